Background: an optimization exercise with open tools, aiming at a short achievable clock period and few clock cycles. Do not read the settings as production practice. Only simulation tests tie the RTL to the original design; equivalence was not proved. Runs are listed by start time; runs that overlapped did not see each other's results, and the first one shown may already differ from the original design. Not every run is shown, and edits may drop behaviour that the tests do not exercise. Power figures rest on the tool's default switching activity, not on a simulated workload.

==> design/flow/config.mk <==
export PLATFORM = sky130hd
export DESIGN_NAME = rvCore
export DESIGN_NICKNAME = rvCore
export VERILOG_FILES = /design/flow/design.v
export SDC_FILE = /design/flow/constraint.sdc
export NUM_CORES = 4
export LEC_CHECK = 0
export CAP_MARGIN = 20
export CORE_MARGIN = 2
export CORE_UTILIZATION = 40
export PLACE_DENSITY = 0.6
export SLEW_MARGIN = 20
==> design/flow/constraint.sdc <==
create_clock -name core_clock -period 8.0 [get_ports {Clock}]
set_input_delay 1.6000 -clock core_clock [delete_from_list [all_inputs] [get_ports {Clock}]]
set_output_delay 1.6000 -clock core_clock [all_outputs]
set_load 0.01 [all_outputs]
==> design/flow/design.v <==
package rvCorePkg;
  localparam int wordW = 32;   
  typedef logic [wordW-1:0] word_t;
  typedef logic [4:0] regAddr_t;   
  localparam word_t resetPc = '0;
endpackage
package rvIsaPkg;
  typedef enum logic [6:0] {
    LUI    = 7'b0110111,
    AUIPC  = 7'b0010111,
    JAL    = 7'b1101111,
    JALR   = 7'b1100111,
    BRANCH = 7'b1100011,
    LOAD   = 7'b0000011,
    STORE  = 7'b0100011,
    I_OP   = 7'b0010011,   
    R_OP   = 7'b0110011    
  } opcode_t;
  typedef enum logic [3:0] {
    ADD, SUB, SLL, SLT, SLTU, XOR, SRL, SRA, OR, AND
  } aluOp_t;
  typedef enum logic [2:0] {
    BEQ  = 3'b000,
    BNE  = 3'b001,
    BLT  = 3'b100,
    BGE  = 3'b101,
    BLTU = 3'b110,
    BGEU = 3'b111
  } branchOp_t;
  typedef enum logic [2:0] {I_TYPE, S_TYPE, B_TYPE, U_TYPE, J_TYPE} immType_t;
  localparam logic [31:0] nopInstr = 32'h0000_0013;   
endpackage
module fetchUnit (
  input  logic  Clock,
  input  logic  rst,
  input  logic  pcEn,          
  input  logic  redirect,
  input  rvCorePkg::word_t redirectPc,
  output rvCorePkg::word_t imemAddr,
  output rvCorePkg::word_t pcQ101,
  output rvCorePkg::word_t pcPlus4Q101
);
  rvCorePkg::word_t pc;        
  rvCorePkg::word_t pcPlus4;
  assign imemAddr = pc;
  assign pcPlus4  = pc + rvCorePkg::wordW'(4);
  always_ff @(posedge Clock) begin
    if (rst) pc <= rvCorePkg::resetPc;
    else if (redirect) pc <= redirectPc;   
    else if (pcEn) pc <= pcPlus4;
  end
  always_ff @(posedge Clock) begin
    if (pcEn) begin
      pcQ101      <= pc;
      pcPlus4Q101 <= pcPlus4;
    end
  end
endmodule
module hazardUnit (
  input  logic     Clock,
  input  logic     rst,
  input  rvCorePkg::word_t    imemData,    
  input  logic     flush,       
  input  rvCorePkg::regAddr_t rdQ102,
  input  logic     loadQ102,
  output logic     pcEn,
  output rvCorePkg::word_t    instrQ101
);
  rvCorePkg::word_t prevInstr;   
  logic  stall;
  logic  replay;      
  logic  flushDly;    
  logic  rs1Hit;
  logic  rs2Hit;
  assign rs1Hit = (imemData[19:15] == rdQ102);
  assign rs2Hit = (imemData[24:20] == rdQ102);
  assign stall  = loadQ102 && (rs1Hit || rs2Hit);   
  assign pcEn   = !stall;
  always_comb begin
    if (flush || flushDly || stall) instrQ101 = rvIsaPkg::nopInstr;
    else if (replay) instrQ101 = prevInstr;   
    else instrQ101 = imemData;
  end
  always_ff @(posedge Clock) begin
    if (rst) begin
      replay   <= 1'b0;
      flushDly <= 1'b1;   
    end else begin
      replay   <= stall;
      flushDly <= flush;
    end
  end
  always_ff @(posedge Clock) prevInstr <= imemData;
endmodule
module instrDecoder (
  input  rvCorePkg::word_t     instrQ101,
  output rvCorePkg::regAddr_t  rs1,
  output rvCorePkg::regAddr_t  rs2,
  output rvCorePkg::regAddr_t  rd,
  output rvIsaPkg::aluOp_t    aluOp,
  output rvIsaPkg::branchOp_t branchOp,
  output rvCorePkg::word_t     imm,
  output logic      selAluPc,    
  output logic      selAluImm,   
  output logic      isLui,
  output logic      isBranch,
  output logic      isJump,
  output logic      isLoad,
  output logic      isStore,
  output logic      regWrEn
);
  rvIsaPkg::opcode_t    opcode;
  logic [2:0] funct3;
  logic       altFunct;   
  rvIsaPkg::immType_t   immType;
  logic       writesRd;
  assign opcode   = rvIsaPkg::opcode_t'(instrQ101[6:0]);
  assign funct3   = instrQ101[14:12];
  assign altFunct = instrQ101[30];
  assign rs1      = instrQ101[19:15];
  assign rs2      = instrQ101[24:20];
  assign rd       = instrQ101[11:7];
  assign branchOp = rvIsaPkg::branchOp_t'(funct3);
  assign selAluPc  = (opcode == rvIsaPkg::JAL || opcode == rvIsaPkg::BRANCH || opcode == rvIsaPkg::AUIPC);   
  assign selAluImm = (opcode != rvIsaPkg::R_OP);
  assign isLui     = (opcode == rvIsaPkg::LUI);
  assign isBranch  = (opcode == rvIsaPkg::BRANCH);
  assign isJump    = (opcode == rvIsaPkg::JAL || opcode == rvIsaPkg::JALR);
  assign isLoad    = (opcode == rvIsaPkg::LOAD);
  assign isStore   = (opcode == rvIsaPkg::STORE);
  assign writesRd  = (opcode == rvIsaPkg::LUI || opcode == rvIsaPkg::AUIPC || opcode == rvIsaPkg::JAL || opcode == rvIsaPkg::JALR || opcode == rvIsaPkg::LOAD || opcode == rvIsaPkg::I_OP || opcode == rvIsaPkg::R_OP);
  assign regWrEn   = writesRd && (rd != '0);   
  always_comb begin
    aluOp = rvIsaPkg::ADD;
    if ((opcode == rvIsaPkg::R_OP || opcode == rvIsaPkg::I_OP)) begin
      case (funct3)
        3'b000:  aluOp = (opcode == rvIsaPkg::R_OP && altFunct) ? rvIsaPkg::SUB : rvIsaPkg::ADD;   
        3'b001:  aluOp = rvIsaPkg::SLL;
        3'b010:  aluOp = rvIsaPkg::SLT;
        3'b011:  aluOp = rvIsaPkg::SLTU;
        3'b100:  aluOp = rvIsaPkg::XOR;
        3'b101:  aluOp = altFunct ? rvIsaPkg::SRA : rvIsaPkg::SRL;
        3'b110:  aluOp = rvIsaPkg::OR;
        default: aluOp = rvIsaPkg::AND;
      endcase
    end
  end
  always_comb begin
    case (opcode)
      rvIsaPkg::STORE:      immType = rvIsaPkg::S_TYPE;
      rvIsaPkg::BRANCH:     immType = rvIsaPkg::B_TYPE;
      rvIsaPkg::LUI, rvIsaPkg::AUIPC: immType = rvIsaPkg::U_TYPE;
      rvIsaPkg::JAL:        immType = rvIsaPkg::J_TYPE;
      default:    immType = rvIsaPkg::I_TYPE;   
    endcase
  end
  always_comb begin
    case (immType)
      rvIsaPkg::S_TYPE:  imm = {{20{instrQ101[31]}}, instrQ101[31:25], instrQ101[11:7]};
      rvIsaPkg::B_TYPE:  imm = {{20{instrQ101[31]}}, instrQ101[7], instrQ101[30:25],
                      instrQ101[11:8], 1'b0};
      rvIsaPkg::U_TYPE:  imm = {instrQ101[31:12], 12'b0};   
      rvIsaPkg::J_TYPE:  imm = {{12{instrQ101[31]}}, instrQ101[19:12], instrQ101[20],
                      instrQ101[30:21], 1'b0};
      default: imm = {{20{instrQ101[31]}}, instrQ101[31:20]};
    endcase
  end
endmodule
module regFile (
  input  logic     Clock,
  input  rvCorePkg::regAddr_t rs1,
  input  rvCorePkg::regAddr_t rs2,
  output rvCorePkg::word_t    rdData1,
  output rvCorePkg::word_t    rdData2,
  input  logic     wrEn,     
  input  rvCorePkg::regAddr_t wrAddr,
  input  rvCorePkg::word_t    wrData
);
  rvCorePkg::word_t regs [1:31];   
  function automatic rvCorePkg::word_t readPort(rvCorePkg::regAddr_t addr);
    if (addr == 5'd0) readPort = 32'd0;
    else if (wrEn && addr == wrAddr) readPort = wrData;   
    else readPort = regs[addr];
  endfunction
  always_comb begin
    rdData1 = readPort(rs1);
    rdData2 = readPort(rs2);
  end
  always_ff @(posedge Clock) begin
    if (wrEn && wrAddr != '0) regs[wrAddr] <= wrData;
  end
endmodule
module executeStage (
  input  logic      Clock,
  input  logic      rst,
  input  rvCorePkg::regAddr_t  rs1,
  input  rvCorePkg::regAddr_t  rs2,
  input  rvCorePkg::regAddr_t  rd,
  input  rvIsaPkg::aluOp_t    aluOp,
  input  rvIsaPkg::branchOp_t branchOp,
  input  rvCorePkg::word_t     imm,
  input  logic      selAluPc,
  input  logic      selAluImm,
  input  logic      isLui,
  input  logic      isBranch,
  input  logic      isJump,
  input  logic      isLoad,
  input  logic      isStore,
  input  logic      regWrEn,
  input  rvCorePkg::word_t     pcQ101,
  input  rvCorePkg::word_t     pcPlus4Q101,
  input  rvCorePkg::word_t     rdData1,
  input  rvCorePkg::word_t     rdData2,
  input  rvCorePkg::word_t     aluOutQ103,
  input  logic      fwdWrEn,
  input  rvCorePkg::regAddr_t  fwdAddr,
  input  logic      wbWrEn,
  input  rvCorePkg::regAddr_t  wbAddr,
  input  rvCorePkg::word_t     wbData,
  output logic      redirect,
  output rvCorePkg::word_t     redirectPc,
  output rvCorePkg::word_t     aluOut,
  output rvCorePkg::word_t     storeData,
  output rvCorePkg::regAddr_t  rdQ102,
  output logic      loadQ102,
  output logic      storeQ102,
  output logic      regWrEnQ102,
  output logic      linkQ102,     
  output rvCorePkg::word_t     pcPlus4Q102
);
  rvCorePkg::regAddr_t  rs1Q102;
  rvCorePkg::regAddr_t  rs2Q102;
  rvIsaPkg::aluOp_t    aluOpQ102;
  rvIsaPkg::branchOp_t branchOpQ102;
  rvCorePkg::word_t     immQ102;
  rvCorePkg::word_t     pcQ102;
  rvCorePkg::word_t     data1Q102;
  rvCorePkg::word_t     data2Q102;
  logic      selAluPcQ102;
  logic      selAluImmQ102;
  logic      luiQ102;
  logic      branchQ102;
  rvCorePkg::word_t     src1;        
  rvCorePkg::word_t     src2;
  rvCorePkg::word_t     opA;
  rvCorePkg::word_t     opB;
  logic      condMet;
  always_ff @(posedge Clock) begin
    if (rst || redirect) begin   
      branchQ102  <= 1'b0;
      linkQ102    <= 1'b0;
      loadQ102    <= 1'b0;
      storeQ102   <= 1'b0;
      regWrEnQ102 <= 1'b0;
    end else begin
      branchQ102  <= isBranch;
      linkQ102    <= isJump;
      loadQ102    <= isLoad;
      storeQ102   <= isStore;
      regWrEnQ102 <= regWrEn;
    end
  end
  always_ff @(posedge Clock) begin
    rs1Q102       <= rs1;
    rs2Q102       <= rs2;
    rdQ102        <= rd;
    aluOpQ102     <= aluOp;
    branchOpQ102  <= branchOp;
    immQ102       <= imm;
    pcQ102        <= pcQ101;
    pcPlus4Q102   <= pcPlus4Q101;
    data1Q102     <= rdData1;
    data2Q102     <= rdData2;
    selAluPcQ102  <= selAluPc;
    selAluImmQ102 <= selAluImm;
    luiQ102       <= isLui;
  end
  function automatic rvCorePkg::word_t fwdOperand(rvCorePkg::regAddr_t src, rvCorePkg::word_t regVal);
    if (fwdWrEn && fwdAddr == src) fwdOperand = aluOutQ103;
    else if (wbWrEn && wbAddr == src) fwdOperand = wbData;
    else fwdOperand = regVal;
  endfunction
  always_comb begin
    src1 = fwdOperand(rs1Q102, data1Q102);
    src2 = fwdOperand(rs2Q102, data2Q102);
  end
  assign opA       = selAluPcQ102 ? pcQ102 : src1;
  assign opB       = selAluImmQ102 ? immQ102 : src2;
  assign storeData = src2;
  always_comb begin
    case (aluOpQ102)
      rvIsaPkg::SUB:     aluOut = opA - opB;
      rvIsaPkg::SLL:     aluOut = opA << opB[4:0];   
      rvIsaPkg::SLT:     aluOut = rvCorePkg::word_t'($signed(opA) < $signed(opB));
      rvIsaPkg::SLTU:    aluOut = rvCorePkg::word_t'(opA < opB);
      rvIsaPkg::XOR:     aluOut = opA ^ opB;
      rvIsaPkg::SRL:     aluOut = opA >> opB[4:0];
      rvIsaPkg::SRA:     aluOut = $signed(opA) >>> opB[4:0];
      rvIsaPkg::OR:      aluOut = opA | opB;
      rvIsaPkg::AND:     aluOut = opA & opB;
      default: aluOut = opA + opB;   
    endcase
    if (luiQ102) aluOut = opB;   
  end
  always_comb begin
    case (branchOpQ102)
      rvIsaPkg::BEQ:     condMet = (src1 == src2);
      rvIsaPkg::BNE:     condMet = (src1 != src2);
      rvIsaPkg::BLT:     condMet = ($signed(src1) < $signed(src2));
      rvIsaPkg::BGE:     condMet = ($signed(src1) >= $signed(src2));
      rvIsaPkg::BLTU:    condMet = (src1 < src2);
      rvIsaPkg::BGEU:    condMet = (src1 >= src2);
      default: condMet = 1'b0;
    endcase
  end
  assign redirect   = linkQ102 || (branchQ102 && condMet);
  assign redirectPc = {aluOut[rvCorePkg::wordW-1:1], 1'b0};   
endmodule
module memWbStage (
  input  logic     Clock,
  input  logic     rst,
  input  rvCorePkg::word_t    aluOut,
  input  rvCorePkg::word_t    storeData,
  input  rvCorePkg::regAddr_t rdQ102,
  input  logic     loadQ102,
  input  logic     storeQ102,
  input  logic     regWrEnQ102,
  input  logic     linkQ102,
  input  rvCorePkg::word_t    pcPlus4Q102,
  output rvCorePkg::word_t    dmemAddr,
  output rvCorePkg::word_t    dmemWrData,
  output logic     dmemWrEn,
  output logic     dmemRdEn,
  input  rvCorePkg::word_t    dmemRdData,    
  output rvCorePkg::word_t    aluOutQ103,
  output logic     fwdWrEn,       
  output rvCorePkg::regAddr_t fwdAddr,
  output logic     wbWrEn,        
  output rvCorePkg::regAddr_t wbAddr,
  output rvCorePkg::word_t    wbData
);
  rvCorePkg::word_t pcPlus4Q103;
  rvCorePkg::word_t aluOutQ104;
  rvCorePkg::word_t pcPlus4Q104;
  logic  linkQ103;
  logic  loadQ104;
  logic  linkQ104;
  always_ff @(posedge Clock) begin
    if (rst) begin
      dmemWrEn <= 1'b0;
      dmemRdEn <= 1'b0;
      fwdWrEn  <= 1'b0;
      linkQ103 <= 1'b0;
      loadQ104 <= 1'b0;
      wbWrEn   <= 1'b0;
      linkQ104 <= 1'b0;
    end else begin
      dmemWrEn <= storeQ102;
      dmemRdEn <= loadQ102;
      fwdWrEn  <= regWrEnQ102;
      linkQ103 <= linkQ102;
      loadQ104 <= dmemRdEn;
      wbWrEn   <= fwdWrEn;
      linkQ104 <= linkQ103;
    end
  end
  always_ff @(posedge Clock) begin
    aluOutQ103  <= aluOut;
    dmemWrData  <= storeData;   
    fwdAddr     <= rdQ102;
    pcPlus4Q103 <= pcPlus4Q102;
    aluOutQ104  <= aluOutQ103;
    wbAddr      <= fwdAddr;
    pcPlus4Q104 <= pcPlus4Q103;
  end
  assign dmemAddr = aluOutQ103;
  assign wbData = linkQ104 ? pcPlus4Q104 :
                  loadQ104 ? dmemRdData  :
                             aluOutQ104;
endmodule
module rvCore (
  input  logic  Clock,
  input  logic  rst,
  output rvCorePkg::word_t imemAddr,     
  input  rvCorePkg::word_t imemData,     
  output rvCorePkg::word_t dmemAddr,
  output rvCorePkg::word_t dmemWrData,
  output logic  dmemWrEn,
  output logic  dmemRdEn,
  input  rvCorePkg::word_t dmemRdData    
);
  logic      pcEn;
  logic      redirect;
  rvCorePkg::word_t     redirectPc;
  rvCorePkg::word_t     pcQ101;
  rvCorePkg::word_t     pcPlus4Q101;
  rvCorePkg::word_t     instrQ101;
  rvCorePkg::regAddr_t  rs1;
  rvCorePkg::regAddr_t  rs2;
  rvCorePkg::regAddr_t  rd;
  rvIsaPkg::aluOp_t    aluOp;
  rvIsaPkg::branchOp_t branchOp;
  rvCorePkg::word_t     imm;
  logic      selAluPc;
  logic      selAluImm;
  logic      isLui;
  logic      isBranch;
  logic      isJump;
  logic      isLoad;
  logic      isStore;
  logic      regWrEn;
  rvCorePkg::word_t     rdData1;
  rvCorePkg::word_t     rdData2;
  rvCorePkg::word_t     aluOut;
  rvCorePkg::word_t     storeData;
  rvCorePkg::regAddr_t  rdQ102;
  logic      loadQ102;
  logic      storeQ102;
  logic      regWrEnQ102;
  logic      linkQ102;
  rvCorePkg::word_t     pcPlus4Q102;
  rvCorePkg::word_t     aluOutQ103;
  logic      fwdWrEn;
  rvCorePkg::regAddr_t  fwdAddr;
  logic      wbWrEn;
  rvCorePkg::regAddr_t  wbAddr;
  rvCorePkg::word_t     wbData;
  fetchUnit    fetchUnit_i    (.*);
  hazardUnit   hazardUnit_i   (.*, .flush(redirect));   
  instrDecoder instrDecoder_i (.*);
  regFile      regFile_i      (.*, .wrEn(wbWrEn), .wrAddr(wbAddr), .wrData(wbData));
  executeStage executeStage_i (.*);
  memWbStage   memWbStage_i   (.*);
endmodule
==> design/flow/run.sh <==
#!/bin/bash
# synth_recipe.tcl (not shown) runs the flow's synth.tcl, then flattens the netlist and writes it again
# the make line also repeats each setting of config.mk as NAME=value (left out here)
make -C /OpenROAD-flow-scripts/flow DESIGN_CONFIG=/design/flow/config.mk WORK_HOME=/design/flow/orfs CLKGATE_MAP_FILE= SYNTH_SCRIPT=/design/flow/synth_recipe.tcl finish
==> flow_metrics.tcl, run 1 <==
set metrics [dict create \
    dp_cells 9804 \
    io_pins 164 \
    n_fill_cell 17100 \
    synthXorXnorAreaFrac 0.0140 \
    synth_nets 7502 \
    remaining_drc_errors 0 \
    path_delay_family "simple AND/OR/NAND/NOR gates" \
    ys_seq_area_frac 0.541 \
    port_buffers 162 \
    synthDistinctLibCells 100 \
    grt_pass1_vias 61700 \
    coreArea_um2 185000 \
    synth_top_area_frac 0.426 \
    routedLengthMet1_mm 131 \
    pwr-share-seq 0.445 \
    max_stage_delay_ns 0.76 \
    met2_length_mm 147 \
    synthSimpleGateAreaFrac 0.132 \
    yosysWarnings 6 \
    h-tree-depth 4 \
    fp-row-count 158 \
    setup.worst_path.class "flip-flop to flip-flop" \
    stdcell_count 10100 \
    cts_sinks 1480 \
    finalCriticalPeriod_ns 7.62 \
    hold_viol_final 0 \
    hp-class "flip-flop to flip-flop" \
    grt.overflow.total 0 \
    skew_ns 0.0435 \
    antenna_found_initial 25 \
    clk_latency_ns 0.85 \
    start_kind "flip-flop" \
    drt-initial-drc-count 10500 \
    finalSetupViolCount 0 \
    async_reset_ff_frac 0 \
    die_area_um2 189000 \
    grt_use_total 0.354 \
    relSlewSlack 0.286 \
    power_density_nw_per_um2 236 \
    cts_setup_buffers 0 \
    worstPathCellList "xnor2_1 > and4_1 > nand2_1 > buf_12 > mux2i_1 > nor2_1 > a21oi_1 > ha_1 > nand4_1 > nor4_1 > o41a_1 > or4_1 > and3_1 > buf_4 > nand3_2 > inv_2 > buf_12 > nand2_1 > a32oi_1 > nand2_1 > a2111oi_0 > a21oi_1" \
    avgRoutedWirePerCell_um 34.0 \
    dp_hpwl_mm 230 \
    synth_compound_area_frac 0.183 \
    critPathMostFrequentCell "nand2_1" \
    routed-wl-met3_mm 40.1 \
    power.total_mw 20.3 \
    wirelength_mm 344 \
    grt_max_degree 139 \
    grt_setup_unrepaired "false" \
    yosysMostFrequentCell "nand2_1" \
    yosys-top-cells-area "edfxtp_1 (43%), dfxtp_1 (12%), nand2_1 (7.1%)" \
    cts_tree "built" \
    vdd_drop_max_mv 0.189 \
    drive_gt1_frac 0.117 \
    combinationalPowerShare 0.180 \
    p_sw_mw 6.11 \
    cts.repair.resized 0 \
    cts.clk_slew.worst_paths_ns 0.07 \
    grt_pass1_wl_mm 474 \
    p_int_mw 14.2 \
    multiInputGateArea_um2 31700 \
    crit_path_max_fanout 33 \
    ys_ff_latch 1480 \
    power_frac_clock 0.375 \
    vias 66200 \
    worstPathArrival_ns 8.32 \
    via_per_inst 6.54 \
    swShare 0.301 \
    synth_commonest_cells "nand2_1 (1407), edfxtp_1 (1053), a21oi_1 (701)" \
    gp_congestion 1.03 \
    syn2layout_area_growth_pct 16.1 \
    ant_nets 0 \
    cts_inserted_buffers 161 \
    max_freq_mhz 131 \
    end_kind "flip-flop" \
    drv_cap 0 \
    synth_edf_count 1053 \
    postSynthAreaPerCell_um2 10.2 \
    period_share 0.952 \
    finalSetupTns_ns 0 \
    slowest_stage "nor4_1" \
    synth_area_um2 74200 \
    die_y_um 435 \
    nets 7685 \
    slew_viol_final 0 \
    cts_hold_buf 0 \
    synth_comb_area_leader "compound AO/OA/AOI/OAI gates" \
    synthAdderAreaFrac 0.0225 \
    cts_buffer_depth 3 \
    cp.buffers_inverters 4 \
    ff_latch_area_um2 40200 \
    status "timing/DRC/antenna clean" \
    power_leakage_nw 31.8 \
    required_ns 8.70 \
    cts_root_buf "clkbuf_16" \
    synth_mux_area_frac 0.0675 \
    initial_utilization 0.401 \
    dr.pass1.iters 6 \
    synthFlopType "edfxtp_1" \
    dieWidth_um 435 \
    tightest_slew_ns 1.07 \
    highest_layer "met5" \
    post-synth-top-area-cell "edfxtp_1" \
    synthCells 7304 \
]
## stage by stage
stage | setup slack, ns | area [um^2] | util | hold WS, ns
final | 0.382 | 86100 | 0.466 | 0.317
after global routing | 0.300 | 86100 | 0.466 | 0.310
after CTS | 0.481 | 86100 | 0.466 | 0.315
after detailed placement | -0.263 | 80800 | 0.437 | 0.312
after global placement | -0.116 | 80700 | 0.437 | 0.310
after floorplan | 0.639 | 74200 | - | 0.310
## cells in the final DEF (no fill, tap or decap), types with 32 or more instances in the layout
master           count
o21ai_2             32
a211o_1             34
inv_1              147
a21oi_1            700
clkbuf_16          163
nor2_4              39
nor2_1             245
mux2_2              71
a311oi_1            39
dfxtp_1            421
and3_1              61
a31oi_1            148
a221oi_1            98
a2111oi_0           38
nand4_1             58
clkdlybuf4s50_1    162
a22oi_1             34
nand2_1           1406
a211oi_1            73
xnor2_1             84
ha_1               130
clkbuf_1            45
xor2_1              35
o221ai_1            62
nand3_1            213
o22ai_1             57
o21ai_0            317
mux2i_1            395
buf_4              385
o211ai_1            33
edfxtp_1          1053
nor3_1             100
a22o_1              55
a32oi_1            125
## path summary, 6_finish.rpt
check,depth (start not counted),start,slack (ns),to
min reg2reg,0,memWbStage_i.pcPlus4Q103[6]$_DFF_P_,0.32,memWbStage_i.pcPlus4Q104[6]$_DFF_P_
max reg2reg,22,memWbStage_i.wbAddr[2]$_DFF_P_,0.38,executeStage_i.data2Q102[13]$_SDFF_PN0_
min,0,memWbStage_i.pcPlus4Q103[6]$_DFF_P_,0.32,memWbStage_i.pcPlus4Q104[6]$_DFF_P_
max,22,memWbStage_i.wbAddr[2]$_DFF_P_,0.38,executeStage_i.data2Q102[13]$_SDFF_PN0_
## layer usage
layer / vias to the layer above / track usage
li1: 27600 / -
met1: 32500 / 0.462
met2: 4908 / 0.523
met3: 1085 / 0.0840
met4: 28 / 0.233
met5: - / 0
## cell type report
cell class | count | area share
diodes | 13 | 0.000378
repair buffers | 579 | 0.0597
clock inverters | 77 | 0.0104
well taps | 2480 | 0.0360
multi-input cells | 5105 | 0.368
inverters | 160 | 0.00724
flip-flops and latches | 1480 | 0.467
clock buffers | 222 | 0.0516
## logic make-up (layout without fill, tap and decap cells)
group                      after synthesis  after routing
AOI/OAI and AO/OA                     2083           2083
DFF                                   1480           1480
muxes                                  483            483
xor gates and xnor gates               119            119
other                                    1             14
and+or+nand+nor                       2287           2287
adders and majority gates              132            132
buffers and inverters                  719           1038
## worst register-to-register path, delay by kind of cell, from the launching register on
family | cells | cell delay [ns]
and+or+nand+nor | 10 | 2.99
AOI/OAI and AO/OA | 5 | 1.89
buffers and inverters | 4 | 1.23
DFF | 1 | 0.69
adders and majority gates | 1 | 0.26
xor gates and xnor gates | 1 | 0.21
muxes | 1 | 0.21
## flip-flops by register name, summed over array words and instances (netlist names), 3 cells and up
register / cells
executeStage_i.rs1Q102: 5
fetchUnit_i.pcQ101: 30
executeStage_i.rdQ102: 5
executeStage_i.data2Q102: 32
memWbStage_i.aluOutQ104: 32
executeStage_i.rs2Q102: 5
memWbStage_i.dmemWrData: 32
memWbStage_i.aluOutQ103: 32
executeStage_i.pcPlus4Q102: 31
executeStage_i.immQ102: 32
memWbStage_i.wbAddr: 5
regFile_i.regs: 992
executeStage_i.pcQ102: 30
fetchUnit_i.pcPlus4Q101: 31
executeStage_i.branchOpQ102: 3
memWbStage_i.pcPlus4Q104: 31
memWbStage_i.fwdAddr: 5
hazardUnit_i.prevInstr: 32
executeStage_i.aluOpQ102: 4
fetchUnit_i.pc: 31
executeStage_i.data1Q102: 32
memWbStage_i.pcPlus4Q103: 31
## power by group through the flow
| stage | logic (mW) | clock network, mW | registers, mW |
|---|---|---|---|
| CTS | 3.51 | 7.65 | 9.01 |
| floorplan | 1.76 | 0 | 9.06 |
| finish | 3.65 | 7.61 | 9.03 |
| global route | 3.77 | 7.94 | 9.01 |
| detailed placement | 3.50 | 0 | 9.17 |
| global placement | 3.49 | 0 | 9.18 |
Testbench counts, summed over its fixed seeds: cycles 56,978.
==> inputs of run 2 (changes only) <==
==> design/flow/design.v (replaced) <==
package rvCorePkg;
  localparam int wordW = 32;   
  typedef logic [wordW-1:0] word_t;
  typedef logic [4:0] regAddr_t;   
  localparam word_t resetPc = '0;
endpackage
package rvIsaPkg;
  typedef enum logic [6:0] {
    LUI    = 7'b0110111,
    AUIPC  = 7'b0010111,
    JAL    = 7'b1101111,
    JALR   = 7'b1100111,
    BRANCH = 7'b1100011,
    LOAD   = 7'b0000011,
    STORE  = 7'b0100011,
    I_OP   = 7'b0010011,   
    R_OP   = 7'b0110011    
  } opcode_t;
  typedef enum logic [3:0] {
    ADD, SUB, SLL, SLT, SLTU, XOR, SRL, SRA, OR, AND
  } aluOp_t;
  typedef enum logic [2:0] {
    BEQ  = 3'b000,
    BNE  = 3'b001,
    BLT  = 3'b100,
    BGE  = 3'b101,
    BLTU = 3'b110,
    BGEU = 3'b111
  } branchOp_t;
  typedef enum logic [2:0] {I_TYPE, S_TYPE, B_TYPE, U_TYPE, J_TYPE} immType_t;
  localparam logic [31:0] nopInstr = 32'h0000_0013;   
endpackage
module regFile (
  input  logic                Clock,
  input  rvCorePkg::regAddr_t rs1,
  input  rvCorePkg::regAddr_t rs2,
  output rvCorePkg::word_t    rdData1,
  output rvCorePkg::word_t    rdData2,
  input  logic                wrEn,
  input  rvCorePkg::regAddr_t wrAddr,
  input  rvCorePkg::word_t    wrData
);
  rvCorePkg::word_t regs [1:31];
  function automatic rvCorePkg::word_t readPort(rvCorePkg::regAddr_t addr);
    if (addr == 5'd0) readPort = 32'd0;
    else if (wrEn && addr == wrAddr) readPort = wrData;
    else readPort = regs[addr];
  endfunction
  always_comb begin
    rdData1 = readPort(rs1);
    rdData2 = readPort(rs2);
  end
  always_ff @(posedge Clock) begin
    if (wrEn && wrAddr != '0) regs[wrAddr] <= wrData;
  end
endmodule
module rvCore (
  input  logic  Clock,
  input  logic  rst,
  output rvCorePkg::word_t imemAddr,
  input  rvCorePkg::word_t imemData,
  output rvCorePkg::word_t dmemAddr,
  output rvCorePkg::word_t dmemWrData,
  output logic  dmemWrEn,
  output logic  dmemRdEn,
  input  rvCorePkg::word_t dmemRdData
);
  typedef rvCorePkg::word_t word_t;
  typedef rvCorePkg::regAddr_t regAddr_t;
  logic  eRedirect, dRedirect;
  word_t eTarget, dTarget;
  logic  stallD;
  logic     vE, wenE, ldE, stE, brE, jalrE, fusedE, auipcE, predE, usePreE;
  regAddr_t rdE;
  word_t    opAE, opBE, sdE, preE, altE;
  logic     fA1E, fA2E, fB1E, fB2E, fS1E, fS2E;
  logic     aAdd, aSub, aSll, aSlt, aSltu, aXor, aSrl, aSra, aOr, aAnd;
  logic [2:0] bf3E;
  logic     wenM, ldM;
  regAddr_t rdM;
  word_t    resM;
  logic     wenW, ldW;
  regAddr_t rdW;
  word_t    resW;
  word_t    wbData;
  word_t pc;         
  logic  pcNew;      
  logic  f2V;        
  word_t pcF2;       
  logic [1:0] occ;   
  word_t b0I, b0P, b1I, b1P;
  logic  irV;
  word_t ir, pcD;
  logic  dTake;      
  logic [1:0] occAfter;
  logic  advance;
  assign imemAddr = pc;
  assign dTake    = !irV || !stallD;
  always_comb begin
    occAfter = occ;
    if (dTake) begin
      if (occ != 2'd0) occAfter = occ - 2'd1 + {1'b0, f2V};
      else             occAfter = 2'd0;
    end else begin
      occAfter = occ + {1'b0, f2V};
    end
  end
  assign advance = ({1'b0, occAfter} + {2'b0, pcNew}) <= 3'd1;
  always_ff @(posedge Clock) begin
    if (rst) begin
      pc    <= rvCorePkg::resetPc;
      pcNew <= 1'b1;
      f2V   <= 1'b0;
    end else begin
      f2V  <= pcNew && !eRedirect && !dRedirect;
      if (eRedirect) begin
        pc <= eTarget;
        pcNew <= 1'b1;
      end else if (dRedirect) begin
        pc <= dTarget;
        pcNew <= 1'b1;
      end else if (advance) begin
        pc <= pc + 32'd4;
        pcNew <= 1'b1;
      end else begin
        pcNew <= 1'b0;
      end
    end
    pcF2 <= pc;
  end
  always_ff @(posedge Clock) begin
    if (rst || eRedirect || dRedirect) begin
      occ <= 2'd0;
    end else begin
      occ <= occAfter;
    end
    if (dTake) begin
      if (occ == 2'd2) begin
        b0I <= b1I; b0P <= b1P;
        b1I <= imemData; b1P <= pcF2;
      end else begin
        b0I <= imemData; b0P <= pcF2;
      end
    end else if (f2V) begin
      if (occ == 2'd0) begin
        b0I <= imemData; b0P <= pcF2;
      end else begin
        b1I <= imemData; b1P <= pcF2;
      end
    end
  end
  always_ff @(posedge Clock) begin
    if (rst || eRedirect || dRedirect) begin
      irV <= 1'b0;
    end else if (dTake) begin
      irV <= (occ != 2'd0) || f2V;
    end
    if (dTake) begin
      if (occ != 2'd0) begin
        ir <= b0I; pcD <= b0P;
      end else begin
        ir <= imemData; pcD <= pcF2;
      end
    end
  end
  logic [6:0] op;
  logic [2:0] f3;
  regAddr_t   rs1, rs2, rd;
  logic isLui, isAuipc, isJal, isJalr, isBr, isLd, isSt, isOpI, isOp;
  logic wenD, useA, useB, useS;
  word_t immI, immS, immB, immU, immJ;
  assign op  = ir[6:0];
  assign f3  = ir[14:12];
  assign rd  = ir[11:7];
  assign rs1 = ir[19:15];
  assign rs2 = ir[24:20];
  assign isLui   = (op == 7'b0110111);
  assign isAuipc = (op == 7'b0010111);
  assign isJal   = (op == 7'b1101111);
  assign isJalr  = (op == 7'b1100111);
  assign isBr    = (op == 7'b1100011);
  assign isLd    = (op == 7'b0000011);
  assign isSt    = (op == 7'b0100011);
  assign isOpI   = (op == 7'b0010011);
  assign isOp    = (op == 7'b0110011);
  assign wenD = (isLui || isAuipc || isJal || isJalr || isLd || isOpI || isOp) && (rd != 5'd0);
  assign useA = isJalr || isBr || isLd || isSt || isOpI || isOp;
  assign useB = isBr || isOp;    
  assign useS = isSt;            
  assign immI = {{20{ir[31]}}, ir[31:20]};
  assign immS = {{20{ir[31]}}, ir[31:25], ir[11:7]};
  assign immB = {{20{ir[31]}}, ir[7], ir[30:25], ir[11:8], 1'b0};
  assign immU = {ir[31:12], 12'b0};
  assign immJ = {{12{ir[31]}}, ir[19:12], ir[20], ir[30:21], 1'b0};
  word_t rf1, rf2;
  regFile regFile_i (
    .Clock  (Clock),
    .rs1    (rs1),
    .rs2    (rs2),
    .rdData1(rf1),
    .rdData2(rf2),
    .wrEn   (wenW),
    .wrAddr (rdW),
    .wrData (wbData)
  );
  logic aHitE, aHitM, bHitE, bHitM;
  assign aHitE = wenE && (rdE == rs1);
  assign aHitM = wenM && (rdM == rs1);
  assign bHitE = wenE && (rdE == rs2);
  assign bHitM = wenM && (rdM == rs2);
  assign stallD = irV && (
      (useA && ((aHitE && ldE) || (aHitM && ldM))) ||
      (useB && ((bHitE && ldE) || (bHitM && ldM))) ||
      (useS && bHitE && ldE));
  word_t pcImm, pcPlus4, fusedTarget;
  logic  fusedD, predD;
  assign pcImm       = pcD + (isJal ? immJ : isBr ? immB : immU);
  assign pcPlus4     = pcD + 32'd4;
  assign fusedD      = isJalr && auipcE && aHitE;   
  assign fusedTarget = preE + immI;
  assign predD       = isJal || (isBr && ir[31]) || fusedD;
  logic dGo;
  assign dGo       = irV && !stallD && !eRedirect;
  assign dRedirect = dGo && predD;
  assign dTarget   = fusedD ? {fusedTarget[31:1], 1'b0} : pcImm;
  always_ff @(posedge Clock) begin
    if (rst || !dGo) begin
      vE <= 1'b0; wenE <= 1'b0; ldE <= 1'b0; stE <= 1'b0; brE <= 1'b0;
      jalrE <= 1'b0; auipcE <= 1'b0;
    end else begin
      vE <= 1'b1; wenE <= wenD; ldE <= isLd; stE <= isSt; brE <= isBr;
      jalrE <= isJalr; auipcE <= isAuipc;
    end
    fusedE  <= fusedD;
    predE   <= predD;
    rdE     <= rd;
    usePreE <= isLui || isAuipc || isJal || isJalr;
    preE    <= isLui ? immU : isAuipc ? pcImm : pcPlus4;
    altE    <= (isBr && ir[31]) ? pcPlus4 : pcImm;
    bf3E    <= f3;
    opAE    <= rf1;
    opBE    <= useB ? rf2 : isSt ? immS : immI;
    sdE     <= rf2;
    fA1E    <= useA && aHitE;
    fA2E    <= useA && !aHitE && aHitM;
    fB1E    <= useB && bHitE;
    fB2E    <= useB && !bHitE && bHitM;
    fS1E    <= useS && bHitE;
    fS2E    <= useS && !bHitE && bHitM;
    aAdd    <= isLd || isSt || isJalr || ((isOp || isOpI) && f3 == 3'b000 && !(isOp && ir[30]));
    aSub    <= isOp && f3 == 3'b000 && ir[30];
    aSll    <= (isOp || isOpI) && f3 == 3'b001;
    aSlt    <= (isOp || isOpI) && f3 == 3'b010;
    aSltu   <= (isOp || isOpI) && f3 == 3'b011;
    aXor    <= (isOp || isOpI) && f3 == 3'b100;
    aSrl    <= (isOp || isOpI) && f3 == 3'b101 && !ir[30];
    aSra    <= (isOp || isOpI) && f3 == 3'b101 && ir[30];
    aOr     <= (isOp || isOpI) && f3 == 3'b110;
    aAnd    <= (isOp || isOpI) && f3 == 3'b111;
  end
  word_t srcA, srcB, sdv, sum, diff, res;
  logic  eq, ltS, ltU, taken;
  logic [4:0] sh;
  assign srcA = fA1E ? resM : fA2E ? resW : opAE;
  assign srcB = fB1E ? resM : fB2E ? resW : opBE;
  assign sdv  = fS1E ? resM : fS2E ? wbData : sdE;
  assign sum  = srcA + srcB;
  assign diff = srcA - srcB;
  assign eq   = (srcA == srcB);
  assign ltS  = ($signed(srcA) < $signed(srcB));
  assign ltU  = (srcA < srcB);
  assign sh   = srcB[4:0];
  always_comb begin
    res = ({32{aAdd}}  & sum)
        | ({32{aSub}}  & diff)
        | ({32{aSll}}  & (srcA << sh))
        | ({32{aSlt}}  & {31'b0, ltS})
        | ({32{aSltu}} & {31'b0, ltU})
        | ({32{aXor}}  & (srcA ^ srcB))
        | ({32{aSrl}}  & (srcA >> sh))
        | ({32{aSra}}  & word_t'($signed(srcA) >>> sh))
        | ({32{aOr}}   & (srcA | srcB))
        | ({32{aAnd}}  & (srcA & srcB));
    if (usePreE) res = preE;
  end
  always_comb begin
    case (bf3E)
      3'b000:  taken = eq;
      3'b001:  taken = !eq;
      3'b100:  taken = ltS;
      3'b101:  taken = !ltS;
      3'b110:  taken = ltU;
      3'b111:  taken = !ltU;
      default: taken = 1'b0;
    endcase
  end
  assign eRedirect = (brE && (taken != predE)) || (jalrE && !fusedE);
  assign eTarget   = (jalrE && !fusedE) ? {sum[31:1], 1'b0} : altE;
  always_ff @(posedge Clock) begin
    if (rst) begin
      dmemWrEn <= 1'b0; dmemRdEn <= 1'b0; wenM <= 1'b0; ldM <= 1'b0;
      wenW <= 1'b0; ldW <= 1'b0;
    end else begin
      dmemWrEn <= stE; dmemRdEn <= ldE; wenM <= wenE; ldM <= ldE;
      wenW <= wenM; ldW <= ldM;
    end
    dmemAddr   <= sum;
    dmemWrData <= sdv;
    resM <= res;
    rdM  <= rdE;
    resW <= resM;
    rdW  <= rdM;
  end
  assign wbData = ldW ? dmemRdData : resW;
endmodule
--- a/design/flow/config.mk
+++ b/design/flow/config.mk
@@ -5,8 +5,11 @@
 export SDC_FILE = /design/flow/constraint.sdc
 export NUM_CORES = 4
 export LEC_CHECK = 0
+export ABC_CLOCK_PERIOD_IN_PS = 2000
 export CAP_MARGIN = 20
 export CORE_MARGIN = 2
 export CORE_UTILIZATION = 40
 export PLACE_DENSITY = 0.6
+export SETUP_SLACK_MARGIN = 5
 export SLEW_MARGIN = 20
+export TNS_END_PERCENT = 100
==> flow_metrics.tcl, run 2 <==
set metrics [dict create \
    status "timing/DRC/antenna clean" \
    ys_seq_area_frac 0.542 \
    synth_commonest_cells "edfxtp_1 (1184), nand2_1 (499), mux4_2 (486)" \
    max_stage_delay_ns 0.57 \
    synth_edf_count 1184 \
    finalSetupTns_ns 0 \
    regToRegSetupSlack_ns 2.93 \
    syn2layout_area_growth_pct 28.2 \
    io_pins 164 \
    cp.buffers_inverters 4 \
    period_share 0.634 \
    cts.clk_slew.worst_paths_ns 0.06 \
    path_delay_family "simple AND/OR/NAND/NOR gates" \
    dieWidth_um 453 \
    crit_path_max_fanout 10 \
    wirelength_mm 332 \
    n_fill_cell 16500 \
    drv_cap 0 \
    yosys-top-cells-area "edfxtp_1 (44%), mux4_2 (14%), dfxtp_1 (10%)" \
    slew_viol_final 0 \
    ys_ff_latch 1594 \
    start_kind "flip-flop" \
    h-tree-depth 4 \
    end_kind "flip-flop" \
    ant_nets 0 \
    drive_gt1_frac 0.366 \
    cp-endpoint "pc[15]$_SDFFE_PP0P_" \
    yosysWarnings 2 \
    grt.overflow.total 0 \
    cts_hold_buf 0 \
    r2r_start "fA2E$_DFF_P_" \
    worstPathCellList "clkbuf_16 > buf_4 > mux2i_1 > o21a_1 > ha_2 > or4_4 > or4_4 > o211ai_4 > nor3_4 > or2_4 > a2111o_1 > buf_4 > buf_6 > or2_4 > mux2i_1 > a211o_1 > nand2_1" \
    async_reset_ff_frac 0 \
    synthDistinctLibCells 90 \
    finalCriticalPeriod_ns 5.07 \
    vdd_drop_max_mv 0.254 \
    postSynthAreaPerCell_um2 13.2 \
    remaining_drc_errors 0 \
    yosysMostFrequentCell "edfxtp_1" \
    power_density_nw_per_um2 202 \
    vias 61200 \
    final_common_cell "edfxtp_1" \
    synthCells 6128 \
    synthFlopType "edfxtp_1" \
    dp_hpwl_mm 197 \
    fp-row-count 164 \
    largest_reg_flops 992 \
    relSlewSlack 0.230 \
    regToRegEndpoint "pc[15]$_SDFFE_PP0P_" \
    power_leakage_nw 36.8 \
    initial_utilization 0.404 \
    cts_sinks 1594 \
    tightest_slew_ns 1.14 \
    skew_ns 0.0565 \
    avgRoutedWirePerCell_um 34.8 \
    synth_area_um2 80700 \
    antenna_found_initial 15 \
    nets 6969 \
    drt-initial-drc-count 8545 \
    worstPathArrival_ns 5.85 \
    finalSetupViolCount 0 \
    grt_max_degree 78 \
    setup.worst_path.class "flip-flop to flip-flop" \
    coreArea_um2 200000 \
    max_freq_mhz 197 \
    die_area_um2 205000 \
    clk_latency_ns 0.86 \
    rr_worst_depth 17 \
    grt_pass1_vias 58900 \
    die_y_um 453 \
    slowest_stage "or4_4" \
    final_cell_mix "edfxtp_1 (1184), mux4_2 (486), nand2_1 (478)" \
    cts_root_buf "clkbuf_16" \
    synth_nets 6359 \
    dr.pass1.iters 6 \
    worst-path-stages 17 \
    post-synth-top-area-cell "edfxtp_1" \
    largest_register "regFile_i.regs" \
    port_buffers 163 \
    synth_top_area_frac 0.440 \
    hp-class "flip-flop to flip-flop" \
    gp_congestion 1.02 \
    grt_use_total 0.312 \
    hold_viol_final 0 \
    grt_pass1_wl_mm 455 \
    via_per_inst 6.41 \
    whs_ns 0.391 \
    crit_start "fA2E$_DFF_P_" \
    cts_tree "built" \
    grt_setup_unrepaired "true" \
    cts_inserted_buffers 173 \
    required_ns 8.78 \
    cts_buffer_depth 3 \
]
-- run 2: cell types whose count changed after synthesis, sizes merged, moves of 68 or more --
| cell | change |
|---|---|
| nand2 | -910 |
| mux4 | +480 |
| a21oi | -395 |
| mux2 | +150 |
| nand3 | -145 |
| edfxtp | +131 |
| a31oi | -121 |
| a32oi | -109 |
| buf | -86 |
| a211oi | +85 |
| o21ai | -76 |
| nor2 | +68 |
-- run 2: metal layers --
metal,vias to the layer above,part of all wire,GRT usage
li1,25200,-,-
met1,31300,0.37,0.398
met2,3796,0.45,0.479
met3,926,0.10,0.0722
met4,14,0.076,0.202
met5,-,0.00028,0
-- run 2: layout make-up --
type                            instances  area [um^2]  share of cell area
Inverter                              154          638             0.00616
Clock inverter                         94          982             0.00949
Antenna cell                            8         20.0            0.000193
Clock buffer                          226         4660              0.0450
Multi-Input combinational cell       3949        39900               0.385
Timing Repair inverter                 12         82.6            0.000798
Timing Repair Buffer                  854        10000              0.0967
Tap cell                             2656         3320              0.0321
Sequential cell                      1594        43900               0.424
-- run 2: power by group --
group	internal, mW	switching, mW
registers	9.09	0.208
clock network	4.56	3.50
logic	1.45	2.07
total	15.1	5.77
-- run 2: cells by family (layout without fill, tap and decap cells) --
| logic type | count (synthesis) | after routing | share of synthesized area |
|---|---|---|---|
| buf+inv | 593 | 1340 | 0.0279 |
| other cells | 0 | 8 | 0 |
| compound gates | 1291 | 1293 | 0.107 |
| simple gates | 1267 | 1273 | 0.0703 |
| xor+xnor | 172 | 172 | 0.0187 |
| mux | 1046 | 1046 | 0.209 |
| fa+ha+maj | 165 | 165 | 0.0259 |
| flops | 1594 | 1594 | 0.542 |
-- run 2: timing repair --
item,CTS,global route
pin swaps,202,189
setup buffers,351,135
hold endpoints to repair,0,0
cloned,68,12
endpoints found under the setup margin,1139,595
gates resized for setup,1237,380
-- run 2: worst register-to-register path, cell delays in order (launching register included) --
cell       delay (ns)
dfxtp_4          0.46
clkbuf_16        0.20
buf_4            0.11
mux2i_1          0.19
o21a_1           0.26
ha_2             0.40
or4_4            0.55
or4_4            0.57
o211ai_4         0.35
nor3_4           0.08
or2_4            0.26
a2111o_1         0.49
buf_4            0.19
buf_6            0.11
or2_4            0.31
mux2i_1          0.15
a211o_1          0.26
nand2_1          0.06
-- run 2: how the worst min path moves through the flow --
stage | start | cells past startpoint | end | slack (ns)
3_5_place_dp | resM[18]$_DFF_P_ | 0 | resW[18]$_DFF_P_ | 0.39
6_report | rdE[0]$_DFF_P_ | 0 | rdM[0]$_DFF_P_ | 0.39
2_1_floorplan | pcD[0]$_DFFE_PN_ | 0 | altE[0]$_DFF_P_ | 0.36
5_1_grt | resM[19]$_DFF_P_ | 0 | resW[19]$_DFF_P_ | 0.40
4_1_cts | rdE[0]$_DFF_P_ | 0 | rdM[0]$_DFF_P_ | 0.39
3_3_place_gp | resM[18]$_DFF_P_ | 0 | resW[18]$_DFF_P_ | 0.38
-- run 2: metrics by stage --
| stage | setup WS (ns) | cell area [um^2] | power (mW) | instances | util |
|---|---|---|---|---|---|
| 3_5_place_dp | 1.72 | 86200 | 12.1 | 8652 | 0.431 |
| 6_report | 2.93 | 104000 | 20.9 | 9547 | 0.517 |
| 3_3_place_gp | 1.67 | 86200 | 12.1 | 8651 | 0.431 |
| 5_1_grt | 2.85 | 104000 | 21.3 | 9541 | 0.517 |
| 2_1_floorplan | 2.98 | 81800 | 10.9 | 6128 | - |
| 4_1_cts | 3.05 | 100000 | 20.6 | 9391 | 0.502 |
Testbench counts for the RTL of run 2, summed over its fixed seeds: cycles 62,527.
==> inputs of run 3 (changes only) <==
==> design/flow/design.v (replaced) <==
package rvCorePkg;
  localparam int wordW = 32;   
  typedef logic [wordW-1:0] word_t;
  typedef logic [4:0] regAddr_t;   
  localparam word_t resetPc = '0;
endpackage
package rvIsaPkg;
  typedef enum logic [6:0] {
    LUI    = 7'b0110111,
    AUIPC  = 7'b0010111,
    JAL    = 7'b1101111,
    JALR   = 7'b1100111,
    BRANCH = 7'b1100011,
    LOAD   = 7'b0000011,
    STORE  = 7'b0100011,
    I_OP   = 7'b0010011,   
    R_OP   = 7'b0110011    
  } opcode_t;
  typedef enum logic [3:0] {
    ADD, SUB, SLL, SLT, SLTU, XOR, SRL, SRA, OR, AND
  } aluOp_t;
  typedef enum logic [2:0] {
    BEQ  = 3'b000,
    BNE  = 3'b001,
    BLT  = 3'b100,
    BGE  = 3'b101,
    BLTU = 3'b110,
    BGEU = 3'b111
  } branchOp_t;
  typedef enum logic [2:0] {I_TYPE, S_TYPE, B_TYPE, U_TYPE, J_TYPE} immType_t;
  localparam logic [31:0] nopInstr = 32'h0000_0013;   
endpackage
module regFile (
  input  logic                Clock,
  input  rvCorePkg::regAddr_t rs1,
  input  rvCorePkg::regAddr_t rs2,
  output rvCorePkg::word_t    rdData1,
  output rvCorePkg::word_t    rdData2,
  input  logic                wrEn,
  input  rvCorePkg::regAddr_t wrAddr,
  input  rvCorePkg::word_t    wrData
);
  rvCorePkg::word_t regs [1:31];
  function automatic rvCorePkg::word_t readPort(rvCorePkg::regAddr_t addr);
    if (addr == 5'd0) readPort = 32'd0;
    else readPort = regs[addr];   
  endfunction
  always_comb begin
    rdData1 = readPort(rs1);
    rdData2 = readPort(rs2);
  end
  always_ff @(posedge Clock) begin
    if (wrEn && wrAddr != '0) regs[wrAddr] <= wrData;
  end
endmodule
module rvCore (
  input  logic  Clock,
  input  logic  rst,
  output rvCorePkg::word_t imemAddr,
  input  rvCorePkg::word_t imemData,
  output rvCorePkg::word_t dmemAddr,
  output rvCorePkg::word_t dmemWrData,
  output logic  dmemWrEn,
  output logic  dmemRdEn,
  input  rvCorePkg::word_t dmemRdData
);
  typedef rvCorePkg::word_t word_t;
  typedef rvCorePkg::regAddr_t regAddr_t;
  localparam int BTBN = 4;
  logic  eRedirect, vRedirect, dRedirect;   
  word_t eTarget, vTarget, dTarget;
  logic  stallD;
  logic     wenE, ldE, stE, brE, jalrE, fusedE, auipcE, predE, usePreE, shortE, nopBrE;
  regAddr_t rdE;
  word_t    opAE, opBE, sdE, preE, altE;
  logic     fAsE, fAoE, fBsE, fBoE, fS1E, fSLE, sumSelE;
  logic     aAdd, aSub, aSll, aSlt, aSltu, aXor, aSrl, aSra, aOr, aAnd;
  logic [2:0] bf3E;
  logic     wenM, ldM, selSumM;
  regAddr_t rdM;
  word_t    sumM, othM, resM;   
  logic     wenW, ldW;
  regAddr_t rdW;
  word_t    resW;
  word_t    wbData;
  logic  btbV [BTBN];
  word_t btbPc [BTBN];
  word_t btbTg [BTBN];
  logic [1:0] btbPtr;
  logic  btbIns;
  logic  btbHit;
  word_t btbTarget;
  word_t pc;
  always_comb begin
    btbHit    = 1'b0;
    btbTarget = '0;
    for (int i = 0; i < BTBN; i++) begin
      if (btbV[i] && btbPc[i] == pc) begin
        btbHit    = 1'b1;
        btbTarget = btbTarget | btbTg[i];
      end
    end
  end
  logic  pcNew;      
  logic  f2V;        
  word_t pcF2;       
  logic  f2B;        
  word_t f2T;
  logic  f2Red, f2Bx;
  logic [11:0] f2J, f2Br;
  word_t f2Tgt, f2Tx;
  function automatic logic [11:0] ks12(logic [11:0] a, logic [11:0] b);
    logic [11:0] g, p, gn, pn, x;
    x = a ^ b;
    g = a & b;
    p = x;
    for (int d = 1; d < 12; d = d * 2) begin
      gn = g; pn = p;
      for (int i = d; i < 12; i++) begin
        gn[i] = g[i] | (p[i] & g[i-d]);
        pn[i] = p[i] & p[i-d];
      end
      g = gn; p = pn;
    end
    ks12 = x ^ {g[10:0], 1'b0};
  endfunction
  assign f2J   = ks12(pcF2[13:2], {imemData[13:12], imemData[20], imemData[30:22]});
  assign f2Br  = ks12(pcF2[13:2], {imemData[31], imemData[31], imemData[7], imemData[30:25], imemData[11:9]});
  assign f2Tgt = {pcF2[31:14], imemData[3] ? f2J : f2Br, 2'b00};
  assign f2Red = f2V && !f2B && advance &&
                 ((imemData[6:0] == 7'b1101111) || (imemData[6:0] == 7'b1100011 && imemData[31]));
  assign f2Bx  = f2B || f2Red;
  assign f2Tx  = f2Red ? f2Tgt : f2T;
  logic [1:0] occ;   
  word_t b0I, b0P, b0T, b1I, b1P, b1T;
  logic  b0B, b1B, b0H, b1H;   
  logic  irV, btbD, hitD;
  word_t ir, pcD, btbTgD;
  logic  flushF;
  logic  dTake;      
  logic [1:0] occAfter;
  logic  advance;
  assign imemAddr = pc;
  assign dTake    = !irV || !stallD;
  assign flushF   = eRedirect || vRedirect || dRedirect;
  always_comb begin
    occAfter = occ;
    if (dTake) begin
      if (occ != 2'd0) occAfter = occ - 2'd1 + {1'b0, f2V};
      else             occAfter = 2'd0;
    end else begin
      occAfter = occ + {1'b0, f2V};
    end
  end
  assign advance = ({1'b0, occAfter} + {2'b0, pcNew}) <= 3'd1;
  always_ff @(posedge Clock) begin
    if (rst) begin
      pc    <= rvCorePkg::resetPc;
      pcNew <= 1'b1;
      f2V   <= 1'b0;
    end else begin
      f2V  <= pcNew && !flushF && !f2Red;
      if (eRedirect) begin
        pc <= eTarget;
        pcNew <= 1'b1;
      end else if (vRedirect) begin
        pc <= vTarget;
        pcNew <= 1'b1;
      end else if (dRedirect) begin
        pc <= dTarget;
        pcNew <= 1'b1;
      end else if (advance) begin
        pc <= f2Red ? f2Tgt : btbHit ? btbTarget : pc + 32'd4;
        pcNew <= 1'b1;
      end else begin
        pcNew <= 1'b0;
      end
    end
    pcF2 <= pc;
    f2B  <= btbHit;
    f2T  <= btbTarget;
  end
  always_ff @(posedge Clock) begin
    if (rst || flushF) begin
      occ <= 2'd0;
    end else begin
      occ <= occAfter;
    end
    if (dTake) begin
      if (occ == 2'd2) begin
        b0I <= b1I; b0P <= b1P; b0B <= b1B; b0T <= b1T; b0H <= b1H;
        b1I <= imemData; b1P <= pcF2; b1B <= f2Bx; b1T <= f2Tx; b1H <= f2B;
      end else begin
        b0I <= imemData; b0P <= pcF2; b0B <= f2Bx; b0T <= f2Tx; b0H <= f2B;
      end
    end else if (f2V) begin
      if (occ == 2'd0) begin
        b0I <= imemData; b0P <= pcF2; b0B <= f2Bx; b0T <= f2Tx; b0H <= f2B;
      end else begin
        b1I <= imemData; b1P <= pcF2; b1B <= f2Bx; b1T <= f2Tx; b1H <= f2B;
      end
    end
  end
  always_ff @(posedge Clock) begin
    if (rst || flushF) begin
      irV <= 1'b0;
    end else if (dTake) begin
      irV <= (occ != 2'd0) || f2V;
    end
    if (dTake) begin
      if (occ != 2'd0) begin
        pcD <= b0P; btbD <= b0B; btbTgD <= b0T; hitD <= b0H;
      end else begin
        pcD <= pcF2; btbD <= f2Bx; btbTgD <= f2Tx; hitD <= f2B;
      end
      ir <= irIn;
      isLui <= dLui; isAuipc <= dAuipc; isJal <= dJal; isJalr <= dJalr; isBr <= dBr;
      isLd <= dLd; isSt <= dSt; isAlu <= dOp || dOpI;
      wenD <= dWen; useA <= dUseA; useB <= dUseB; useS <= dUseS;
      brBack <= dBr && irIn[31];
      immT <= dJal ? dImmJ : dBr ? dImmB : dImmU;
      immO <= dSt ? dImmS : dImmI;
      immI <= dImmI;
      shortD <= dBr && !irIn[31] && (dImmB <= 32'd16) && (dImmB != 32'd4);
      nopBrD <= dBr && (dImmB == 32'd4);
      dAdd  <= dLd || dSt || dJalr || ((dOp || dOpI) && dF3 == 3'b000 && !(dOp && irIn[30]));
      dSub  <= dOp && dF3 == 3'b000 && irIn[30];
      dSll  <= (dOp || dOpI) && dF3 == 3'b001;
      dSlt  <= (dOp || dOpI) && dF3 == 3'b010;
      dSltu <= (dOp || dOpI) && dF3 == 3'b011;
      dXor  <= (dOp || dOpI) && dF3 == 3'b100;
      dSrl  <= (dOp || dOpI) && dF3 == 3'b101 && !irIn[30];
      dSra  <= (dOp || dOpI) && dF3 == 3'b101 && irIn[30];
      dOr   <= (dOp || dOpI) && dF3 == 3'b110;
      dAnd  <= (dOp || dOpI) && dF3 == 3'b111;
    end
  end
  word_t irIn;
  logic [6:0] dOpc;
  logic [2:0] dF3;
  logic dLui, dAuipc, dJal, dJalr, dBr, dLd, dSt, dOpI, dOp, dWen, dUseA, dUseB, dUseS;
  word_t dImmI, dImmS, dImmB, dImmU, dImmJ;
  assign irIn = (occ != 2'd0) ? b0I : imemData;
  assign dOpc = irIn[6:0];
  assign dF3  = irIn[14:12];
  assign dLui   = (dOpc == 7'b0110111);
  assign dAuipc = (dOpc == 7'b0010111);
  assign dJal   = (dOpc == 7'b1101111);
  assign dJalr  = (dOpc == 7'b1100111);
  assign dBr    = (dOpc == 7'b1100011);
  assign dLd    = (dOpc == 7'b0000011);
  assign dSt    = (dOpc == 7'b0100011);
  assign dOpI   = (dOpc == 7'b0010011);
  assign dOp    = (dOpc == 7'b0110011);
  assign dWen  = (dLui || dAuipc || dJal || dJalr || dLd || dOpI || dOp) && (irIn[11:7] != 5'd0);
  assign dUseA = dJalr || dBr || dLd || dSt || dOpI || dOp;
  assign dUseB = dBr || dOp;    
  assign dUseS = dSt;           
  assign dImmI = {{20{irIn[31]}}, irIn[31:20]};
  assign dImmS = {{20{irIn[31]}}, irIn[31:25], irIn[11:7]};
  assign dImmB = {{20{irIn[31]}}, irIn[7], irIn[30:25], irIn[11:8], 1'b0};
  assign dImmU = {irIn[31:12], 12'b0};
  assign dImmJ = {{12{irIn[31]}}, irIn[19:12], irIn[20], irIn[30:21], 1'b0};
  logic [2:0] f3;
  regAddr_t   rs1, rs2, rd;
  logic isLui, isAuipc, isJal, isJalr, isBr, isLd, isSt, isAlu;
  logic wenD, useA, useB, useS, brBack, shortD, nopBrD;
  logic dAdd, dSub, dSll, dSlt, dSltu, dXor, dSrl, dSra, dOr, dAnd;
  word_t immT, immO, immI;
  assign f3  = ir[14:12];
  assign rd  = ir[11:7];
  assign rs1 = ir[19:15];
  assign rs2 = ir[24:20];
  word_t rf1, rf2, rd1, rd2;
  regFile regFile_i (
    .Clock  (Clock),
    .rs1    (rs1),
    .rs2    (rs2),
    .rdData1(rf1),
    .rdData2(rf2),
    .wrEn   (wenW),
    .wrAddr (rdW),
    .wrData (wbData)
  );
  logic aHitE, aHitM, bHitE, bHitM;
  assign aHitE = wenE && (rdE == rs1);
  assign aHitM = wenM && (rdM == rs1);
  assign bHitE = wenE && (rdE == rs2);
  assign bHitM = wenM && (rdM == rs2);
  logic aWt, bWt;
  assign aWt = wenW && (rdW == rs1) && !aHitM;
  assign bWt = wenW && (rdW == rs2) && !bHitM;
  assign rd1 = ({32{aWt && ldW}}  & dmemRdData)
             | ({32{aWt && !ldW}} & resW)
             | ({32{!aWt && aHitM}} & resM)
             | ({32{!aWt && !aHitM}} & rf1);
  assign rd2 = ({32{bWt && ldW}}  & dmemRdData)
             | ({32{bWt && !ldW}} & resW)
             | ({32{!bWt && bHitM}} & resM)
             | ({32{!bWt && !bHitM}} & rf2);
  assign stallD = irV && (
      (useA && ((aHitE && ldE) || (aHitM && ldM))) ||
      (useB && ((bHitE && ldE) || (bHitM && ldM))) ||
      (useS && bHitE && ldE));
  logic  skipV, skipNow;
  word_t skipTgt;
  logic  inShadowD;
  assign inShadowD = skipV && (pcD != skipTgt);
  word_t pcImm, pcPlus4, fusedTarget;
  logic  fusedD, wantTaken, btbOk;
  assign pcImm       = pcD + immT;
  assign pcPlus4     = pcD + 32'd4;
  assign fusedD      = isJalr && auipcE && aHitE;   
  assign fusedTarget = preE + immI;
  assign wantTaken   = !inShadowD && (isJal || brBack || fusedD);
  assign btbOk       = btbD && !inShadowD && (isJal || brBack);
  logic dGo, dGoE;
  assign dGo       = irV && !stallD && !eRedirect && !vRedirect;   
  assign dGoE      = dGo && !inShadowD && !skipNow;
  assign dRedirect = dGo && !btbOk && (wantTaken || btbD);
  assign dTarget   = !wantTaken ? pcPlus4 :
                     fusedD ? {fusedTarget[31:1], 1'b0} : pcImm;
  assign btbIns    = dGo && !hitD && wantTaken && !fusedD;
  always_ff @(posedge Clock) begin
    if (rst) vRedirect <= 1'b0;
    else     vRedirect <= dGo && btbOk && (pcImm != btbTgD);
    vTarget <= pcImm;
  end
  always_ff @(posedge Clock) begin
    if (rst) begin
      for (int i = 0; i < BTBN; i++) btbV[i] <= 1'b0;
      btbPtr <= '0;
    end else if (btbIns) begin
      btbV[btbPtr]  <= 1'b1;
      btbPc[btbPtr] <= pcD;
      btbTg[btbPtr] <= pcImm;
      btbPtr <= btbPtr + 2'd1;
    end
  end
  always_ff @(posedge Clock) begin
    if (rst || !dGoE) begin
      wenE <= 1'b0; ldE <= 1'b0; stE <= 1'b0; brE <= 1'b0;
      jalrE <= 1'b0; auipcE <= 1'b0;
    end else begin
      wenE <= wenD; ldE <= isLd; stE <= isSt; brE <= isBr;
      jalrE <= isJalr; auipcE <= isAuipc;
    end
    fusedE  <= fusedD;
    predE   <= isJal || brBack || fusedD;
    shortE  <= shortD;
    nopBrE  <= nopBrD;   
    rdE     <= rd;
    usePreE <= isLui || isAuipc || isJal || isJalr;
    preE    <= isLui ? immT : isAuipc ? pcImm : pcPlus4;
    altE    <= brBack ? pcPlus4 : pcImm;
    bf3E    <= f3;
    opAE    <= rd1;
    opBE    <= useB ? rd2 : immO;
    sdE     <= rd2;
    fAsE    <= useA && aHitE && sumSelE;
    fAoE    <= useA && aHitE && !sumSelE;
    fBsE    <= useB && bHitE && sumSelE;
    fBoE    <= useB && bHitE && !sumSelE;
    sumSelE <= dAdd && !isJalr;
    fS1E    <= useS && bHitE;
    fSLE    <= useS && !bHitE && bHitM && ldM;   
    aAdd    <= dAdd;
    aSub    <= dSub;
    aSll    <= dSll;
    aSlt    <= dSlt;
    aSltu   <= dSltu;
    aXor    <= dXor;
    aSrl    <= dSrl;
    aSra    <= dSra;
    aOr     <= dOr;
    aAnd    <= dAnd;
  end
  word_t srcA, srcB, sdv, sum, diff, oth;
  logic  eq, ltS, ltU, taken;
  logic [4:0] sh;
  logic  eMiss;
  word_t eMissTarget;
  assign srcA = ({32{fAsE}} & sumM) | ({32{fAoE}} & othM) | ({32{!fAsE && !fAoE}} & opAE);
  assign srcB = ({32{fBsE}} & sumM) | ({32{fBoE}} & othM) | ({32{!fBsE && !fBoE}} & opBE);
  assign sdv  = fS1E ? resM : fSLE ? dmemRdData : sdE;
  function automatic word_t ksAdd(word_t a, word_t b, logic cin);
    logic [31:0] g, p, gn, pn, x;
    x = a ^ b;
    g = a & b;
    p = x;
    g[0] = g[0] | (p[0] & cin);
    for (int d = 1; d < 32; d = d * 2) begin
      gn = g; pn = p;
      for (int i = d; i < 32; i++) begin
        gn[i] = g[i] | (p[i] & g[i-d]);
        pn[i] = p[i] & p[i-d];
      end
      g = gn; p = pn;
    end
    ksAdd = x ^ {g[30:0], cin};
  endfunction
  assign sum  = ksAdd(srcA, srcB, 1'b0);
  assign diff = srcA - srcB;
  assign eq   = (srcA == srcB);
  assign ltS  = ($signed(srcA) < $signed(srcB));
  assign ltU  = (srcA < srcB);
  assign sh   = srcB[4:0];
  always_comb begin
    oth = ({32{aSub}}  & diff)
        | ({32{aSll}}  & (srcA << sh))
        | ({32{aSlt}}  & {31'b0, ltS})
        | ({32{aSltu}} & {31'b0, ltU})
        | ({32{aXor}}  & (srcA ^ srcB))
        | ({32{aSrl}}  & (srcA >> sh))
        | ({32{aSra}}  & word_t'($signed(srcA) >>> sh))
        | ({32{aOr}}   & (srcA | srcB))
        | ({32{aAnd}}  & (srcA & srcB));
    if (usePreE) oth = preE;
  end
  always_comb begin
    case (bf3E)
      3'b000:  taken = eq;
      3'b001:  taken = !eq;
      3'b100:  taken = ltS;
      3'b101:  taken = !ltS;
      3'b110:  taken = ltU;
      3'b111:  taken = !ltU;
      default: taken = 1'b0;
    endcase
  end
  assign skipNow = brE && shortE && taken && !eRedirect && !dRedirect && !(irV && btbD);
  assign eMiss       = !eRedirect &&
                       ((brE && !nopBrE && (taken != predE) && !skipNow) || (jalrE && !fusedE));
  assign eMissTarget = (jalrE && !fusedE) ? {sum[31:1], 1'b0} : altE;
  always_ff @(posedge Clock) begin
    if (rst) eRedirect <= 1'b0;
    else     eRedirect <= eMiss;
    eTarget <= eMissTarget;
  end
  always_ff @(posedge Clock) begin
    if (rst || eRedirect || vRedirect) skipV <= 1'b0;
    else if (skipNow) skipV <= 1'b1;
    else if (dGo && !inShadowD) skipV <= 1'b0;   
    if (skipNow) skipTgt <= altE;
  end
  always_ff @(posedge Clock) begin
    if (rst) begin
      dmemWrEn <= 1'b0; dmemRdEn <= 1'b0; wenM <= 1'b0; ldM <= 1'b0;
      wenW <= 1'b0; ldW <= 1'b0;
    end else begin
      dmemWrEn <= stE && !eRedirect; dmemRdEn <= ldE && !eRedirect;
      wenM <= wenE && !eRedirect; ldM <= ldE && !eRedirect;
      wenW <= wenM; ldW <= ldM;
    end
    dmemAddr   <= sum;
    dmemWrData <= sdv;
    sumM <= sum;
    othM <= oth;
    selSumM <= sumSelE;
    rdM  <= rdE;
    resW <= resM;
    rdW  <= rdM;
  end
  assign resM   = selSumM ? sumM : othM;
  assign wbData = ldW ? dmemRdData : resW;
endmodule
==> flow_metrics.tcl, run 3 <==
set metrics [dict create \
    end_kind "flip-flop" \
    synthAdderAreaFrac 0.0229 \
    slew_viol_final 6 \
    start_kind "flip-flop" \
    ys_ff_latch 2144 \
    cts_tree "built" \
    synth_top_area_frac 0.469 \
    hp-class "flip-flop to flip-flop" \
    path_delay_family "compound AO/OA/AOI/OAI gates" \
    synthSimpleGateAreaFrac 0.0737 \
    cts_inserted_buffers 221 \
    relSlewSlack -0.101 \
    post-place-ws_ns 2.37 \
    synth_nets 8095 \
    cts_buffer_depth 3 \
    slowest_stage "o311a_4" \
    cp.buffers_inverters 7 \
    remaining_drc_errors 0 \
    grt_setup_unrepaired "true" \
    max_freq_mhz 249 \
    yosysMostFrequentCell "edfxtp_1" \
    die_y_um 514 \
    ant_nets 0 \
    synth_commonest_cells "edfxtp_1 (1625), nand2_1 (738), mux4_2 (563)" \
    synthCells 7842 \
    synth_edf_count 1625 \
    tightest_slew_ns 1.63 \
    worstPathArrival_ns 4.61 \
    finalSetupViolCount 0 \
    coreArea_um2 259000 \
    crit_path_max_fanout 8 \
    fp-row-count 187 \
    yosys-top-cells-area "edfxtp_1 (47%), mux4_2 (12%), dfxtp_1 (10%)" \
    n_fill_cell 21100 \
    cts.clk_slew.worst_paths_ns 0.06 \
    drt-initial-drc-count 11800 \
    grt_pass1_wl_mm 611 \
    h-tree-depth 4 \
    syn2layout_area_growth_pct 32.1 \
    synth_area_um2 104000 \
    worstPathCellList "buf_12 > nor2_4 > buf_12 > buf_8 > buf_16 > a21oi_4 > inv_2 > ha_4 > nand2b_4 > a21oi_4 > o311a_1 > o311a_4 > nor3_4 > o21ai_2 > mux2i_2 > a221oi_4 > buf_12 > nor2_4 > buf_12" \
    max_stage_delay_ns 0.42 \
    finalCriticalPeriod_ns 4.01 \
    skew_ns 0.131 \
    drv_cap 1 \
    cts_hold_buf 0 \
    drive_gt1_frac 0.384 \
    async_reset_ff_frac 0 \
    grt.overflow.total 0 \
    synth_compound_area_frac 0.102 \
    ys_seq_area_frac 0.569 \
    initial_utilization 0.401 \
    synthXorXnorAreaFrac 0.0321 \
    setup_slack_ns 3.99 \
    finalSetupTns_ns 0 \
    postSynthAreaPerCell_um2 13.3 \
    cts_root_buf "clkbuf_16" \
    grt_max_degree 70 \
    grt_use_total 0.331 \
    wirelength_mm 464 \
    power_density_nw_per_um2 205 \
    setup.worst_path.class "flip-flop to flip-flop" \
    die_area_um2 264000 \
    hold_viol_final 0 \
    gp_congestion 1.05 \
    cts_sinks 2144 \
    synthFlopType "edfxtp_1" \
    synth_mux_area_frac 0.171 \
    critPathMostFrequentCell "buf_12" \
    clk_latency_ns 0.97 \
    final_cell_mix "edfxtp_1 (1625), nand2_1 (620), buf_4 (585)" \
    vdd_drop_max_mv 0.249 \
    synthDistinctLibCells 111 \
    post-synth-top-area-cell "edfxtp_1" \
    final_common_cell "edfxtp_1" \
    dr.pass1.iters 9 \
    synth_comb_area_leader "multiplexers" \
    largest_reg_flops 992 \
    status "failed layout checks" \
    regToRegSetupSlack_ns 3.99 \
    avgRoutedWirePerCell_um 37.1 \
    yosysWarnings 2 \
    via_per_inst 6.45 \
    reg_top3 "regFile_i.regs x992, btbPc x128, btbTg x124" \
    antenna_found_initial 53 \
    finish.utilization 0.530 \
    required_ns 8.60 \
    port_buffers 163 \
    dp_hpwl_mm 280 \
    period_share 0.502 \
    so.violations "max-capacitance violations, max-slew violations" \
    largest_register "regFile_i.regs" \
    nets 9133 \
    power_leakage_nw 50.9 \
    io_pins 164 \
    vias 80600 \
    grt_pass1_vias 76100 \
    dieWidth_um 514 \
]
[run 3: cell count changes in the layout (fill, tap and decap cells not counted), moves of 113 or more]
cell / delta
edfxtp_1: +441
buf_6: +139
buf_4: +223
xor2_1: +129
nor2_1: +113
nand2_1: +142
a22oi_1: +119
[run 3: where the power goes]
part           switching, mW  total, mW  internal [mW]
Combinational           2.52       4.48           1.96
Sequential             0.442       12.7           12.2
Clock                   4.78       11.1           6.29
[run 3: metal layers]
| layer | wire length (um) | GRT usage | vias to the layer above |
|---|---|---|---|
| met3 | 59200 | 0.101 | 1515 |
| met4 | 36000 | 0.199 | 42 |
| met2 | 201000 | 0.493 | 5561 |
| met1 | 168000 | 0.426 | 41200 |
| li1 | - | - | 32300 |
| met5 | 284 | 0 | - |
[run 3: area by class of cell]
type / count / area [um^2] / share of cell area
Inverter: 248 / 1060 / 0.00770
Timing Repair inverter: 7 / 56.3 / 0.000409
Clock buffer: 290 / 6140 / 0.0447
Clock inverter: 132 / 1690 / 0.0123
Sequential cell: 2144 / 59500 / 0.433
Tap cell: 3402 / 4260 / 0.0310
Multi-Input combinational cell: 4956 / 49300 / 0.359
Timing Repair Buffer: 1302 / 15400 / 0.112
Antenna cell: 22 / 55.1 / 0.000400
[run 3: metrics by stage]
stage                     std cells  area, um^2  power [mW]  hold WS [ns]
final                         12500      138000        28.2         0.338
after global routing          12500      137000        28.8         0.337
after CTS                     12200      132000        27.8         0.340
after detailed placement      11100      110000        15.9         0.327
after global placement        11100      110000        15.9         0.329
after floorplan                7842      105000        14.3         0.323
[run 3: kinds of logic (layout without fill, tap and decap cells)]
family	count (synthesis)	in the layout
compound gates	1589	1591
xor+xnor	375	375
buf+inv	771	1979
flops	2144	2144
fa+ha+maj	187	187
simple gates	1715	1742
other cells	0	22
mux	1061	1061
[run 3: repair_timing]
action,CTS,global route
setup buffers,587,216
gates cloned,80,67
setup endpoints to repair,1546,1131
resized for setup,2060,670
pin swaps,291,325
[run 3: path summary, 6_finish.rpt]
path / startpoint / to / cells after the start
hold reg to reg: rdE[4]$_DFF_P_ / rdM[4]$_DFF_P_ / 0
hold / removal: rdE[4]$_DFF_P_ / rdM[4]$_DFF_P_ / 0
setup / recovery: fAoE$_DFF_P_ / skipTgt[23]$_DFFE_PP_ / 19
setup reg to reg: fAoE$_DFF_P_ / skipTgt[23]$_DFFE_PP_ / 19
[run 3: worst reg2reg max path: stages, from the launching register on]
cell and delay (ns):
dfxtp_4 0.37, buf_12 0.13, nor2_4 0.05, buf_12 0.14, buf_8 0.14, buf_16 0.14
a21oi_4 0.24, inv_2 0.09, ha_4 0.26, nand2b_4 0.09, a21oi_4 0.06, o311a_1 0.38
o311a_4 0.42, nor3_4 0.21, o21ai_2 0.08, mux2i_2 0.21, a221oi_4 0.11, buf_12 0.16
nor2_4 0.27, buf_12 0.19
Testbench counts for the RTL of run 3, summed over its fixed seeds: cycles 57,993.
==> inputs of run 4 (changes only) <==
--- a/design/flow/design.v
+++ b/design/flow/design.v
@@ -71,6 +71,8 @@
   word_t eTarget, vTarget, dTarget;
   logic  stallD;
   logic     wenE, ldE, stE, brE, jalrE, fusedE, auipcE, predE, usePreE, shortE, nopBrE;
+  logic     killE;   
+  logic     wenEv;
   regAddr_t rdE;
   word_t    opAE, opBE, sdE, preE, altE;
   logic     fAsE, fAoE, fBsE, fBoE, fS1E, fSLE, sumSelE;
@@ -219,6 +221,8 @@
       wenD <= dWen; useA <= dUseA; useB <= dUseB; useS <= dUseS;
       brBack <= dBr && irIn[31];
       immT <= dJal ? dImmJ : dBr ? dImmB : dImmU;
+      immHiZ <= dJal ? (dImmJ[31:14] == '0) : dBr ? (dImmB[31:14] == '0) : 1'b0;
+      immHiO <= dJal ? (dImmJ[31:14] == '1) : dBr ? (dImmB[31:14] == '1) : 1'b0;
       immO <= dSt ? dImmS : dImmI;
       immI <= dImmI;
       shortD <= dBr && !irIn[31] && (dImmB <= 32'd16) && (dImmB != 32'd4);
@@ -267,6 +271,7 @@
   logic wenD, useA, useB, useS, brBack, shortD, nopBrD;
   logic dAdd, dSub, dSll, dSlt, dSltu, dXor, dSrl, dSra, dOr, dAnd;
   word_t immT, immO, immI;
+  logic  immHiZ, immHiO;
   assign f3  = ir[14:12];
   assign rd  = ir[11:7];
   assign rs1 = ir[19:15];
@@ -283,9 +288,10 @@
     .wrData (wbData)
   );
   logic aHitE, aHitM, bHitE, bHitM;
-  assign aHitE = wenE && (rdE == rs1);
+  assign wenEv = wenE && !killE;
+  assign aHitE = wenEv && (rdE == rs1);
   assign aHitM = wenM && (rdM == rs1);
-  assign bHitE = wenE && (rdE == rs2);
+  assign bHitE = wenEv && (rdE == rs2);
   assign bHitM = wenM && (rdM == rs2);
   logic aWt, bWt;
   assign aWt = wenW && (rdW == rs1) && !aHitM;
@@ -306,24 +312,29 @@
   word_t skipTgt;
   logic  inShadowD;
   assign inShadowD = skipV && (pcD != skipTgt);
-  word_t pcImm, pcPlus4, fusedTarget;
+  word_t pcImm, pcPlus4;
   logic  fusedD, wantTaken, btbOk;
   assign pcImm       = pcD + immT;
   assign pcPlus4     = pcD + 32'd4;
-  assign fusedD      = isJalr && auipcE && aHitE;   
-  assign fusedTarget = preE + immI;
+  logic [13:0] lowT, lowF;
+  logic okT, okF;
+  assign lowT = {1'b0, pcD[13:1]} + {1'b0, immT[13:1]};
+  assign lowF = {1'b0, preE[13:1]} + {1'b0, immI[13:1]};
+  assign okT  = lowT[13] ? immHiO : immHiZ;
+  assign okF  = (lowF[13] == immI[31]);
+  assign fusedD      = isJalr && auipcE && aHitE && okF;   
   assign wantTaken   = !inShadowD && (isJal || brBack || fusedD);
   assign btbOk       = btbD && !inShadowD && (isJal || brBack);
   logic dGo, dGoE;
   assign dGo       = irV && !stallD && !eRedirect && !vRedirect;   
-  assign dGoE      = dGo && !inShadowD && !skipNow;
-  assign dRedirect = dGo && !btbOk && (wantTaken || btbD);
+  assign dGoE      = dGo && !inShadowD;
+  assign dRedirect = dGo && !btbOk && ((wantTaken && (fusedD || okT)) || (!wantTaken && btbD));
   assign dTarget   = !wantTaken ? pcPlus4 :
-                     fusedD ? {fusedTarget[31:1], 1'b0} : pcImm;
+                     fusedD ? {preE[31:14], lowF[12:0], 1'b0} : {pcD[31:14], lowT[12:0], 1'b0};
   assign btbIns    = dGo && !hitD && wantTaken && !fusedD;
   always_ff @(posedge Clock) begin
     if (rst) vRedirect <= 1'b0;
-    else     vRedirect <= dGo && btbOk && (pcImm != btbTgD);
+    else     vRedirect <= dGo && ((btbOk && (pcImm != btbTgD)) || (!btbOk && wantTaken && !fusedD && !okT));
     vTarget <= pcImm;
   end
   always_ff @(posedge Clock) begin
@@ -428,28 +439,33 @@
       default: taken = 1'b0;
     endcase
   end
-  assign skipNow = brE && shortE && taken && !eRedirect && !dRedirect && !(irV && btbD);
-  assign eMiss       = !eRedirect &&
+  assign skipNow = brE && shortE && taken && !eRedirect && !killE && !dRedirect && !(irV && btbD);
+  assign eMiss       = !eRedirect && !killE &&
                        ((brE && !nopBrE && (taken != predE) && !skipNow) || (jalrE && !fusedE));
   assign eMissTarget = (jalrE && !fusedE) ? {sum[31:1], 1'b0} : altE;
   always_ff @(posedge Clock) begin
-    if (rst) eRedirect <= 1'b0;
-    else     eRedirect <= eMiss;
+    if (rst) begin
+      eRedirect <= 1'b0;
+      killE     <= 1'b0;
+    end else begin
+      eRedirect <= eMiss;
+      killE     <= skipNow;
+    end
     eTarget <= eMissTarget;
   end
   always_ff @(posedge Clock) begin
     if (rst || eRedirect || vRedirect) skipV <= 1'b0;
     else if (skipNow) skipV <= 1'b1;
     else if (dGo && !inShadowD) skipV <= 1'b0;   
-    if (skipNow) skipTgt <= altE;
+    if (!skipV) skipTgt <= altE;
   end
   always_ff @(posedge Clock) begin
     if (rst) begin
       dmemWrEn <= 1'b0; dmemRdEn <= 1'b0; wenM <= 1'b0; ldM <= 1'b0;
       wenW <= 1'b0; ldW <= 1'b0;
     end else begin
-      dmemWrEn <= stE && !eRedirect; dmemRdEn <= ldE && !eRedirect;
-      wenM <= wenE && !eRedirect; ldM <= ldE && !eRedirect;
+      dmemWrEn <= stE && !eRedirect && !killE; dmemRdEn <= ldE && !eRedirect && !killE;
+      wenM <= wenE && !eRedirect && !killE; ldM <= ldE && !eRedirect && !killE;
       wenW <= wenM; ldW <= ldM;
     end
     dmemAddr   <= sum;
==> flow_metrics.tcl, run 4 <==
set metrics [dict create \
    via_per_inst 6.39 \
    h-tree-depth 4 \
    synth_nets 7953 \
    yosysMostFrequentCell "edfxtp_1" \
    antenna_found_initial 31 \
    dieWidth_um 510 \
    period_share 0.530 \
    worstPathArrival_ns 4.95 \
    hp-class "flip-flop to flip-flop" \
    grt.overflow.total 0 \
    cts_buffer_depth 3 \
    vias 78100 \
    synthCells 7717 \
    synthFlopType "edfxtp_1" \
    synth_edf_count 1627 \
    finish.utilization 0.525 \
    synth_top_area_frac 0.477 \
    avgRoutedWirePerCell_um 35.3 \
    tightest_slew_ns 1.25 \
    final_cell_mix "edfxtp_1 (1627), nand2_1 (705), mux4_2 (568)" \
    clk_latency_ns 0.93 \
    slew_viol_final 0 \
    drive_gt1_frac 0.364 \
    grt_setup_unrepaired "true" \
    drv_cap 0 \
    cts.clk_slew.worst_paths_ns 0.07 \
    power_leakage_nw 49.2 \
    grt_pass1_wl_mm 581 \
    fp-row-count 185 \
    grt_use_total 0.318 \
    ant_nets 0 \
    crit_path_max_fanout 4 \
    cts_tree "built" \
    nets 8881 \
    grt_pass1_vias 74600 \
    die_area_um2 260000 \
    start_kind "flip-flop" \
    n_fill_cell 20600 \
    finalSetupViolCount 0 \
    synth_area_um2 102000 \
    whs_ns 0.346 \
    ff_latch_area_um2 59600 \
    yosys-top-cells-area "edfxtp_1 (48%), mux4_2 (12%), dfxtp_1 (10%)" \
    end_kind "flip-flop" \
    post-synth-top-area-cell "edfxtp_1" \
    ys_ff_latch 2147 \
    hold_viol_final 0 \
    largest_register "regFile_i.regs" \
    final_common_cell "edfxtp_1" \
    relSlewSlack 0.165 \
    required_ns 8.72 \
    initial_utilization 0.403 \
    wirelength_mm 431 \
    multiInputGateArea_um2 46800 \
    grt_max_degree 89 \
    vdd_drop_max_mv 0.209 \
    stdcell_count 12200 \
    cts_root_buf "clkbuf_16" \
    yosysWarnings 2 \
    dr.pass1.iters 7 \
    setup.worst_path.class "flip-flop to flip-flop" \
    port_buffers 163 \
    post-place-ws_ns 2.55 \
    gp_congestion 1.02 \
    async_reset_ff_frac 0 \
    drt-initial-drc-count 11500 \
    dp_cells 10900 \
    finalSetupTns_ns 0 \
    max_freq_mhz 236 \
    postSynthAreaPerCell_um2 13.3 \
    largest_reg_flops 992 \
    syn2layout_area_growth_pct 30.3 \
    ys_seq_area_frac 0.578 \
    synthDistinctLibCells 101 \
    skew_ns 0.0993 \
    status "timing/DRC/antenna clean" \
    io_pins 164 \
    power_density_nw_per_um2 206 \
    cts_inserted_buffers 223 \
    coreArea_um2 254000 \
    cts_sinks 2147 \
    setup_slack_ns 3.76 \
    reg_top3 "regFile_i.regs x992, btbPc x128, btbTg x124" \
    die_y_um 510 \
    finalCriticalPeriod_ns 4.24 \
    remaining_drc_errors 0 \
    dp_hpwl_mm 256 \
    synth_commonest_cells "edfxtp_1 (1627), nand2_1 (752), mux4_2 (568)" \
]
run 4: cell types whose count changed after synthesis, moves of 14 or more:
cell	previous run	this run
a21oi_1	370	388
a22oi_1	128	152
buf_2	89	19
clkbuf_1	336	407
ha_1	181	164
mux2_2	144	115
mux2i_1	353	290
nand2_1	738	752
o21ai_0	369	391
run 4: metrics by stage:
| stage | power, mW | instance area (um^2) |
|---|---|---|
| floorplan | 14.1 | 103000 |
| global placement | 15.6 | 108000 |
| detailed placement | 15.5 | 108000 |
| CTS | 27.1 | 129000 |
| global route | 28.1 | 134000 |
| finish | 27.5 | 134000 |
run 4: worst max-delay path, cell delays in order (launching register included):
cell and delay (ns):
edfxtp_1 0.42, buf_12 0.17, ha_4 0.26, and3_4 0.18
a21bo_1 0.19, a221o_1 0.38, o31a_4 0.33, mux2i_4 0.23
nor2_2 0.05, or4_4 0.45, and2_4 0.20, a222oi_1 0.97
a211oi_1 0.22
run 4: where the power goes:
group          switching (mW)  internal, mW  leakage [nW]
Combinational            2.31          1.75          25.4
Clock                    4.74          6.11          3.73
Sequential              0.348          12.2          20.1
run 4: what timing repair did:
action,in CTS,in global routing
resized for setup,2029,535
hold buffers,0,0
setup buffers,579,174
pin swaps,305,230
endpoints found under the setup margin,1446,1186
cloned,82,36
run 4: final timing paths:
path	from	endpoint	slack, ns	cells after the start
worst max register to register	pcD[6]$_DFFE_PN_	pc[22]$_SDFFE_PP0P_	3.76	12
worst min-delay path	ir[8]$_DFFE_PN_	rdE[1]$_DFF_P_	0.35	0
worst max-delay path	pcD[6]$_DFFE_PN_	pc[22]$_SDFFE_PP0P_	3.76	12
worst min register to register	ir[8]$_DFFE_PN_	rdE[1]$_DFF_P_	0.35	0
run 4: final cells by class:
| type | instances | area share |
|---|---|---|
| flip-flops and latches | 2147 | 0.446 |
| multi-input cells | 4828 | 0.350 |
| repair buffers | 1191 | 0.106 |
| clock buffers | 285 | 0.0461 |
| well taps | 3366 | 0.0315 |
| clock inverters | 138 | 0.0114 |
| inverters | 248 | 0.00775 |
| repair inverters | 6 | 0.000525 |
| diodes | 13 | 0.000244 |
run 4: logic make-up after synthesis:
group | Yosys count | share of synthesized area
adder cells (fa/ha/maj) | 170 | 0.0212
XOR/XNOR | 371 | 0.0327
AND/OR/NAND/NOR | 1706 | 0.0734
multiplexers | 974 | 0.166
flip-flops | 2147 | 0.578
AO/OA/AOI/OAI | 1575 | 0.0995
buffers and inverters | 774 | 0.0289
run 4: per-layer routing:
layer / routed length, um / share of wire / up-vias / GRT usage
li1: - / - / 31500 / -
met1: 154000 / 0.36 / 39700 / 0.399
met2: 193000 / 0.45 / 5431 / 0.490
met3: 47400 / 0.11 / 1462 / 0.0731
met4: 37200 / 0.086 / 14 / 0.216
met5: 75 / 0.00017 / - / 0
Testbench counts for the RTL of run 4, summed over its fixed seeds: cycles 57,993.
==> inputs of run 5 (changes only) <==
--- a/design/flow/design.v
+++ b/design/flow/design.v
@@ -68,6 +68,7 @@
   typedef rvCorePkg::regAddr_t regAddr_t;
   localparam int BTBN = 4;
   logic  eRedirect, vRedirect, dRedirect;   
+  logic  dRedirect0;
   word_t eTarget, vTarget, dTarget;
   logic  stallD;
   logic     wenE, ldE, stE, brE, jalrE, fusedE, auipcE, predE, usePreE, shortE, nopBrE;
@@ -76,6 +77,7 @@
   regAddr_t rdE;
   word_t    opAE, opBE, sdE, preE, altE;
   logic     fAsE, fAoE, fBsE, fBoE, fS1E, fSLE, sumSelE;
+  logic     fAlE, fBlE;   
   logic     aAdd, aSub, aSll, aSlt, aSltu, aXor, aSrl, aSra, aOr, aAnd;
   logic [2:0] bf3E;
   logic     wenM, ldM, selSumM;
@@ -89,7 +91,8 @@
   word_t btbPc [BTBN];
   word_t btbTg [BTBN];
   logic [1:0] btbPtr;
-  logic  btbIns;
+  logic  btbIns, btbInsR;   
+  rvCorePkg::word_t btbPcR, btbTgR;
   logic  btbHit;
   word_t btbTarget;
   word_t pc;
@@ -126,11 +129,41 @@
     end
     ks12 = x ^ {g[10:0], 1'b0};
   endfunction
+  function automatic logic [12:0] ks13(logic [12:0] a, logic [12:0] b);
+    logic [12:0] g, p, gn, pn, x;
+    x = a ^ b;
+    g = a & b;
+    p = x;
+    for (int d = 1; d < 13; d = d * 2) begin
+      gn = g; pn = p;
+      for (int i = d; i < 13; i++) begin
+        gn[i] = g[i] | (p[i] & g[i-d]);
+        pn[i] = p[i] & p[i-d];
+      end
+      g = gn; p = pn;
+    end
+    ks13 = x ^ {g[11:0], 1'b0};
+  endfunction
+  logic        lastAu;        
+  logic [4:0]  lastRd;
+  logic [12:0] lastLow;       
+  logic [12:0] f2Jr;
+  logic        f2Jalr;
+  assign f2Jr   = ks13(lastLow, {imemData[31], imemData[31], imemData[31:21]});
+  assign f2Jalr = (imemData[6:0] == 7'b1100111) && lastAu && (imemData[19:15] == lastRd);
+  always_ff @(posedge Clock) begin
+    if (rst || flushF || f2Red) lastAu <= 1'b0;
+    else if (f2V) lastAu <= !f2B && (imemData[6:0] == 7'b0010111) && (imemData[11:7] != 5'd0);
+    if (f2V) begin
+      lastRd  <= imemData[11:7];
+      lastLow <= {pcF2[13:12] + imemData[13:12], pcF2[11:1]};
+    end
+  end
   assign f2J   = ks12(pcF2[13:2], {imemData[13:12], imemData[20], imemData[30:22]});
   assign f2Br  = ks12(pcF2[13:2], {imemData[31], imemData[31], imemData[7], imemData[30:25], imemData[11:9]});
-  assign f2Tgt = {pcF2[31:14], imemData[3] ? f2J : f2Br, 2'b00};
+  assign f2Tgt = {pcF2[31:14], imemData[3] ? f2J : imemData[2] ? f2Jr[12:1] : f2Br, 2'b00};
   assign f2Red = f2V && !f2B && advance &&
-                 ((imemData[6:0] == 7'b1101111) || (imemData[6:0] == 7'b1100011 && imemData[31]));
+                 ((imemData[6:0] == 7'b1101111) || (imemData[6:0] == 7'b1100011 && imemData[31]) || f2Jalr);
   assign f2Bx  = f2B || f2Red;
   assign f2Tx  = f2Red ? f2Tgt : f2T;
   logic [1:0] occ;   
@@ -144,7 +177,7 @@
   logic  advance;
   assign imemAddr = pc;
   assign dTake    = !irV || !stallD;
-  assign flushF   = eRedirect || vRedirect || dRedirect;
+  assign flushF   = eRedirect || vRedirect || dRedirect0;
   always_comb begin
     occAfter = occ;
     if (dTake) begin
@@ -168,7 +201,7 @@
       end else if (vRedirect) begin
         pc <= vTarget;
         pcNew <= 1'b1;
-      end else if (dRedirect) begin
+      end else if (dRedirect0) begin
         pc <= dTarget;
         pcNew <= 1'b1;
       end else if (advance) begin
@@ -312,7 +345,7 @@
   word_t skipTgt;
   logic  inShadowD;
   assign inShadowD = skipV && (pcD != skipTgt);
-  word_t pcImm, pcPlus4;
+  word_t pcImm, pcPlus4, fusedFull, fullTgt;
   logic  fusedD, wantTaken, btbOk;
   assign pcImm       = pcD + immT;
   assign pcPlus4     = pcD + 32'd4;
@@ -322,31 +355,42 @@
   assign lowF = {1'b0, preE[13:1]} + {1'b0, immI[13:1]};
   assign okT  = lowT[13] ? immHiO : immHiZ;
   assign okF  = (lowF[13] == immI[31]);
-  assign fusedD      = isJalr && auipcE && aHitE && okF;   
+  assign fusedD      = isJalr && auipcE && aHitE;   
+  assign fusedFull   = preE + immI;
+  assign fullTgt     = fusedD ? {fusedFull[31:1], 1'b0} : pcImm;
   assign wantTaken   = !inShadowD && (isJal || brBack || fusedD);
-  assign btbOk       = btbD && !inShadowD && (isJal || brBack);
+  assign btbOk       = btbD && !inShadowD && (isJal || brBack || fusedD);
   logic dGo, dGoE;
-  assign dGo       = irV && !stallD && !eRedirect && !vRedirect;   
+  logic dGo0;
+  assign dGo0      = irV && !stallD && !eRedirect && !vRedirect;   
+  assign dGo       = dGo0;
   assign dGoE      = dGo && !inShadowD;
-  assign dRedirect = dGo && !btbOk && ((wantTaken && (fusedD || okT)) || (!wantTaken && btbD));
+  assign dRedirect0 = dGo0 && !btbOk && (wantTaken || btbD);
+  assign dRedirect  = dRedirect0;
   assign dTarget   = !wantTaken ? pcPlus4 :
                      fusedD ? {preE[31:14], lowF[12:0], 1'b0} : {pcD[31:14], lowT[12:0], 1'b0};
   assign btbIns    = dGo && !hitD && wantTaken && !fusedD;
   always_ff @(posedge Clock) begin
     if (rst) vRedirect <= 1'b0;
-    else     vRedirect <= dGo && ((btbOk && (pcImm != btbTgD)) || (!btbOk && wantTaken && !fusedD && !okT));
-    vTarget <= pcImm;
+    else     vRedirect <= dGo && ((btbOk && (fullTgt != btbTgD)) || (!btbOk && wantTaken && (fusedD ? !okF : !okT)));
+    vTarget <= fullTgt;
   end
   always_ff @(posedge Clock) begin
     if (rst) begin
       for (int i = 0; i < BTBN; i++) btbV[i] <= 1'b0;
       btbPtr <= '0;
-    end else if (btbIns) begin
-      btbV[btbPtr]  <= 1'b1;
-      btbPc[btbPtr] <= pcD;
-      btbTg[btbPtr] <= pcImm;
-      btbPtr <= btbPtr + 2'd1;
+      btbInsR <= 1'b0;
+    end else begin
+      btbInsR <= btbIns;
+      if (btbInsR) begin
+        btbV[btbPtr]  <= 1'b1;
+        btbPc[btbPtr] <= btbPcR;
+        btbTg[btbPtr] <= btbTgR;
+        btbPtr <= btbPtr + 2'd1;
+      end
     end
+    btbPcR <= pcD;
+    btbTgR <= pcImm;
   end
   always_ff @(posedge Clock) begin
     if (rst || !dGoE) begin
@@ -372,6 +416,8 @@
     fAoE    <= useA && aHitE && !sumSelE;
     fBsE    <= useB && bHitE && sumSelE;
     fBoE    <= useB && bHitE && !sumSelE;
+    fAlE    <= 1'b0;
+    fBlE    <= 1'b0;
     sumSelE <= dAdd && !isJalr;
     fS1E    <= useS && bHitE;
     fSLE    <= useS && !bHitE && bHitM && ldM;   
@@ -386,13 +432,21 @@
     aOr     <= dOr;
     aAnd    <= dAnd;
   end
-  word_t srcA, srcB, sdv, sum, diff, oth;
-  logic  eq, ltS, ltU, taken;
+  word_t srcA, srcB, cmpA, cmpB, sdv, sum, diff, oth;
+  logic  ltS, ltU, taken;
   logic [4:0] sh;
   logic  eMiss;
   word_t eMissTarget;
-  assign srcA = ({32{fAsE}} & sumM) | ({32{fAoE}} & othM) | ({32{!fAsE && !fAoE}} & opAE);
-  assign srcB = ({32{fBsE}} & sumM) | ({32{fBoE}} & othM) | ({32{!fBsE && !fBoE}} & opBE);
+  assign srcA = ({32{fAsE}} & sumM) | ({32{fAoE}} & othM) | ({32{fAlE}} & dmemRdData)
+              | ({32{!fAsE && !fAoE && !fAlE}} & opAE);
+  assign srcB = ({32{fBsE}} & sumM) | ({32{fBoE}} & othM) | ({32{fBlE}} & dmemRdData)
+              | ({32{!fBsE && !fBoE && !fBlE}} & opBE);
+  assign cmpA = ({32{fAsE}} & sumM) | ({32{fAoE}} & othM) | ({32{!fAsE && !fAoE}} & opAE);
+  assign cmpB = ({32{fBsE}} & sumM) | ({32{fBoE}} & othM) | ({32{!fBsE && !fBoE}} & opBE);
+  logic  beq, bltS, bltU;
+  assign beq  = (cmpA == cmpB);
+  assign bltS = ($signed(cmpA) < $signed(cmpB));
+  assign bltU = (cmpA < cmpB);
   assign sdv  = fS1E ? resM : fSLE ? dmemRdData : sdE;
   function automatic word_t ksAdd(word_t a, word_t b, logic cin);
     logic [31:0] g, p, gn, pn, x;
@@ -412,7 +466,6 @@
   endfunction
   assign sum  = ksAdd(srcA, srcB, 1'b0);
   assign diff = srcA - srcB;
-  assign eq   = (srcA == srcB);
   assign ltS  = ($signed(srcA) < $signed(srcB));
   assign ltU  = (srcA < srcB);
   assign sh   = srcB[4:0];
@@ -430,16 +483,16 @@
   end
   always_comb begin
     case (bf3E)
-      3'b000:  taken = eq;
-      3'b001:  taken = !eq;
-      3'b100:  taken = ltS;
-      3'b101:  taken = !ltS;
-      3'b110:  taken = ltU;
-      3'b111:  taken = !ltU;
+      3'b000:  taken = beq;
+      3'b001:  taken = !beq;
+      3'b100:  taken = bltS;
+      3'b101:  taken = !bltS;
+      3'b110:  taken = bltU;
+      3'b111:  taken = !bltU;
       default: taken = 1'b0;
     endcase
   end
-  assign skipNow = brE && shortE && taken && !eRedirect && !killE && !dRedirect && !(irV && btbD);
+  assign skipNow = brE && shortE && taken && !eRedirect && !killE && !dRedirect0 && !(irV && btbD);
   assign eMiss       = !eRedirect && !killE &&
                        ((brE && !nopBrE && (taken != predE) && !skipNow) || (jalrE && !fusedE));
   assign eMissTarget = (jalrE && !fusedE) ? {sum[31:1], 1'b0} : altE;
--- a/design/flow/config.mk
+++ b/design/flow/config.mk
@@ -6,10 +6,10 @@
 export NUM_CORES = 4
 export LEC_CHECK = 0
 export ABC_CLOCK_PERIOD_IN_PS = 2000
-export CAP_MARGIN = 20
+export CAP_MARGIN = 30
 export CORE_MARGIN = 2
 export CORE_UTILIZATION = 40
 export PLACE_DENSITY = 0.6
 export SETUP_SLACK_MARGIN = 5
-export SLEW_MARGIN = 20
+export SLEW_MARGIN = 30
 export TNS_END_PERCENT = 100
==> flow_metrics.tcl, run 5 <==
set metrics [dict create \
    wirelength_mm 437 \
    largest_reg_flops 992 \
    drive_gt1_frac 0.342 \
    tightest_slew_ns 1.29 \
    finalSetupViolCount 0 \
    routedLengthMet1_mm 163 \
    largest_register "regFile_i.regs" \
    post-synth-top-area-cell "edfxtp_1" \
    io_pins 164 \
    yosysWarnings 2 \
    yosys-top-cells-area "edfxtp_1 (46%), mux4_2 (12%), dfxtp_1 (11%)" \
    gp_congestion 0.990 \
    clk_latency_ns 0.93 \
    synthCells 8157 \
    reg_top3 "regFile_i.regs x992, btbPc x128, btbTg x124" \
    multiInputGateArea_um2 49000 \
    nets 9220 \
    synthSimpleGateAreaFrac 0.0737 \
    h-tree-depth 4 \
    synth_top_area_frac 0.465 \
    final_common_cell "edfxtp_1" \
    cts_root_buf "clkbuf_16" \
    die_area_um2 270000 \
    slowest_stage "or4_4" \
    setup.worst_path.class "flip-flop to flip-flop" \
    synthAdderAreaFrac 0.0241 \
    synthFlopType "edfxtp_1" \
    port_buffers 163 \
    power.total_mw 29.0 \
    dp_hpwl_mm 269 \
    hp-class "flip-flop to flip-flop" \
    routed-wl-met3_mm 40.1 \
    power_density_nw_per_um2 212 \
    postSynthAreaPerCell_um2 13.0 \
    start_kind "flip-flop" \
    synth_nets 8423 \
    synth_compound_area_frac 0.107 \
    cts.clk_slew.worst_paths_ns 0.06 \
    avgRoutedWirePerCell_um 34.4 \
    synth_comb_area_leader "multiplexers" \
    finalCriticalPeriod_ns 4.09 \
    initial_utilization 0.401 \
    n_fill_cell 22100 \
    ant_nets 0 \
    ys_ff_latch 2230 \
    hold_viol_final 0 \
    antenna_found_initial 17 \
    grt_setup_unrepaired "true" \
    cts_hold_buf 0 \
    synth_area_um2 106000 \
    grt.overflow.total 0 \
    via_per_inst 6.25 \
    vias 79300 \
    relSlewSlack 0.140 \
    end_kind "flip-flop" \
    drt-initial-drc-count 10500 \
    drv_cap 0 \
    worstPathCellList "ha_2 > fa_2 > xor2_4 > xnor2_1 > o2111ai_1 > mux2i_1 > o311a_1 > o2111ai_2 > or4b_1 > or4_4 > a211oi_4 > nand4_1 > nor4b_2 > a31oi_1" \
    grt_use_total 0.307 \
    max_stage_delay_ns 0.54 \
    ff_latch_area_um2 61400 \
    remaining_drc_errors 0 \
    finalSetupTns_ns 0 \
    crit_path_max_fanout 3 \
    die_y_um 520 \
    cts_sinks 2230 \
    met2_length_mm 199 \
    async_reset_ff_frac 0 \
    grt_pass1_vias 76200 \
    slew_viol_final 0 \
    synth_commonest_cells "edfxtp_1 (1645), nand2_1 (775), dfxtp_1 (585)" \
    max_freq_mhz 245 \
    synth_edf_count 1645 \
    vdd_drop_max_mv 0.257 \
    grt_max_degree 69 \
    fp-row-count 189 \
    ys_seq_area_frac 0.575 \
    dieWidth_um 520 \
    status "timing/DRC/antenna clean" \
    period_share 0.511 \
    final_cell_mix "edfxtp_1 (1645), nand2_1 (736), mux4_2 (558)" \
    synth_mux_area_frac 0.156 \
    highest_layer "met5" \
    syn2layout_area_growth_pct 28.8 \
    cts_inserted_buffers 232 \
    synthXorXnorAreaFrac 0.0355 \
    synthDistinctLibCells 93 \
    path_delay_family "simple AND/OR/NAND/NOR gates" \
    dr.pass1.iters 8 \
    required_ns 8.79 \
    skew_ns 0.0934 \
    cp.buffers_inverters 0 \
    yosysMostFrequentCell "edfxtp_1" \
    cts_buffer_depth 3 \
    worstPathArrival_ns 4.87 \
    power_leakage_nw 50.1 \
    cts_tree "built" \
    grt_pass1_wl_mm 589 \
    coreArea_um2 265000 \
]
==> run 5: changes by cell type after synthesis, sizes merged, moves of 41 or more <==
cell    previous run  this run
a22oi            152        61
a21oi            391       481
nor2             477       518
clkbuf           407       448
dfxtp            520       585
xnor2            174       242
==> run 5: repair_timing <==
item,in CTS,in global routing
setup endpoints to repair,1041,757
pin swaps,326,252
gates cloned,56,48
gates resized for setup,1838,481
hold endpoints to repair,0,0
setup buffers,481,195
==> run 5: layout make-up <==
| type | instances | area share |
|---|---|---|
| flip-flops and latches | 2230 | 0.449 |
| clock buffers | 296 | 0.0463 |
| multi-input cells | 5119 | 0.358 |
| inverters | 268 | 0.00788 |
| well taps | 3533 | 0.0323 |
| clock inverters | 145 | 0.0134 |
| repair buffers | 1099 | 0.0933 |
| repair inverters | 4 | 0.000311 |
| diodes | 8 | 0.000146 |
==> run 5: final timing paths <==
path / depth (start not counted) / start / to / slack, ns
worst max register to register: 14 / pcD[1]$_DFFE_PN_ / vRedirect$_SDFF_PP0_ / 3.91
worst min-delay path: 0 / dSltu$_DFFE_PN_ / aSltu$_DFF_P_ / 0.34
worst max-delay path: 14 / pcD[1]$_DFFE_PN_ / vRedirect$_SDFF_PP0_ / 3.91
worst min register to register: 0 / dSltu$_DFFE_PN_ / aSltu$_DFF_P_ / 0.34
==> run 5: power breakdown <==
part | internal (mW) | total (mW) | switching (mW)
Sequential | 12.7 | 13.1 | 0.357
Clock | 6.67 | 11.6 | 4.90
Combinational | 1.87 | 4.37 | 2.51
==> run 5: kinds of logic (layout without fill, tap and decap cells) <==
family / after synthesis / after routing
AOI/OAI and AO/OA: 1745 / 1748
xor gates and xnor gates: 429 / 429
adders and majority gates: 200 / 200
buffers and inverters: 821 / 1812
DFF: 2230 / 2230
muxes: 946 / 946
other: 0 / 8
and+or+nand+nor: 1786 / 1796
==> run 5: layer usage <==
layer / vias up / global-route usage
met5: - / 0
met2: 4751 / 0.478
met3: 1157 / 0.0536
li1: 32800 / -
met4: 6 / 0.199
met1: 40600 / 0.395
==> run 5: through the flow <==
step                setup WS [ns]  instances   util  hold slack (ns)  instance area, um^2
floorplan                    3.85       8157      -            0.323               107000
finish                       3.91      12700  0.517            0.336               137000
global placement             2.57      11500  0.425            0.326               113000
global route                 3.83      12700  0.517            0.347               137000
CTS                          3.96      12500  0.499            0.338               132000
detailed placement           2.54      11500  0.427            0.327               113000
==> run 5: worst register-to-register path, delay by kind of cell, from the launching register on <==
kind | cells | cell delay (ns)
DFF | 1 | 0.45
and+or+nand+nor | 4 | 1.53
AOI/OAI and AO/OA | 5 | 0.88
xor gates and xnor gates | 2 | 0.34
adders and majority gates | 2 | 0.66
muxes | 1 | 0.16
Testbench counts for the RTL of run 5, summed over its fixed seeds: cycles 57,202.
==> inputs of run 6 (changes only) <==
--- a/design/flow/design.v
+++ b/design/flow/design.v
@@ -338,8 +338,8 @@
              | ({32{!bWt && bHitM}} & resM)
              | ({32{!bWt && !bHitM}} & rf2);
   assign stallD = irV && (
-      (useA && ((aHitE && ldE) || (aHitM && ldM))) ||
-      (useB && ((bHitE && ldE) || (bHitM && ldM))) ||
+      (useA && ((aHitE && ldE) || (aHitM && ldM && (isBr || isJalr)))) ||
+      (useB && ((bHitE && ldE) || (bHitM && ldM && isBr))) ||
       (useS && bHitE && ldE));
   logic  skipV, skipNow;
   word_t skipTgt;
@@ -416,8 +416,8 @@
     fAoE    <= useA && aHitE && !sumSelE;
     fBsE    <= useB && bHitE && sumSelE;
     fBoE    <= useB && bHitE && !sumSelE;
-    fAlE    <= 1'b0;
-    fBlE    <= 1'b0;
+    fAlE    <= useA && !aHitE && aHitM && ldM;
+    fBlE    <= useB && !bHitE && bHitM && ldM;
     sumSelE <= dAdd && !isJalr;
     fS1E    <= useS && bHitE;
     fSLE    <= useS && !bHitE && bHitM && ldM;   
==> flow_metrics.tcl, run 6 <==
set metrics [dict create \
    largest_reg_flops 992 \
    finalSetupViolCount 0 \
    syn2layout_area_growth_pct 29.5 \
    yosys-top-cells-area "edfxtp_1 (45%), mux4_2 (11%), dfxtp_1 (11%)" \
    pwr-share-seq 0.451 \
    power_frac_clock 0.402 \
    yosysMostFrequentCell "edfxtp_1" \
    grt_setup_unrepaired "true" \
    drt-initial-drc-count 12300 \
    min-delay-start "ir[12]$_DFFE_PN_" \
    synthFlopType "edfxtp_1" \
    synth_top_area_frac 0.451 \
    combinationalPowerShare 0.147 \
    vdd_drop_max_mv 0.184 \
    grt_use_total 0.308 \
    clk_latency_ns 0.98 \
    dr.pass1.iters 6 \
    post-synth-top-area-cell "edfxtp_1" \
    die_y_um 527 \
    dieWidth_um 527 \
    hold_viol_final 0 \
    remaining_drc_errors 0 \
    finish.utilization 0.519 \
    power_density_nw_per_um2 205 \
    ys_ff_latch 2232 \
    die_area_um2 278000 \
    avgRoutedWirePerCell_um 34.2 \
    whs_ns 0.295 \
    crit_path_max_fanout 4 \
    vias 84600 \
    fp-row-count 192 \
    synth_edf_count 1645 \
    required_ns 8.71 \
    hold_depth 0 \
    largest_register "regFile_i.regs" \
    synthDistinctLibCells 108 \
    period_share 0.559 \
    grt.overflow.total 0 \
    via_per_inst 6.34 \
    final_common_cell "edfxtp_1" \
    critPathMostFrequentCell "a2111o_1" \
    tightest_slew_ns 1.21 \
    slowest_stage "edfxtp_1" \
    yosysWarnings 2 \
    power_leakage_nw 52.9 \
    worstPathCellList "ha_2 > fa_2 > a211o_1 > a2111o_1 > a21o_4 > a2111o_1 > o311a_4 > xnor2_4 > o2111a_2 > o2111ai_4 > a2111oi_4 > nor4b_4 > a31oi_1" \
    max_stage_delay_ns 0.58 \
    antenna_found_initial 32 \
    r2r_start "pcD[1]$_DFFE_PN_" \
    initial_utilization 0.401 \
    slew_viol_final 0 \
    async_reset_ff_frac 0 \
    finalCriticalPeriod_ns 4.47 \
    setup_slack_ns 3.53 \
    synth_nets 8909 \
    cts_sinks 2232 \
    drive_gt1_frac 0.355 \
    p_int_mw 21.3 \
    status "timing/DRC/antenna clean" \
    nets 9835 \
    grt_pass1_vias 80500 \
    coreArea_um2 273000 \
    reg_top3 "regFile_i.regs x992, btbPc x128, btbTg x124" \
    final_cell_mix "edfxtp_1 (1645), nand2_1 (842), buf_4 (595)" \
    worstPathArrival_ns 5.18 \
    p_sw_mw 7.75 \
    wirelength_mm 456 \
    synth_area_um2 109000 \
    regToRegSetupSlack_ns 3.53 \
    dp_hpwl_mm 272 \
    cts_buffer_depth 4 \
    rr_worst_depth 13 \
    io_pins 164 \
    end_kind "flip-flop" \
    h-tree-depth 4 \
    ant_nets 0 \
    port_buffers 163 \
    gp_congestion 0.979 \
    max_freq_mhz 224 \
    ys_seq_area_frac 0.559 \
    cts_inserted_buffers 241 \
    cts_hold_buf 0 \
    synth_commonest_cells "edfxtp_1 (1645), nand2_1 (991), dfxtp_1 (587)" \
    postSynthAreaPerCell_um2 12.7 \
    cts_root_buf "clkbuf_16" \
    grt_pass1_wl_mm 611 \
    finalSetupTns_ns 0 \
    setup.worst_path.class "flip-flop to flip-flop" \
    swShare 0.267 \
    relSlewSlack 0.172 \
    skew_ns 0.141 \
    grt_max_degree 103 \
    post-place-ws_ns 2.06 \
    hold_path_end "bf3E[0]$_DFF_P_" \
    cts_tree "built" \
    hp-class "flip-flop to flip-flop" \
    start_kind "flip-flop" \
    synthCells 8611 \
    drv_cap 0 \
    regToRegEndpoint "vRedirect$_SDFF_PP0_" \
    cts.clk_slew.worst_paths_ns 0.06 \
]
-- run 6: cell type report --
class	count	area (um^2)
diodes	14	35.0
clock buffers	299	6620
clock inverters	145	1580
fillers	22400	131000
inverters	268	1080
multi-input cells	5543	51700
flip-flops and latches	2232	61500
well taps	3589	4490
repair buffers	1248	14700
repair inverters	3	31.3
-- run 6: kinds of logic (layout without fill, tap and decap cells) --
logic type / count (synthesis) / after routing / share of synthesized area
adders and majority gates: 232 / 232 / 0.0271
muxes: 1000 / 1000 / 0.157
buffers and inverters: 846 / 1963 / 0.0304
AOI/OAI and AO/OA: 1777 / 1777 / 0.106
and+or+nand+nor: 2105 / 2115 / 0.0872
xor gates and xnor gates: 419 / 419 / 0.0343
DFF: 2232 / 2232 / 0.559
other: 0 / 14 / 0
-- run 6: critical path: cells and delay by family, from the launching register on --
family | cells | cell delay (ns)
XOR/XNOR | 1 | 0.25
adder cells (fa/ha/maj) | 2 | 0.63
AO/OA/AOI/OAI | 9 | 2.49
AND/OR/NAND/NOR | 1 | 0.25
flip-flops | 1 | 0.58
-- run 6: worst max-delay path by stage --
stage / startpoint / endpoint / slack [ns] / cells past startpoint
2_1_floorplan: dmemRdData[0] / eTarget[28]$_DFF_P_ / 3.15 / 18
3_3_place_gp: dmemRdData[1] / eTarget[31]$_DFF_P_ / 2.03 / 16
3_5_place_dp: dmemRdData[0] / othM[0]$_DFF_P_ / 2.06 / 16
4_1_cts: pcD[1]$_DFFE_PN_ / vRedirect$_SDFF_PP0_ / 3.77 / 13
5_1_grt: pcD[1]$_DFFE_PN_ / vRedirect$_SDFF_PP0_ / 3.52 / 13
6_report: pcD[1]$_DFFE_PN_ / vRedirect$_SDFF_PP0_ / 3.53 / 13
-- run 6: per-layer routing --
layer / vias to the layer above / GRT usage / part of all wire
met4: 16 / 0.194 / 0.078
met3: 1454 / 0.0645 / 0.11
met5: - / 0 / 0.00022
met1: 42700 / 0.399 / 0.37
met2: 5706 / 0.471 / 0.45
li1: 34800 / - / -
-- run 6: per-stage QoR --
stage / instances / instance area [um^2] / power, mW
after floorplan: 8611 / 110000 / 14.9
after global placement: 12000 / 115000 / 16.3
after detailed placement: 12000 / 116000 / 16.3
after CTS: 13100 / 136000 / 28.6
after global routing: 13300 / 142000 / 29.7
final: 13300 / 142000 / 29.0
-- run 6: repair_timing --
| action | in CTS | in global routing |
|---|---|---|
| pin swaps | 310 | 339 |
| setup buffers | 594 | 188 |
| resized for setup | 1980 | 707 |
| endpoints found under the setup margin | 1082 | 805 |
| cloned | 63 | 58 |
-- run 6: power by group through the flow --
stage          logic (mW)  registers [mW]  clock network, mW
6_report             4.26            13.1               11.7
5_1_grt              4.43            13.1               12.2
4_1_cts              3.90            13.0               11.7
3_3_place_gp         3.02            13.3                  0
3_5_place_dp         3.04            13.3                  0
2_1_floorplan        1.87            13.1                  0
Testbench counts for the RTL of run 6, summed over its fixed seeds: cycles 55,385.
==> inputs of run 7 (changes only) <==
--- a/design/flow/design.v
+++ b/design/flow/design.v
@@ -53,6 +53,31 @@
     if (wrEn && wrAddr != '0) regs[wrAddr] <= wrData;
   end
 endmodule
+module rvAdd (
+  input  rvCorePkg::word_t a,
+  input  rvCorePkg::word_t b,
+  output rvCorePkg::word_t s
+);
+  assign s = a + b;
+endmodule
+module rvSub (
+  input  rvCorePkg::word_t a,
+  input  rvCorePkg::word_t b,
+  output rvCorePkg::word_t d
+);
+  assign d = a - b;
+endmodule
+module rvCmp (
+  input  rvCorePkg::word_t a,
+  input  rvCorePkg::word_t b,
+  output logic eq,
+  output logic ltS,
+  output logic ltU
+);
+  assign eq  = (a == b);
+  assign ltS = ($signed(a) < $signed(b));
+  assign ltU = (a < b);
+endmodule
 module rvCore (
   input  logic  Clock,
   input  logic  rst,
@@ -76,10 +101,10 @@
   logic     wenEv;
   regAddr_t rdE;
   word_t    opAE, opBE, sdE, preE, altE;
-  logic     fAsE, fAoE, fBsE, fBoE, fS1E, fSLE, sumSelE;
-  logic     fAlE, fBlE;   
+  logic     fSLE, sumSelE;
+  word_t    sum, oth;    
   logic     aAdd, aSub, aSll, aSlt, aSltu, aXor, aSrl, aSra, aOr, aAnd;
-  logic [2:0] bf3E;
+  logic     bEq, bNe, bLt, bGe, bLtu, bGeu, bInv;   
   logic     wenM, ldM, selSumM;
   regAddr_t rdM;
   word_t    sumM, othM, resM;   
@@ -337,17 +362,18 @@
              | ({32{bWt && !ldW}} & resW)
              | ({32{!bWt && bHitM}} & resM)
              | ({32{!bWt && !bHitM}} & rf2);
+  logic hEA, hEB, hMA, hMB;
   assign stallD = irV && (
-      (useA && ((aHitE && ldE) || (aHitM && ldM && (isBr || isJalr)))) ||
-      (useB && ((bHitE && ldE) || (bHitM && ldM && isBr))) ||
-      (useS && bHitE && ldE));
+      (useA && (hEA || hMA)) ||
+      (useB && (hEB || hMB)) ||
+      (useS && hEB));
   logic  skipV, skipNow;
   word_t skipTgt;
   logic  inShadowD;
   assign inShadowD = skipV && (pcD != skipTgt);
   word_t pcImm, pcPlus4, fusedFull, fullTgt;
   logic  fusedD, wantTaken, btbOk;
-  assign pcImm       = pcD + immT;
+  rvAdd addPcImm (.a(pcD), .b(immT), .s(pcImm));
   assign pcPlus4     = pcD + 32'd4;
   logic [13:0] lowT, lowF;
   logic okT, okF;
@@ -356,7 +382,7 @@
   assign okT  = lowT[13] ? immHiO : immHiZ;
   assign okF  = (lowF[13] == immI[31]);
   assign fusedD      = isJalr && auipcE && aHitE;   
-  assign fusedFull   = preE + immI;
+  rvAdd addFused (.a(preE), .b(immI), .s(fusedFull));
   assign fullTgt     = fusedD ? {fusedFull[31:1], 1'b0} : pcImm;
   assign wantTaken   = !inShadowD && (isJal || brBack || fusedD);
   assign btbOk       = btbD && !inShadowD && (isJal || brBack || fusedD);
@@ -365,14 +391,36 @@
   assign dGo0      = irV && !stallD && !eRedirect && !vRedirect;   
   assign dGo       = dGo0;
   assign dGoE      = dGo && !inShadowD;
+  logic aFs, aFo, bFs, bFo, sFs, sFo;
+  assign aFs = useA && aHitE && sumSelE;
+  assign aFo = useA && aHitE && !sumSelE;
+  assign bFs = useB && bHitE && sumSelE;
+  assign bFo = useB && bHitE && !sumSelE;
+  assign sFs = useS && bHitE && sumSelE;
+  assign sFo = useS && bHitE && !sumSelE;
+  regAddr_t nRs1, nRs2;
+  logic     nLdE, nLdM;
+  assign nRs1 = dTake ? irIn[19:15] : rs1;
+  assign nRs2 = dTake ? irIn[24:20] : rs2;
+  assign nLdE = dGoE && isLd && wenD;                       
+  assign nLdM = ldE && wenE && !eRedirect && !killE;         
+  always_ff @(posedge Clock) begin
+    hEA <= nLdE && (rd == nRs1);
+    hEB <= nLdE && (rd == nRs2);
+    hMA <= nLdM && (rdE == nRs1);
+    hMB <= nLdM && (rdE == nRs2);
+  end
   assign dRedirect0 = dGo0 && !btbOk && (wantTaken || btbD);
   assign dRedirect  = dRedirect0;
-  assign dTarget   = !wantTaken ? pcPlus4 :
-                     fusedD ? {preE[31:14], lowF[12:0], 1'b0} : {pcD[31:14], lowT[12:0], 1'b0};
+  word_t fastTgt;
+  logic  fastOk;
+  assign fastTgt   = fusedD ? {preE[31:14], lowF[12:0], 1'b0} : {pcD[31:14], lowT[12:0], 1'b0};
+  assign fastOk    = fusedD ? okF : okT;
+  assign dTarget   = !wantTaken ? pcPlus4 : fastTgt;
   assign btbIns    = dGo && !hitD && wantTaken && !fusedD;
   always_ff @(posedge Clock) begin
     if (rst) vRedirect <= 1'b0;
-    else     vRedirect <= dGo && ((btbOk && (fullTgt != btbTgD)) || (!btbOk && wantTaken && (fusedD ? !okF : !okT)));
+    else     vRedirect <= dGo && ((btbOk && (!fastOk || fastTgt != btbTgD)) || (!btbOk && wantTaken && !fastOk));
     vTarget <= fullTgt;
   end
   always_ff @(posedge Clock) begin
@@ -408,18 +456,17 @@
     usePreE <= isLui || isAuipc || isJal || isJalr;
     preE    <= isLui ? immT : isAuipc ? pcImm : pcPlus4;
     altE    <= brBack ? pcPlus4 : pcImm;
-    bf3E    <= f3;
-    opAE    <= rd1;
-    opBE    <= useB ? rd2 : immO;
-    sdE     <= rd2;
-    fAsE    <= useA && aHitE && sumSelE;
-    fAoE    <= useA && aHitE && !sumSelE;
-    fBsE    <= useB && bHitE && sumSelE;
-    fBoE    <= useB && bHitE && !sumSelE;
-    fAlE    <= useA && !aHitE && aHitM && ldM;
-    fBlE    <= useB && !bHitE && bHitM && ldM;
+    bEq     <= f3 == 3'b000;
+    bNe     <= f3 == 3'b001;
+    bLt     <= f3 == 3'b100;
+    bGe     <= f3 == 3'b101;
+    bLtu    <= f3 == 3'b110;
+    bGeu    <= f3 == 3'b111;
+    bInv    <= f3 == 3'b010 || f3 == 3'b011;
+    opAE    <= ({32{aFs}} & sum) | ({32{aFo}} & oth) | ({32{!aFs && !aFo}} & rd1);
+    opBE    <= ({32{bFs}} & sum) | ({32{bFo}} & oth) | ({32{useB && !bHitE}} & rd2) | ({32{!useB}} & immO);
+    sdE     <= ({32{sFs}} & sum) | ({32{sFo}} & oth) | ({32{!sFs && !sFo}} & rd2);
     sumSelE <= dAdd && !isJalr;
-    fS1E    <= useS && bHitE;
     fSLE    <= useS && !bHitE && bHitM && ldM;   
     aAdd    <= dAdd;
     aSub    <= dSub;
@@ -432,42 +479,20 @@
     aOr     <= dOr;
     aAnd    <= dAnd;
   end
-  word_t srcA, srcB, cmpA, cmpB, sdv, sum, diff, oth;
+  word_t srcA, srcB, sdv, diff;
   logic  ltS, ltU, taken;
   logic [4:0] sh;
   logic  eMiss;
   word_t eMissTarget;
-  assign srcA = ({32{fAsE}} & sumM) | ({32{fAoE}} & othM) | ({32{fAlE}} & dmemRdData)
-              | ({32{!fAsE && !fAoE && !fAlE}} & opAE);
-  assign srcB = ({32{fBsE}} & sumM) | ({32{fBoE}} & othM) | ({32{fBlE}} & dmemRdData)
-              | ({32{!fBsE && !fBoE && !fBlE}} & opBE);
-  assign cmpA = ({32{fAsE}} & sumM) | ({32{fAoE}} & othM) | ({32{!fAsE && !fAoE}} & opAE);
-  assign cmpB = ({32{fBsE}} & sumM) | ({32{fBoE}} & othM) | ({32{!fBsE && !fBoE}} & opBE);
+  assign srcA = opAE;
+  assign srcB = opBE;
   logic  beq, bltS, bltU;
-  assign beq  = (cmpA == cmpB);
-  assign bltS = ($signed(cmpA) < $signed(cmpB));
-  assign bltU = (cmpA < cmpB);
-  assign sdv  = fS1E ? resM : fSLE ? dmemRdData : sdE;
-  function automatic word_t ksAdd(word_t a, word_t b, logic cin);
-    logic [31:0] g, p, gn, pn, x;
-    x = a ^ b;
-    g = a & b;
-    p = x;
-    g[0] = g[0] | (p[0] & cin);
-    for (int d = 1; d < 32; d = d * 2) begin
-      gn = g; pn = p;
-      for (int i = d; i < 32; i++) begin
-        gn[i] = g[i] | (p[i] & g[i-d]);
-        pn[i] = p[i] & p[i-d];
-      end
-      g = gn; p = pn;
-    end
-    ksAdd = x ^ {g[30:0], cin};
-  endfunction
-  assign sum  = ksAdd(srcA, srcB, 1'b0);
-  assign diff = srcA - srcB;
-  assign ltS  = ($signed(srcA) < $signed(srcB));
-  assign ltU  = (srcA < srcB);
+  rvCmp cmpE (.a(srcA), .b(srcB), .eq(beq), .ltS(bltS), .ltU(bltU));
+  assign sdv  = fSLE ? dmemRdData : sdE;
+  rvAdd addE (.a(srcA), .b(srcB), .s(sum));
+  rvSub subE (.a(srcA), .b(srcB), .d(diff));
+  assign ltS  = bltS;
+  assign ltU  = bltU;
   assign sh   = srcB[4:0];
   always_comb begin
     oth = ({32{aSub}}  & diff)
@@ -479,22 +504,20 @@
         | ({32{aSra}}  & word_t'($signed(srcA) >>> sh))
         | ({32{aOr}}   & (srcA | srcB))
         | ({32{aAnd}}  & (srcA & srcB));
-    if (usePreE) oth = preE;
+    oth = oth | ({32{usePreE}} & preE);   
   end
-  always_comb begin
-    case (bf3E)
-      3'b000:  taken = beq;
-      3'b001:  taken = !beq;
-      3'b100:  taken = bltS;
-      3'b101:  taken = !bltS;
-      3'b110:  taken = bltU;
-      3'b111:  taken = !bltU;
-      default: taken = 1'b0;
-    endcase
-  end
-  assign skipNow = brE && shortE && taken && !eRedirect && !killE && !dRedirect0 && !(irV && btbD);
-  assign eMiss       = !eRedirect && !killE &&
-                       ((brE && !nopBrE && (taken != predE) && !skipNow) || (jalrE && !fusedE));
+  assign taken = (beq && bEq) || (!beq && bNe) || (bltS && bLt) || (!bltS && bGe) ||
+                 (bltU && bLtu) || (!bltU && bGeu);
+  logic brLive, skOk, mT, mN;
+  assign brLive  = brE && !eRedirect && !killE;
+  assign skOk    = shortE && !dRedirect0 && !(irV && btbD);
+  assign skipNow = brLive && skOk && taken;
+  assign mT = brLive && !nopBrE && !predE && !skOk;
+  assign mN = brLive && !nopBrE && predE;
+  assign eMiss = (beq   && ((bEq  && mT) || (bNe  && mN))) || (!beq  && ((bNe  && mT) || (bEq  && mN))) ||
+                 (bltS  && ((bLt  && mT) || (bGe  && mN))) || (!bltS && ((bGe  && mT) || (bLt  && mN))) ||
+                 (bltU  && ((bLtu && mT) || (bGeu && mN))) || (!bltU && ((bGeu && mT) || (bLtu && mN))) ||
+                 (bInv && mN) || (!eRedirect && !killE && jalrE && !fusedE);
   assign eMissTarget = (jalrE && !fusedE) ? {sum[31:1], 1'b0} : altE;
   always_ff @(posedge Clock) begin
     if (rst) begin
==> flow_metrics.tcl, run 7 <==
set metrics [dict create \
    status "timing/DRC/antenna clean" \
    cts.clk_slew.worst_paths_ns 0.07 \
    synthCells 8152 \
    rr_worst_depth 16 \
    finalCriticalPeriod_ns 3.67 \
    power.total_mw 28.9 \
    grtUsageMet2 0.484 \
    avgRoutedWirePerCell_um 34.1 \
    yosysMostFrequentCell "edfxtp_1" \
    ant_nets 0 \
    drt-initial-drc-count 10100 \
    largest_reg_flops 992 \
    synthDistinctLibCells 95 \
    cts_buffer_depth 4 \
    cts_tree "built" \
    worstPathArrival_ns 4.36 \
    grt_setup_unrepaired "true" \
    grt_use_total 0.307 \
    finalSetupViolCount 0 \
    clk_latency_ns 0.96 \
    ys_ff_latch 2233 \
    largest_register "regFile_i.regs" \
    async_reset_ff_frac 0 \
    hold_viol_final 0 \
    die_y_um 521 \
    tightest_slew_ns 1.02 \
    vias 79400 \
    nets 9223 \
    die_area_um2 272000 \
    yosys-top-cells-area "edfxtp_1 (46%), mux4_2 (13%), dfxtp_1 (11%)" \
    gp_congestion 0.987 \
    power_density_nw_per_um2 212 \
    antenna_found_initial 25 \
    synthFlopType "edfxtp_1" \
    synth_edf_count 1645 \
    dieWidth_um 521 \
    syn2layout_area_growth_pct 27.7 \
    worstPathCellList "buf_12 > clkinvlp_4 > buf_4 > buf_6 > fa_2 > nand2b_4 > a211oi_4 > o31ai_4 > a21oi_2 > buf_6 > o31ai_4 > o211ai_1 > xor2_1 > o221ai_2 > nand2_1 > o211ai_1" \
    reg_top3 "regFile_i.regs x992, btbPc x128, btbTg x124" \
    finalSetupTns_ns 0 \
    yosysWarnings 2 \
    grt.overflow.total 0 \
    r2r_start "opBE[1]$_DFF_P_" \
    coreArea_um2 266000 \
    final_common_cell "edfxtp_1" \
    wirelength_mm 434 \
    drive_gt1_frac 0.355 \
    fp-row-count 189 \
    use_met3 0.0658 \
    hp-class "flip-flop to flip-flop" \
    hold_depth 0 \
    min-delay-start "nopBrD$_DFFE_PN_" \
    grt_util_met1 0.384 \
    end_kind "flip-flop" \
    max_stage_delay_ns 0.37 \
    via_per_inst 6.24 \
    drv_cap 0 \
    regToRegSetupSlack_ns 4.33 \
    vdd_drop_max_mv 0.223 \
    cts_inserted_buffers 236 \
    dr.pass1.iters 7 \
    grt_max_degree 84 \
    max_freq_mhz 273 \
    synth_commonest_cells "edfxtp_1 (1645), nand2_1 (770), mux4_2 (606)" \
    initial_utilization 0.403 \
    dp_hpwl_mm 262 \
    whs_ns 0.342 \
    io_pins 164 \
    port_buffers 163 \
    grt.busiest_layer "met2" \
    remaining_drc_errors 0 \
    required_ns 8.69 \
    synth_area_um2 107000 \
    slew_viol_final 0 \
    h-tree-depth 4 \
    grt_pass1_vias 76800 \
    setup_slack_ns 4.33 \
    cts_root_buf "clkbuf_16" \
    final_cell_mix "edfxtp_1 (1645), nand2_1 (730), mux4_2 (606)" \
    period_share 0.459 \
    postSynthAreaPerCell_um2 13.1 \
    cts_sinks 2233 \
    hold_path_end "nopBrE$_DFF_P_" \
    post-place-ws_ns 2.98 \
    crit_path_max_fanout 4 \
    synth_top_area_frac 0.461 \
    ys_seq_area_frac 0.571 \
    grt_pass1_wl_mm 593 \
    relSlewSlack 0.298 \
    slowest_stage "xor2_1" \
    power_leakage_nw 49.8 \
    synth_nets 8418 \
    post-synth-top-area-cell "edfxtp_1" \
    start_kind "flip-flop" \
    regToRegEndpoint "opBE[26]$_DFF_P_" \
    skew_ns 0.0758 \
    finish.utilization 0.515 \
    setup.worst_path.class "flip-flop to flip-flop" \
]
## run 7: worst max-delay path by stage
| stage | startpoint | cells past startpoint | to |
|---|---|---|---|
| finish | opBE[1]$_DFF_P_ | 16 | opBE[26]$_DFF_P_ |
| global route | opBE[1]$_DFF_P_ | 17 | opBE[31]$_DFF_P_ |
| CTS | opBE[1]$_DFF_P_ | 16 | opAE[29]$_DFF_P_ |
| detailed placement | imemData[15] | 11 | pc[6]$_SDFFE_PP0P_ |
| global placement | imemData[15] | 11 | pc[6]$_SDFFE_PP0P_ |
| floorplan | useB$_DFFE_PN_ | 6 | b1B$_DFFE_PP_ |
## run 7: repair_timing
action                                   CTS  global route
setup buffers                            420           240
gates resized for setup                 1933           521
pin swaps                                305           282
endpoints found under the setup margin   907           600
cloned                                    61            11
hold buffers                               0             0
## run 7: stage by stage
stage               cells  instance area, um^2
floorplan            8152               108000
global placement    11500               113000
detailed placement  11500               114000
CTS                 12400               132000
global route        12700               137000
finish              12700               137000
## run 7: cell families after synthesis
kind of cell | after synthesis | share of synthesized area
flops | 2233 | 0.571
simple gates | 1848 | 0.0763
compound gates | 1595 | 0.0949
mux | 1027 | 0.168
buf+inv | 817 | 0.0299
xor+xnor | 432 | 0.0353
fa+ha+maj | 200 | 0.0239
## run 7: final cells by class
| class | instances | area [um^2] |
|---|---|---|
| inverters | 289 | 1200 |
| well taps | 3533 | 4420 |
| flip-flops and latches | 2233 | 61600 |
| fillers | 22200 | 129000 |
| repair inverters | 6 | 60.1 |
| clock buffers | 306 | 6540 |
| repair buffers | 1074 | 11800 |
| diodes | 19 | 47.5 |
| multi-input cells | 5117 | 49500 |
| clock inverters | 132 | 1610 |
## run 7: routing by layer
metal | part of all wire | up-vias
li1 | - | 32800
met1 | 0.37 | 40500
met2 | 0.46 | 4800
met3 | 0.097 | 1204
met4 | 0.078 | 16
met5 | 0.00023 | -
## run 7: worst max-delay path: cells and delay by family, from the launching register on
kind / cells / cell delay, ns
buf+inv: 5 / 0.68
simple gates: 2 / 0.23
flops: 1 / 0.36
xor+xnor: 1 / 0.37
compound gates: 7 / 1.39
fa+ha+maj: 1 / 0.36
## run 7: where the power goes
part           leakage (nW)  total [mW]  internal, mW  switching (mW)
sequential             20.4        13.0          12.7           0.378
clock                  3.94        11.6          6.69            4.89
combinational          25.5        4.33          1.88            2.45
Testbench counts for the RTL of run 7, summed over its fixed seeds: cycles 57,230.
==> inputs of run 8 (changes only) <==
--- a/design/flow/design.v
+++ b/design/flow/design.v
@@ -101,6 +101,7 @@
   logic     wenEv;
   regAddr_t rdE;
   word_t    opAE, opBE, sdE, preE, altE;
+  word_t    addAE, addBE;   
   logic     fSLE, sumSelE;
   word_t    sum, oth;    
   logic     aAdd, aSub, aSll, aSlt, aSltu, aXor, aSrl, aSra, aOr, aAnd;
@@ -465,6 +466,8 @@
     bInv    <= f3 == 3'b010 || f3 == 3'b011;
     opAE    <= ({32{aFs}} & sum) | ({32{aFo}} & oth) | ({32{!aFs && !aFo}} & rd1);
     opBE    <= ({32{bFs}} & sum) | ({32{bFo}} & oth) | ({32{useB && !bHitE}} & rd2) | ({32{!useB}} & immO);
+    addAE   <= {32{dAdd}} & (({32{aFs}} & sum) | ({32{aFo}} & oth) | ({32{!aFs && !aFo}} & rd1));
+    addBE   <= {32{dAdd}} & (({32{bFs}} & sum) | ({32{bFo}} & oth) | ({32{useB && !bHitE}} & rd2) | ({32{!useB}} & immO));
     sdE     <= ({32{sFs}} & sum) | ({32{sFo}} & oth) | ({32{!sFs && !sFo}} & rd2);
     sumSelE <= dAdd && !isJalr;
     fSLE    <= useS && !bHitE && bHitM && ldM;   
@@ -489,7 +492,7 @@
   logic  beq, bltS, bltU;
   rvCmp cmpE (.a(srcA), .b(srcB), .eq(beq), .ltS(bltS), .ltU(bltU));
   assign sdv  = fSLE ? dmemRdData : sdE;
-  rvAdd addE (.a(srcA), .b(srcB), .s(sum));
+  rvAdd addE (.a(addAE), .b(addBE), .s(sum));   
   rvSub subE (.a(srcA), .b(srcB), .d(diff));
   assign ltS  = bltS;
   assign ltU  = bltU;
==> flow_metrics.tcl, run 8 <==
set metrics [dict create \
    yosysWarnings 2 \
    cts.clk_slew.worst_paths_ns 0.06 \
    grt.overflow.total 0 \
    die_y_um 527 \
    post-synth-top-area-cell "edfxtp_1" \
    cts_root_buf "clkbuf_16" \
    vdd_drop_max_mv 0.210 \
    dp_hpwl_mm 270 \
    cp.buffers_inverters 4 \
    setup.worst_path.class "flip-flop to flip-flop" \
    final_area_um2 141000 \
    synth_area_um2 110000 \
    fp-row-count 192 \
    status "timing/DRC/antenna clean" \
    die_area_um2 278000 \
    placed_cell_area_um2 116000 \
    grt_pass1_vias 77900 \
    synth_nets 8611 \
    pwr-share-seq 0.468 \
    max_stage_delay_ns 0.59 \
    end_kind "flip-flop" \
    wirelength_mm 438 \
    yosysMostFrequentCell "edfxtp_1" \
    avgRoutedWirePerCell_um 33.8 \
    hold_viol_final 0 \
    grt_use_total 0.303 \
    start_kind "flip-flop" \
    cts_buffer_depth 4 \
    yosys-top-cells-area "edfxtp_1 (45%), mux4_2 (12%), dfxtp_1 (12%)" \
    cts_tree "built" \
    initial_utilization 0.401 \
    drt-initial-drc-count 11500 \
    cts_sinks 2297 \
    combinationalPowerShare 0.114 \
    finalSetupViolCount 0 \
    tightest_slew_ns 1.04 \
    slew_viol_final 0 \
    drive_gt1_frac 0.360 \
    via_per_inst 6.30 \
    nets 9454 \
    synthCells 8314 \
    power_frac_clock 0.418 \
    power_leakage_nw 50.8 \
    worstPathArrival_ns 4.22 \
    skew_ns 0.112 \
    synthFlopType "edfxtp_1" \
    p_sw_mw 7.01 \
    remaining_drc_errors 0 \
    drv_cap 0 \
    grt_setup_unrepaired "true" \
    clk_latency_ns 0.94 \
    postSynthAreaPerCell_um2 13.2 \
    required_ns 8.77 \
    dr.pass1.iters 9 \
    period_share 0.431 \
    reg_top3 "regFile_i.regs x992, btbPc x128, btbTg x124" \
    vias 81700 \
    synth_top_area_frac 0.451 \
    gp_congestion 0.982 \
    crit_path_max_fanout 6 \
    final_common_cell "edfxtp_1" \
    relSlewSlack 0.296 \
    p_int_mw 21.0 \
    finalSetupTns_ns 0 \
    synth_edf_count 1645 \
    syn2layout_area_growth_pct 28.2 \
    h-tree-depth 4 \
    grt_pass1_wl_mm 601 \
    grt_max_degree 80 \
    final_cell_mix "edfxtp_1 (1645), nand2_1 (745), mux4_2 (605)" \
    synth_commonest_cells "edfxtp_1 (1645), nand2_1 (772), dfxtp_1 (652)" \
    dieWidth_um 527 \
    ys_seq_area_frac 0.570 \
    swShare 0.250 \
    ys_ff_latch 2297 \
    ant_nets 0 \
    finalCriticalPeriod_ns 3.45 \
    largest_reg_flops 992 \
    power.total_mw 28.0 \
    path_delay_family "compound AO/OA/AOI/OAI gates" \
    largest_register "regFile_i.regs" \
    hp-class "flip-flop to flip-flop" \
    io_pins 164 \
    slowest_stage "mux4_2" \
    synthDistinctLibCells 98 \
    cts_inserted_buffers 242 \
    worstPathCellList "buf_12 > buf_6 > buf_12 > buf_16 > mux4_2 > nor2_4 > nor2_4 > a21oi_4 > a21oi_2 > a221o_1 > a221o_2 > a221o_1 > and2_1" \
    port_buffers 163 \
    antenna_found_initial 26 \
    power_density_nw_per_um2 199 \
    max_freq_mhz 290 \
    coreArea_um2 273000 \
    async_reset_ff_frac 0 \
]
==> run 8: cell types whose count changed after synthesis, moves of 20 or more <==
cell,change
dfxtp_1,+64
o21ai_0,-61
and2_1,+60
clkbuf_1,-33
ha_1,+31
buf_2,+28
nor2_1,-21
a21oi_1,-20
==> run 8: worst paths after layout <==
kind / from / endpoint / slack (ns) / cells past startpoint
hold reg to reg: dAnd$_DFFE_PN_ / aAnd$_DFF_P_ / 0.34 / 0
setup / recovery: opBE[0]$_DFF_P_ / addBE[0]$_DFF_P_ / 4.55 / 13
setup reg to reg: opBE[0]$_DFF_P_ / addBE[0]$_DFF_P_ / 4.55 / 13
hold / removal: dAnd$_DFFE_PN_ / aAnd$_DFF_P_ / 0.34 / 0
==> run 8: cell families after synthesis <==
family / after synthesis / share of synthesized area
AO/OA/AOI/OAI: 1600 / 0.0950
XOR/XNOR: 415 / 0.0332
adder cells (fa/ha/maj): 231 / 0.0269
buffers and inverters: 812 / 0.0295
flip-flops: 2297 / 0.570
multiplexers: 1047 / 0.166
AND/OR/NAND/NOR: 1912 / 0.0792
==> run 8: repair_timing <==
action                     in CTS  in global routing
setup endpoints to repair     996                758
cloned                         69                 14
gates resized for setup      1962                514
hold buffers                    0                  0
hold endpoints to repair        0                  0
setup buffers                 492                181
pin swaps                     326                286
==> run 8: power by group through the flow <==
| stage | combinational [mW] | sequential [mW] | clock (mW) |
|---|---|---|---|
| floorplan | 1.41 | 13.2 | 0 |
| global placement | 2.14 | 13.4 | 0 |
| detailed placement | 2.15 | 13.4 | 0 |
| CTS | 2.91 | 13.1 | 11.8 |
| global route | 3.32 | 13.1 | 12.2 |
| finish | 3.20 | 13.1 | 11.7 |
==> run 8: metrics by stage <==
step	std cells	utilization	setup WS [ns]	hold WS [ns]
5_1_grt	13000	0.514	4.47	0.353
3_5_place_dp	11700	0.426	2.45	0.329
3_3_place_gp	11700	0.425	2.07	0.326
6_report	13000	0.514	4.55	0.339
4_1_cts	12800	0.500	4.54	0.339
2_1_floorplan	8314	-	3.37	0.323
==> run 8: metal layers <==
metal  global-route usage  wire length, um  up-vias
met5                    0              133        -
met4                0.166            29900       20
met3               0.0587            45700     1191
met2                0.468           196000     5156
met1                0.403           166000    41700
li1                     -                -    33600
==> run 8: cell type report <==
class,count,area [um^2]
clock inverter,153,1710
sequential,2297,62900
multi-input combinational,5216,51100
timing repair inverter,2,17.5
tap,3589,4490
timing repair buffer,1110,12700
antenna,9,22.5
fill,22500,133000
inverter,288,1160
clock buffer,293,6450
Testbench counts for the RTL of run 8, summed over its fixed seeds: cycles 57,230.

## static timing again, ports no longer ideal
The flow's constraints put no driver on any port. The routed layouts listed below were extracted and timed again, unchanged, in two steps. Step 1: set_driving_cell puts a clkbuf_16 on Clock and a buf_2 on each other input, an assumption about the parent block. Step 2 times the ports against the registers' clock, not the clock port: input delays grow and output delays shrink by t, the midpoint of the rising clock arrivals with the driver on. a / b / c = ideal ports / drivers / drivers and shift; a / b = the first two.
run | shift t [ns] | slack for setup (ns) | worst data-port slew with drivers (ns) | pins driven straight from the clock port
run 1 | 0.915 | 0.382 / 0.382 / -0.082 | 0.18 | 1
run 2 | 0.909 | 2.928 / 2.928 / 2.928 | 0.17 | 1
run 3 | 0.998 | 3.985 / 3.985 / 3.594 | 0.22 | 1
run 4 | 0.972 | 3.763 / 3.763 / 3.394 | 0.14 | 1
run 5 | 0.989 | 3.915 / 3.915 / 3.282 | 0.16 | 1
run 6 | 1.000 | 3.529 / 3.529 / 2.775 | 0.13 | 1
run 7 | 1.022 | 4.332 / 4.332 / 3.668 | 0.20 | 1
run 8 | 0.980 | 4.549 / 4.549 / 3.614 | 0.13 | 1
Met with ideal ports but missed after step 2: setup timing in run 1. The setup slack of run 8, which loses most, moves by 0.000 ns with the drivers and by -0.935 ns with both steps.
